What follows belongs to an exercise in optimizing a design on an open flow for small area; a production flow would make more cautious choices.
Only simulation tests tie the RTL to the original design; equivalence was not proved.
Order is by start time. A run may have started before the one above it ended, and the first run may already hold edits.
The series may have gaps, and a smaller design here may also do less where the tests do not look. No driver is modelled on the clock port, so clocking that relies on it looks cheaper here than on a real chip.

File: run.sh
#!/bin/bash
# synth_recipe.tcl (not shown) runs the flow's synth.tcl, then flattens the netlist and writes it again
# the make line also repeats each setting of config.mk as NAME=value (left out here)
make -C /OpenROAD-flow-scripts/flow DESIGN_CONFIG=/design/flow/config.mk WORK_HOME=/design/flow/orfs CLKGATE_MAP_FILE= SYNTH_SCRIPT=/design/flow/synth_recipe.tcl finish
File: config.mk
export PLATFORM = sky130hd
export DESIGN_NAME = ahbl_sram_responder
export DESIGN_NICKNAME = ahbl_sram_responder
export VERILOG_FILES = /design/flow/design.v
export SDC_FILE = /design/flow/constraint.sdc
export NUM_CORES = 4
export LEC_CHECK = 0
export CAP_MARGIN = 20
export CORE_MARGIN = 2
export CORE_UTILIZATION = 40
export SLEW_MARGIN = 20
File: constraint.sdc
create_clock -name core_clock -period 6.0 [get_ports {clk}]
set_input_delay 1.2000 -clock core_clock [delete_from_list [all_inputs] [get_ports {clk}]]
set_output_delay 1.2000 -clock core_clock [all_outputs]
set_load 0.01 [all_outputs]
File: design.v
package ahbl_pkg;
  localparam logic [1:0] HTRANS_IDLE = 2'd0;
  localparam logic [1:0] HTRANS_BUSY = 2'd1;
  localparam logic [1:0] HTRANS_NSEQ = 2'd2;
  localparam logic [1:0] HTRANS_SEQ  = 2'd3;
  localparam logic [2:0] HSIZE_BYTE  = 3'd0;
  localparam logic [2:0] HSIZE_HALF  = 3'd1;
  localparam logic [2:0] HSIZE_WORD  = 3'd2;
  localparam logic [2:0] HSIZE_DWORD = 3'd3;
  localparam logic HRESP_OKAY  = 1'b0;
  localparam logic HRESP_ERROR = 1'b1;
  localparam logic [7:0] LFSR_TAPS = 8'hB8;
  localparam logic [7:0] LFSR_SEED = 8'h01;
  typedef enum logic [1:0] {S_IDLE, S_WAIT, S_ERR1, S_ERR2} sram_state_t;
endpackage
module ahbl_sram_responder
#(
  parameter int W_ADDR    = 32,
  parameter int W_DATA    = 32,
  parameter int DEPTH     = 64,
  parameter int NSEQ_WAIT = 1,
  parameter int SEQ_WAIT  = 0
) (
  input  logic              clk,
  input  logic              rst,
  output logic              ahbls_hready_resp,
  input  logic              ahbls_hready,
  output logic              ahbls_hresp,
  input  logic [W_ADDR-1:0] ahbls_haddr,
  input  logic              ahbls_hwrite,
  input  logic [1:0]        ahbls_htrans,
  input  logic [2:0]        ahbls_hsize,
  input  logic [2:0]        ahbls_hburst,
  input  logic [3:0]        ahbls_hprot,
  input  logic              ahbls_hmastlock,
  input  logic [W_DATA-1:0] ahbls_hwdata,
  output logic [W_DATA-1:0] ahbls_hrdata
);
  localparam int BYTES = W_DATA / 8;
  localparam int OFF_W = $clog2(BYTES);
  localparam int IDX_W = $clog2(DEPTH);
  localparam logic [W_ADDR-1:0] MEM_BYTES = W_ADDR'(DEPTH * BYTES);
  ahbl_pkg::sram_state_t             r_state, w_state_nxt;
  logic [4:0]              r_cnt, w_cnt_nxt;
  logic                    r_pend;
  logic [OFF_W+IDX_W-1:0]  r_addr;
  logic                    r_write;
  logic [2:0]              r_size;
  logic [W_DATA-1:0]       r_mem [DEPTH];
  logic [W_DATA-1:0]       r_rdata;
  logic                    w_xfer_ok, w_cap, w_in_range, w_commit;
  logic                    w_rd_en, w_rdata_clr, w_unused;
  logic [4:0]              w_base_wait, w_cap_wait;
  logic [IDX_W-1:0]        w_cap_idx, w_idx, w_rd_idx;
  logic [BYTES-1:0]        w_strb;
  logic [W_DATA-1:0]       w_rd_word;
  assign w_xfer_ok   = ahbls_hready_resp && ahbls_hready;
  assign w_cap       = w_xfer_ok && ahbls_htrans[1];
  assign w_in_range  = ahbls_haddr < MEM_BYTES;
  assign w_cap_idx   = ahbls_haddr[OFF_W +: IDX_W];
  assign w_idx       = r_addr[OFF_W +: IDX_W];
  assign w_base_wait = ahbls_htrans[0] ? 5'(SEQ_WAIT) : 5'(NSEQ_WAIT);
  assign w_commit    = r_pend && r_write && (r_state == ahbl_pkg::S_IDLE) && ahbls_hready;
  assign w_cap_wait = w_base_wait;
  assign w_unused   = ^{ahbls_hburst, ahbls_hprot, ahbls_hmastlock};
  always_comb begin
    w_strb = '0;
    for (int b = 0; b < BYTES; b++)
      w_strb[b] = (32'(b) >> r_size) == (32'(r_addr[OFF_W-1:0]) >> r_size);
  end
  always_comb begin
    w_state_nxt       = r_state;
    w_cnt_nxt         = r_cnt;
    ahbls_hready_resp = 1'b1;
    ahbls_hresp       = ahbl_pkg::HRESP_OKAY;
    w_rd_en           = 1'b0;
    w_rd_idx          = w_idx;
    w_rdata_clr       = 1'b0;
    case (r_state)
      ahbl_pkg::S_WAIT: begin
        ahbls_hready_resp = 1'b0;
        w_cnt_nxt         = r_cnt - 5'd1;
        if (r_cnt == 5'd1) begin
          w_state_nxt = ahbl_pkg::S_IDLE;
          w_rd_en     = !r_write;
        end
      end
      ahbl_pkg::S_ERR1: begin
        ahbls_hready_resp = 1'b0;
        ahbls_hresp       = ahbl_pkg::HRESP_ERROR;
        w_state_nxt       = ahbl_pkg::S_ERR2;
      end
      ahbl_pkg::S_ERR2:  ahbls_hresp = ahbl_pkg::HRESP_ERROR;
      default: ;
    endcase
    if (ahbls_hready_resp && ahbls_hready) begin
      w_state_nxt = ahbl_pkg::S_IDLE;
      if (ahbls_htrans[1]) begin
        if (!w_in_range) begin
          w_state_nxt = ahbl_pkg::S_ERR1;
          w_rdata_clr = !ahbls_hwrite;
        end else if (w_cap_wait != 5'd0) begin
          w_state_nxt = ahbl_pkg::S_WAIT;
          w_cnt_nxt   = w_cap_wait;
        end else begin
          w_rd_en  = !ahbls_hwrite;
          w_rd_idx = w_cap_idx;
        end
      end
    end
  end
  always_comb begin
    w_rd_word = r_mem[w_rd_idx];
    for (int b = 0; b < BYTES; b++)
      if (w_commit && w_strb[b] && (w_idx == w_rd_idx))
        w_rd_word[8*b +: 8] = ahbls_hwdata[8*b +: 8];
  end
  always_ff @(posedge clk) begin
    if (!rst && w_commit)
      for (int b = 0; b < BYTES; b++)
        if (w_strb[b]) r_mem[w_idx][8*b +: 8] <= ahbls_hwdata[8*b +: 8];
  end
  always_ff @(posedge clk) begin
    if (rst) begin
      r_state <= ahbl_pkg::S_IDLE;
      r_cnt   <= '0;
      r_pend  <= 1'b0;
      r_rdata <= '0;
    end else begin
      r_state <= w_state_nxt;
      r_cnt   <= w_cnt_nxt;
      if (w_xfer_ok) r_pend <= w_cap && w_in_range;
      if (w_cap) begin
        r_addr  <= ahbls_haddr[OFF_W+IDX_W-1:0];
        r_write <= ahbls_hwrite;
        r_size  <= ahbls_hsize;
      end
      if (w_rd_en)          r_rdata <= w_rd_word;
      else if (w_rdata_clr) r_rdata <= '0;
    end
  end
  assign ahbls_hrdata = r_rdata;
endmodule
==> results of run 1 <==
-- cell type report --
class                           instances  area, um^2  share of cell area
Antenna cell                           20       50.05           0.0005129
Clock buffer                          281        5704             0.05845
Clock inverter                        117        1061             0.01087
Inverter                               15       56.30           0.0005770
Multi-Input combinational cell       3180       20020              0.2052
Sequential cell                      2100       62660              0.6421
Tap cell                             2805        3510             0.03596
Timing Repair Buffer                  505        4524             0.04636
-- worst max path at each step --
| stage | start | endpoint | cells past startpoint |
|---|---|---|---|
| 2_1_floorplan | ahbls_haddr[27] | r_rdata[6]$_SDFFE_PP0P_ | 11 |
| 3_3_place_gp | ahbls_haddr[13] | r_rdata[25]$_SDFFE_PP0P_ | 13 |
| 3_5_place_dp | ahbls_haddr[18] | r_rdata[25]$_SDFFE_PP0P_ | 14 |
| 4_1_cts | ahbls_haddr[18] | r_rdata[25]$_SDFFE_PP0P_ | 14 |
| 5_1_grt | ahbls_haddr[18] | r_rdata[25]$_SDFFE_PP0P_ | 14 |
| 6_report | ahbls_haddr[18] | r_rdata[25]$_SDFFE_PP0P_ | 13 |
-- routing by layer --
layer,GRT usage,vias to the layer above,share of wire
met1,0.3513,27770,0.39
met2,0.3888,3382,0.44
met4,0.1352,28,0.056
met3,0.07570,703,0.11
li1,-,22850,-
met5,0,-,0.00060
-- cell usage after synthesis (28+ instances only) --
| cell type | number | area share |
|---|---|---|
| a21oi_1 | 196 | 0.012 |
| edfxtp_1 | 2060 | 0.73 |
| nand2_1 | 762 | 0.034 |
| nor4_1 | 78 | 0.0058 |
| o21ai_0 | 46 | 0.0027 |
| o221ai_1 | 46 | 0.0048 |
| mux2i_1 | 465 | 0.055 |
| a2111oi_0 | 35 | 0.0036 |
| and3_1 | 212 | 0.016 |
| o22ai_1 | 73 | 0.0054 |
| buf_4 | 28 | 0.0025 |
| buf_2 | 149 | 0.0088 |
| a22oi_1 | 80 | 0.0071 |
| a211oi_1 | 295 | 0.026 |
| nand3_1 | 182 | 0.011 |
| clkbuf_1 | 163 | 0.0073 |
| dfxtp_1 | 40 | 0.0095 |
| buf_1 | 38 | 0.0017 |
| a211o_1 | 33 | 0.0034 |
| nor2_1 | 319 | 0.014 |
| a31oi_1 | 46 | 0.0034 |
-- cells by family (layout without fill, tap and decap cells) --
group,Yosys count,count (layout),share of synthesized area
mux,480,480,0.05723
simple gates,1659,1659,0.08883
buf+inv,402,918,0.02217
flops,2100,2100,0.7435
other cells,0,20,0
xor+xnor,10,10,0.001039
fa+ha+maj,6,6,0.0008908
compound gates,1025,1025,0.08635
-- state kept, by name, summed over array words and instances (netlist names) --
| register | count |
|---|---|
| r_write | 1 |
| r_addr | 8 |
| r_rdata | 32 |
| r_size | 3 |
| r_pend | 1 |
| r_cnt | 5 |
| r_state | 2 |
| r_mem | 2048 |
-- worst max-delay path, cell delays in order --
cell	delay [ns]
clkdlybuf4s50_1	0.41
nor4_1	0.48
and4_1	0.63
nand2_4	0.37
nand2_8	0.36
buf_12	0.27
buf_12	0.26
mux2i_1	0.23
o221ai_1	0.19
nor4_1	0.87
buf_4	0.23
a211o_1	0.09
o21ai_1	0.06
-- placed cells by master, fill, tap and decap left out, types with 48 or more instances in the layout --
cell,count
nand3_1,182
clkbuf_16,212
nor4_1,77
a22oi_1,80
a21oi_1,191
edfxtp_1,2060
clkbuf_1,55
nand2_1,756
buf_4,353
nor2_1,310
clkdlybuf4s50_1,74
o22ai_1,73
mux2i_1,460
buf_12,48
a211oi_1,295
and3_1,212
-- metrics by stage --
stage | util | cells | cell area, um^2
floorplan | - | 5682 | 84280
global placement | 0.4329 | 8604 | 90720
detailed placement | 0.4330 | 8605 | 90750
CTS | 0.4653 | 9003 | 97520
global route | 0.4654 | 9004 | 97540
finish | 0.4657 | 9023 | 97590
==> results.txt, run 1 <==
* R2R Setup Slk at roughly 1.2 ns
* Detail Route Antenna Nets at 0
* Boundary Pins at about 120
* Drt first pass iters at 9
* Post-layout min period at 5.001 ns
* Hold path cells at 2
* Pre-CTS setup slack at about 0.17 ns
* Pin slew with the least headroom to its limit at about 1.2 ns
* Root Buffer: clkbuf_16
* WP data arrival at between 5 and 6 ns
* Syn Area/Cell at between 10 and 15 um^2
* TritonCTS clock tree: done
* R2r endpoint: r_rdata[16]$_SDFFE_PP0P_
* CP Capture Type: flop
* Slew Limit Fails at 0
* DRT iter0 DRCs at between 7,000 and 8,000
* Row count at around 170
* Area growth from synthesis to layout at 15.79%
* Largest net degree at the start of global routing at 100
* Routed length per instance at 32.07 um
* Resized Gates After CTS at 0
* Netlist cell types at 81
* Async set or reset register ratio after synthesis at 0
* Die H at 463.0 um
* Post-synthesis cell area at 84,280 um^2
* Hold Startpoint: r_pend$_SDFFE_PP0P_
* Min-Delay Path Class: flop to flop
* Synth Warn # at 1
* Hpwl dp at 183,900 um
* Reg2Reg Depth at 12
* Initial Utilization at 0.4021
* Top FF cell, synth: edfxtp_1
* Hold WS at 0.4599 ns
* Final worst-path cycle share at 0.8334
* Post-Syn Nets at ~5,800
* PortBufs at around 110
* Die width at approximately 460 um
* Setup Fix Bufs, Post-CTS at 0
* Routed WL at slightly below 300,000 um
* Peak fanout along the critical path at 34
* Core box area at around 210,000 um^2
* Startpoint Class: primary input
* H-tree Lvls at 4
* Vias at approximately 55,000
* # setup viols final at 0
* Total CTS buffers at 212
* Status: no timing/DRC/antenna violations
* Max_slew headroom at 0.1746
* WHS Endpoint: r_pend$_SDFFE_PP0P_
* GPL Wtd Cong at approximately 0.95
* Post-synth EDFFs at 2,060
* Critical Path RT at 6.74 ns
* Worst R2R Start: r_state[0]$_SDFFE_PP0P_
* Max-Cap Viols at 0
* Antenna violations before repair at 32
* GRT Resource Usage Total at 0.2625
* Reg clk slew, reported paths at 0.06 ns
* Max Fclk at 200.0 MHz
* Vias in the first global route at 51,320
* Fillers at 18,180
* Vias per cell at 6.065
* Hold Buf Count CTS at 0
* Fin nets at around 6,000
* Synthesized flop and latch total at ~2,100
* # DRC at 0
* Clk sinks at roughly 2,100
* First-pass GRT wire length at roughly 400,000 um
* Worst-Skew Late Latency at a little under 0.9 ns
* Remaining Overflow, GRT at 0
* Worst setup margin at about 1 ns
* Critical path class: primary input to flop
* Sequential-to-total area share from yosys stat at 0.7435
* Final Skew at approximately 0.034 ns
* Final Hold Viols at 0
* RSZ-0062 raised after global routing: no
* Syn Inst Count at 5,682
* Setup TNS at 0 ns
* DIE AREA at approximately 210,000 um^2
* CTS Buffer Depth at 3
* Fraction of layout cells with a size suffix above 1 at 0.1317
Power of run 1 is not shown: the default activity estimate is doubtful for this run.
==> run 2: changes to the inputs <==
==> design.v (replaced) <==
package ahbl_pkg;
  localparam logic [1:0] HTRANS_IDLE = 2'd0;
  localparam logic [1:0] HTRANS_BUSY = 2'd1;
  localparam logic [1:0] HTRANS_NSEQ = 2'd2;
  localparam logic [1:0] HTRANS_SEQ  = 2'd3;
  localparam logic [2:0] HSIZE_BYTE  = 3'd0;
  localparam logic [2:0] HSIZE_HALF  = 3'd1;
  localparam logic [2:0] HSIZE_WORD  = 3'd2;
  localparam logic [2:0] HSIZE_DWORD = 3'd3;
  localparam logic HRESP_OKAY  = 1'b0;
  localparam logic HRESP_ERROR = 1'b1;
  localparam logic [7:0] LFSR_TAPS = 8'hB8;
  localparam logic [7:0] LFSR_SEED = 8'h01;
  typedef enum logic [1:0] {S_IDLE, S_WAIT, S_ERR1, S_ERR2} sram_state_t;
endpackage
module ahbl_sram_responder
#(
  parameter int W_ADDR    = 32,
  parameter int W_DATA    = 32,
  parameter int DEPTH     = 64,
  parameter int NSEQ_WAIT = 1,
  parameter int SEQ_WAIT  = 0
) (
  input  logic              clk,
  input  logic              rst,
  output logic              ahbls_hready_resp,
  input  logic              ahbls_hready,
  output logic              ahbls_hresp,
  input  logic [W_ADDR-1:0] ahbls_haddr,
  input  logic              ahbls_hwrite,
  input  logic [1:0]        ahbls_htrans,
  input  logic [2:0]        ahbls_hsize,
  input  logic [2:0]        ahbls_hburst,
  input  logic [3:0]        ahbls_hprot,
  input  logic              ahbls_hmastlock,
  input  logic [W_DATA-1:0] ahbls_hwdata,
  output logic [W_DATA-1:0] ahbls_hrdata
);
  localparam int BYTES = W_DATA / 8;
  localparam int OFF_W = $clog2(BYTES);
  localparam int IDX_W = $clog2(DEPTH);
  localparam logic [W_ADDR-1:0] MEM_BYTES = W_ADDR'(DEPTH * BYTES);
  logic               r_wait;    
  logic               r_err;     
  logic [IDX_W-1:0]   r_idx;     
  logic [BYTES-1:0]   r_wstrb;   
  logic [W_DATA-1:0]  r_mem [DEPTH];
  logic               w_xfer, w_cap, w_in_range;
  logic [BYTES-1:0]   w_strb, w_we;
  assign ahbls_hready_resp = !r_wait;
  assign ahbls_hresp       = r_err;
  assign w_xfer     = !r_wait && ahbls_hready;
  assign w_cap      = ahbls_htrans[1];
  assign w_in_range = ahbls_haddr < MEM_BYTES;
  always_comb
    for (int b = 0; b < BYTES; b++)
      w_strb[b] = (32'(b) >> ahbls_hsize) == (32'(ahbls_haddr[OFF_W-1:0]) >> ahbls_hsize);
  assign w_we = (!rst && w_xfer) ? r_wstrb : '0;
  always_ff @(posedge clk) begin
    if (rst) begin
      r_wait  <= 1'b0;
      r_err   <= 1'b0;
      r_wstrb <= '0;
    end else begin
      r_wait <= w_xfer && w_cap && (!w_in_range || !ahbls_htrans[0]);
      if (w_xfer) begin
        r_err   <= w_cap && !w_in_range;
        r_wstrb <= (w_cap && w_in_range && ahbls_hwrite) ? w_strb : '0;
      end
    end
  end
  always_ff @(posedge clk)
    if (w_xfer) r_idx <= ahbls_haddr[OFF_W +: IDX_W];
  always_ff @(posedge clk)
    for (int b = 0; b < BYTES; b++)
      if (w_we[b]) r_mem[r_idx][8*b +: 8] <= ahbls_hwdata[8*b +: 8];
  assign ahbls_hrdata = r_mem[r_idx];
endmodule
==> results.txt, run 2 <==
* Status: no timing/DRC/antenna violations
* Reg2Reg Depth at 3
* Routed length per instance at 30.52 um
* RSZ-0062 raised after global routing: no
* Area fraction of the dominant cell type after synthesis at 0.7767
* Core box area at between 150,000 and 200,000 um^2
* Post-layout min period at approximately 5.8 ns
* Top layer in use: met5
* Met2 WL at 98,080 um
* CP Capture Type: output pin
* Sequential-to-total area share from yosys stat at 0.7797
* CP max-delay cell: dfxtp_4
* Post-synthesis compound-gate area fraction at 0.01604
* Fin cells at around 6,700
* Critical Path RT at between 4 and 5 ns
* Boundary Pins at approximately 120
* Remaining Overflow, GRT at 0
* GPL Wtd Cong at 0.8313
* Fin nets at between 3,000 and 4,000
* Peak fanout along the critical path at 31
* Hold Buf Count CTS at 0
* Hold Startpoint: r_err$_SDFFE_PP0P_
* First-pass GRT wire length at around 290,000 um
* Final Skew at approximately 0.035 ns
* Die H at ~450 um
* Resized Gates After CTS at 0
* Syn Area/Cell at 22.24 um^2
* Fillers at around 16,000
* Post-synth EDFFs at just over 2,000
* Pre-CTS setup slack at approximately 1.1 ns
* Most common cell type on the critical path: mux4_2
* DIE AREA at 202,100 um^2
* Leading cell type in the layout, fill and taps excluded: edfxtp_1
* # setup viols final at 0
* # DRC at 0
* Placed Cells at 6,283
* FF+latch area at approximately 62,000 um^2
* Post-Syn Nets at 3,651
* Vias per cell at roughly 5.7
* TritonCTS clock tree: done
* Max_slew headroom at 0.1928
* WP data arrival at between 4 and 5 ns
* Largest Register: r_mem
* GRT Resource Usage Total at 0.1992
* Worst R2R Start: r_idx[2]$_DFFE_PP_
* Die width at ~450 um
* Area growth from synthesis to layout at 14.20%
* XOR/XNOR Fraction of Synth Area at 0
* Netlist cell types at 37
* CP peak stage delay at roughly 0.95 ns
* Hold path cells at 2
* Critical-path cell list: buf_4 > mux4_2 > mux4_2 > o22ai_1 > nor2_1 > clkdlybuf4s50_1
* Post-synthesis cell area at 79,410 um^2
* Area contributors post-synth: edfxtp_1 (78%), mux4_2 (16%), nor2_1 (1.6%)
* Largest regs: r_mem: 2048 flops, r_idx: 6 flops, r_wstrb: 4 flops
* Met1 WL at 80,960 um
* Slew Limit Fails at 0
* R2R Setup Slk at 2.21 ns
* Footprint of the multi-input gates at 16,550 um^2
* Largest register FFs at 2,048
* R2r endpoint: r_mem[48][10]$_DFFE_PP_
* Root Buffer: clkbuf_16
* Commonest cells after routing, fill and taps aside: edfxtp_1 (2,054), mux4_2 (574), nor2_1 (328), clkbuf_16 (204), buf_4 (172)
* Largest family of logic cells by synthesized area: multiplexers
* DRT iter0 DRCs at ~4,600
* Hpwl dp at around 130,000 um
* Total CTS buffers at about 200
* Post-synth top cells: edfxtp_1 (2,054), mux4_2 (574), nor2_1 (328), clkbuf_1 (109)
* H-tree Lvls at 4
* Antenna violations before repair at 7
* Reg clk slew, reported paths at approximately 0.06 ns
* Fraction of layout cells with a size suffix above 1 at 0.2669
* Worst setup margin at between 0.2 and 0.25 ns
* Simple-Gate Fraction of Synth Area at 0.02470
* Syn Inst Count at roughly 3,600
* Async set or reset register ratio after synthesis at 0
* Clk sinks at about 2,100
* Detail Route Antenna Nets at 0
* WHS Endpoint: r_err$_SDFFE_PP0P_
* CTS Buffer Depth at 3
* Final Hold Viols at 0
* Setup TNS at 0 ns
* Routed WL at around 200,000 um
* Pin slew with the least headroom to its limit at about 1.2 ns
* Drt first pass iters at 8
* Initial Utilization at 0.4027
* Synth Warn # at 1
* Setup Fix Bufs, Post-CTS at 0
* Wire length on met3 at approximately 17,000 um
* Core Util, Final at 0.4598
* Max-Cap Viols at 0
* Final worst-path cycle share at 0.9614
* PortBufs at about 110
* Critical path class: flop to output pin
* Largest net degree at the start of global routing at 67
* Vias at around 38,000
* Adder-cell share of the synthesized area at 0
* Vias in the first global route at about 38,000
* Top FF cell, synth: edfxtp_1
* Post-synthesis mux area share at 0.1674
* Worst-Skew Late Latency at about 0.84 ns
* Max Fclk at 173.4 MHz
* Most common cell in the netlist: edfxtp_1
* Row count at around 160
* Min-Delay Path Class: flop to flop
* Synthesized flop and latch total at approximately 2,100
* Startpoint Class: flop
* Yosys top cell by area: edfxtp_1
==> run 2: logic make-up (layout without fill, tap and decap cells) <==
logic type | count (synthesis) | count (layout)
compound gates | 205 | 205
buf+inv | 208 | 650
flops | 2066 | 2066
mux | 610 | 610
other cells | 0 | 5
simple gates | 481 | 481
==> run 2: routing by layer <==
| metal | global-route usage | vias up |
|---|---|---|
| met3 | 0.05350 | 347 |
| met2 | 0.3188 | 1475 |
| met5 | 0 | - |
| li1 | - | 15610 |
| met4 | 0.06580 | 4 |
| met1 | 0.2653 | 20390 |
==> run 2: metrics by stage <==
stage,hold slack (ns),area (um^2)
global route,0.4770,90670
detailed placement,0.4485,84250
finish,0.4578,90690
global placement,0.4426,84230
floorplan,0.4260,79410
CTS,0.4608,90620
==> run 2: layout make-up <==
cell class | count | share of cell area
clock buffer | 251 | 0.05824
clock inverter | 118 | 0.01207
sequential | 2066 | 0.6830
timing repair buffer | 277 | 0.02750
inverter | 4 | 0.0001656
antenna | 5 | 0.0001380
tap | 2640 | 0.03642
multi-input combinational | 1296 | 0.1825
==> run 2: worst max-delay path by stage <==
stage,start,end,slack (ns)
6_report,flop,ahbls_hrdata[3],0.23
5_1_grt,flop,ahbls_hrdata[3],0.17
4_1_cts,flop,ahbls_hrdata[3],0.19
3_5_place_dp,ahbls_hready,r_mem[19][15]$_DFFE_PP_,1.08
3_3_place_gp,flop,ahbls_hrdata[3],1.09
2_1_floorplan,flop,ahbls_hrdata[6],2.81
==> run 2: worst max-delay path, delay by kind of cell (launching register included) <==
family | cells | cell delay, ns
AOI/OAI and AO/OA | 1 | 0.41
buffers and inverters | 2 | 1.03
DFF | 1 | 0.95
muxes | 2 | 1.11
and+or+nand+nor | 1 | 0.18
Power of run 2 is not shown: the default activity estimate is doubtful for this run.
==> run 3: changes to the inputs <==
--- a/design.v
+++ b/design.v
@@ -40,13 +40,16 @@
   localparam int OFF_W = $clog2(BYTES);
   localparam int IDX_W = $clog2(DEPTH);
   localparam logic [W_ADDR-1:0] MEM_BYTES = W_ADDR'(DEPTH * BYTES);
-  logic               r_wait;    
-  logic               r_err;     
-  logic [IDX_W-1:0]   r_idx;     
-  logic [BYTES-1:0]   r_wstrb;   
-  logic [W_DATA-1:0]  r_mem [DEPTH];
-  logic               w_xfer, w_cap, w_in_range;
-  logic [BYTES-1:0]   w_strb, w_we;
+  logic                    r_wait;    
+  logic                    r_err;     
+  logic [IDX_W-1:0]        r_idx;     
+  logic [BYTES-1:0]        r_wstrb;   
+  logic [DEPTH*W_DATA-1:0] r_mem;     
+  logic                    w_xfer, w_cap, w_in_range;
+  logic [BYTES-1:0]        w_strb, w_we;
+  logic [DEPTH-1:0]        w_sel;
+  logic [W_DATA-1:0]       w_wd;
+  logic [DEPTH*BYTES-1:0]  w_keep;
   assign ahbls_hready_resp = !r_wait;
   assign ahbls_hresp       = r_err;
   assign w_xfer     = !r_wait && ahbls_hready;
@@ -71,8 +74,77 @@
   end
   always_ff @(posedge clk)
     if (w_xfer) r_idx <= ahbls_haddr[OFF_W +: IDX_W];
-  always_ff @(posedge clk)
-    for (int b = 0; b < BYTES; b++)
-      if (w_we[b]) r_mem[r_idx][8*b +: 8] <= ahbls_hwdata[8*b +: 8];
-  assign ahbls_hrdata = r_mem[r_idx];
+  always_comb begin
+    for (int w = 0; w < DEPTH; w++)
+      w_sel[w] = r_idx == IDX_W'(w);
+    for (int i = 0; i < W_DATA; i++)
+      w_wd[i] = ahbls_hwdata[i] && w_we[i/8];
+    for (int w = 0; w < DEPTH; w++)
+      for (int b = 0; b < BYTES; b++)
+        w_keep[w*BYTES+b] = !(w_sel[w] && w_we[b]);
+  end
+  logic [DEPTH*W_DATA-1:0] w_mem_nxt;
+  for (genvar w = 0; w < DEPTH; w++) begin : g_word
+    for (genvar i = 0; i < W_DATA; i++) begin : g_bit
+      ahbl_sram_bit_next u_next (
+        .i_q    (r_mem[w*W_DATA+i]),
+        .i_keep (w_keep[w*BYTES+i/8]),
+        .i_sel  (w_sel[w]),
+        .i_wd   (w_wd[i]),
+        .o_d    (w_mem_nxt[w*W_DATA+i])
+      );
+    end
+  end
+  always_ff @(posedge clk) r_mem <= w_mem_nxt;
+  for (genvar i = 0; i < W_DATA; i++) begin : g_rd
+    logic [DEPTH-1:0] w_col;
+    for (genvar w = 0; w < DEPTH; w++) begin : g_col
+      assign w_col[w] = r_mem[w*W_DATA+i];
+    end
+    ahbl_sram_read_bit #(.DEPTH(DEPTH)) u_rd (
+      .i_sel  (w_sel),
+      .i_col  (w_col),
+      .o_data (ahbls_hrdata[i])
+    );
+  end
 endmodule
+module ahbl_sram_bit_next (
+  input  logic i_q,
+  input  logic i_keep,
+  input  logic i_sel,
+  input  logic i_wd,
+  output logic o_d
+);
+  assign o_d = (i_q && i_keep) || (i_wd && i_sel);
+endmodule
+module ahbl_sram_aoi3 (
+  input  logic [2:0] i_sel,
+  input  logic [2:0] i_dat,
+  output logic       o_n
+);
+  assign o_n = !(|(i_sel & i_dat));
+endmodule
+module ahbl_sram_read_bit
+#(
+  parameter int DEPTH = 64
+) (
+  input  logic [DEPTH-1:0] i_sel,
+  input  logic [DEPTH-1:0] i_col,
+  output logic             o_data
+);
+  localparam int NG = DEPTH / 3;
+  localparam int NR = DEPTH - 3*NG;
+  logic [NG-1:0] w_n;
+  for (genvar g = 0; g < NG; g++) begin : g_grp
+    ahbl_sram_aoi3 u_aoi (
+      .i_sel (i_sel[3*g +: 3]),
+      .i_dat (i_col[3*g +: 3]),
+      .o_n   (w_n[g])
+    );
+  end
+  if (NR > 0) begin : g_rest
+    assign o_data = !(&w_n) || |(i_sel[DEPTH-1 -: NR] & i_col[DEPTH-1 -: NR]);
+  end else begin : g_norest
+    assign o_data = !(&w_n);
+  end
+endmodule
--- a/config.mk
+++ b/config.mk
@@ -7,5 +7,8 @@
 export LEC_CHECK = 0
 export CAP_MARGIN = 20
 export CORE_MARGIN = 2
-export CORE_UTILIZATION = 40
+export CORE_UTILIZATION = 70
+export CTS_CLUSTER_DIAMETER = 60
+export CTS_CLUSTER_SIZE = 30
 export SLEW_MARGIN = 20
+export SYNTH_HIERARCHICAL = 1
==> results.txt, run 3 <==
* WP data arrival at 4.79 ns
* Worst-Skew Late Latency at around 0.74 ns
* Hpwl dp at ~130,000 um
* Slew Limit Fails at 0
* Async set or reset register ratio after synthesis at 0
* WP buf/inv at 2
* Critical-path cell list: and2b_1 > nand3_1 > nor2_4 > buf_4 > a222oi_1 > nand4_1 > nor4_1 > nand2_1 > clkdlybuf4s50_1
* Antenna violations before repair at 0
* RSZ-0062 raised after global routing: no
* Root Buffer: clkbuf_16
* Status: no timing/DRC/antenna violations
* Hold Buf Count CTS at 0
* Max Fclk at about 170 MHz
* CP peak stage delay at roughly 0.84 ns
* GPL Wtd Cong at 0.8913
* Final Skew at approximately 0.026 ns
* Remaining Overflow, GRT at 0
* Fin nets at ~6,000
* CP max-delay cell: nor4_1
* Critical path class: flop to output pin
* TritonCTS clock tree: done
* Vias in the first global route at around 53,000
* GRT Resource Usage Total at 0.3703
* Syn Inst Count at between 5,000 and 6,000
* Die width at 319.7 um
* Post-synthesis cell area at between 60,000 and 70,000 um^2
* Total CTS buffers at between 100 and 150
* PortBufs at ~110
* Post-layout min period at ~6 ns
* Largest regs: r_mem: 2048 flops, r_idx: 6 flops, r_wstrb: 4 flops
* Most common cell in the netlist: dfxtp_1
* Pin slew with the least headroom to its limit at approximately 1.1 ns
* Row count at ~120
* Area contributors post-synth: dfxtp_1 (59%), a22o_1 (26%), a222oi_1 (9.6%)
* Cell family with the largest share of critical-path delay: simple AND/OR/NAND/NOR gates
* Routed WL at between 150,000 and 200,000 um
* CP Capture Type: output pin
* # setup viols final at 0
* Area growth from synthesis to layout at 13.40%
* Largest register FFs at 2,048
* Commonest cells after routing, fill and taps aside: dfxtp_1 (2,054), a22o_1 (2,048), a222oi_1 (672), nand2_1 (334), buf_4 (148)
* DRT iter0 DRCs at 9,347
* First-pass GRT wire length at 306,300 um
* Detail Route Antenna Nets at 0
* Min-Delay Path Class: flop to flop
* CTS Buffer Depth at 3
* Max_slew headroom at 0.2572
* Drt first pass iters at 10
* Critical Path RT at roughly 4.8 ns
* Synth Warn # at 7
* Sequential-to-total area share from yosys stat at 0.5920
* Routed length per instance at roughly 27 um
* Top FF cell, synth: dfxtp_1
* Netlist cell types at 31
* Post-synth top cells: dfxtp_1 (2,054), a22o_1 (2,048), a222oi_1 (672), nand2_1 (335), nand4_1 (130)
* Placed Cells at between 7,000 and 8,000
* Post-Syn Nets at 5,605
* Boundary Pins at 115
* Vias per cell at ~7.7
* Final Hold Viols at 0
* Clk sinks at between 2,000 and 2,500
* Fin cells at roughly 7,300
* Post-synth EDFFs at 6
* DIE AREA at between 100,000 and 150,000 um^2
* Final worst-path cycle share at 0.9989
* N_diodes at 0
* Reg clk slew, reported paths at roughly 0.09 ns
* Fraction of layout cells with a size suffix above 1 at 0.08759
* Max-Cap Viols at 0
* Core box area at approximately 100,000 um^2
* Largest Register: r_mem
* Peak fanout along the critical path at 19
* Vias at ~56,000
* Setup TNS at 0 ns
* Area fraction of the dominant cell type after synthesis at 0.5894
* Largest net degree at the start of global routing at 69
* Startpoint Class: flop
* Synthesized flop and latch total at roughly 2,100
* Leading cell type in the layout, fill and taps excluded: dfxtp_1
* H-tree Lvls at 3
* Die H at roughly 320 um
* Syn Area/Cell at about 13 um^2
* Yosys top cell by area: dfxtp_1
* Initial Utilization at 0.7078
* # DRC at 0
run 3: cell count changes after synthesis, sizes merged, moves of 36 or more:
cell / delta
buf: -64
nand4: +127
mux4: -574
dfxtp: +2042
clkbuf: -101
nor2: -259
nand3: +36
a21oi: -63
edfxtp: -2048
o22ai: -100
a222oi: +672
a22o: +2048
nand2: +235
run 3: worst reg2reg max path: cells and delay by family, from the launching register on:
kind / cells / cell delay, ns
and+or+nand+nor: 3 / 1.94
buffers and inverters: 1 / 0.55
AOI/OAI and AO/OA: 1 / 0.30
DFF: 1 / 0.46
run 3: modules after synthesis (local to each module, per instance), excerpt:
module               cells  flip-flops and latches  times used  cell area, um^2
ahbl_sram_bit_next       1                       0        2048            8.758
ahbl_sram_responder   2516                    2060           1            43460
ahbl_sram_aoi3           1                       0         672            10.01
run 3: through the flow:
step | setup slack, ns | area [um^2] | hold WS, ns | util
finish | 0.006327 | 79120 | 0.4901 | 0.8027
floorplan | 0.9620 | 69770 | 0.4545 | -
CTS | 0.009818 | 79040 | 0.4909 | 0.8019
global placement | 0.7309 | 74590 | 0.4641 | 0.7567
detailed placement | 0.7692 | 74600 | 0.4694 | 0.7568
global route | 0.0004388 | 79120 | 0.4987 | 0.8027
run 3: timing repair:
| item | 4_1_cts | 5_1_grt |
|---|---|---|
| endpoints found under the hold margin | 0 | 0 |
| endpoints found under the setup margin | 1 | 13 |
| setup buffers | 0 | 0 |
| resized for setup | 1 | 10 |
run 3: layer usage:
metal / vias up / share of wire / GRT usage
met5: - / 0 / 0
met4: 0 / 0.050 / 0.1797
met3: 435 / 0.092 / 0.04629
met2: 3163 / 0.45 / 0.5687
met1: 27850 / 0.41 / 0.5209
li1: 24940 / - / -
run 3: final cells by class:
| type | count | area, um^2 |
|---|---|---|
| inverter | 4 | 15.01 |
| clock buffer | 127 | 3090 |
| tap | 1287 | 1610 |
| timing repair buffer | 301 | 3104 |
| multi-input combinational | 3421 | 28650 |
| sequential | 2060 | 41300 |
| fill | 5928 | 19450 |
| clock inverter | 92 | 1345 |
run 3: cells by family after synthesis:
family                 after synthesis  share of synthesized area
and+or+nand+nor                    659                    0.04519
AOI/OAI and AO/OA                 2762                     0.3580
DFF                               2060                     0.5920
buffers and inverters               43                   0.004824
run 3: final timing paths:
path	from	endpoint	slack [ns]	cells after the start
hold / removal	r_mem[1597]$_DFF_P_	r_mem[1597]$_DFF_P_	0.49	1
setup / recovery	r_idx[3]$_DFFE_PP_	ahbls_hrdata[27]	0.006	9
hold reg to reg	r_mem[1597]$_DFF_P_	r_mem[1597]$_DFF_P_	0.49	1
setup reg to reg	r_idx[5]$_DFFE_PP_	r_mem[587]$_DFF_P_	2.63	5
Power of run 3 is not shown: the default activity estimate is doubtful for this run.
==> run 4: changes to the inputs <==
==> flow/run.sh (new file) <==
#!/bin/bash
# Layout flow: the standard ORFS flow (standard.sh), unchanged synthesis,
# with two changes: clock tree synthesis builds larger sink clusters without
# dummy loads, and the port buffers use the smallest buffer cell.
set -euo pipefail
export CTS_ARGS="-sink_clustering_enable -repair_clock_nets -dont_use_dummy_load -sink_clustering_size 35 -sink_clustering_max_diameter 70"
export BUFFER_PORTS_ARGS="-buffer_cell sky130_fd_sc_hd__buf_1"
bash standard.sh > standard_flow.log 2>&1
==> standard.sh (new file) <==
#!/bin/bash
# synth_recipe.tcl (not shown) runs the flow's synth.tcl, then flattens the netlist and writes it again
# the make line also repeats each setting of config.mk as NAME=value (left out here)
make -C /OpenROAD-flow-scripts/flow DESIGN_CONFIG=/design/flow/config.mk WORK_HOME=/design/flow/orfs CLKGATE_MAP_FILE= SYNTH_SCRIPT=/design/flow/synth_recipe.tcl "${@:-finish}"
--- a/config.mk
+++ b/config.mk
@@ -8,7 +8,5 @@
 export CAP_MARGIN = 20
 export CORE_MARGIN = 2
 export CORE_UTILIZATION = 70
-export CTS_CLUSTER_DIAMETER = 60
-export CTS_CLUSTER_SIZE = 30
 export SLEW_MARGIN = 20
 export SYNTH_HIERARCHICAL = 1
removed: run.sh
==> results.txt, run 4 <==
* Final Skew at between 0.05 and 0.06 ns
* Synthesized flop and latch total at about 2,100
* # DRC at 0
* Initial Utilization at 0.7078
* RSZ-0062 raised after global routing: no
* Post-synth EDFFs at 6
* CP startpoint: r_idx[4]$_DFFE_PP_
* Boundary Pins at 115
* Area fraction of the dominant cell type after synthesis at 0.5894
* Pre-CTS setup slack at around 1.1 ns
* Commonest cells after routing, fill and taps aside: dfxtp_1 (2,054), a22o_1 (2,048), a222oi_1 (672), nand2_1 (335), nand4_1 (130)
* Hold WS at a little under 0.5 ns
* Row count at between 100 and 150
* CTS Buffer Depth at 3
* XOR/XNOR Fraction of Synth Area at 0
* Footprint of the multi-input gates at between 20,000 and 30,000 um^2
* Sequential-to-total area share from yosys stat at 0.5920
* WP data arrival at 4.50 ns
* Top FF cell, synth: dfxtp_1
* DIE AREA at approximately 100,000 um^2
* Drt first pass iters at 10
* Final worst-path cycle share at 0.9506
* GRT Resource Usage Total at 0.3575
* Area contributors post-synth: dfxtp_1 (59%), a22o_1 (26%), a222oi_1 (9.6%)
* Wire length on met3 at between 15,000 and 20,000 um
* Die width at approximately 320 um
* Fillers at about 6,500
* Setup TNS at 0 ns
* Routed WL at approximately 190,000 um
* Synth Warn # at 7
* Detail Route Antenna Nets at 0
* GPL Wtd Cong at slightly below 0.9
* Reg clk slew, reported paths at ~0.12 ns
* Fraction of layout cells with a size suffix above 1 at 0.05850
* Post-synthesis compound-gate area fraction at 0.3580
* H-tree Lvls at 3
* Largest net degree at the start of global routing at 69
* Remaining Overflow, GRT at 0
* Syn Area/Cell at roughly 13 um^2
* Most common cell in the netlist: dfxtp_1
* Worst-Skew Late Latency at between 0.7 and 0.8 ns
* Fin cells at approximately 7,100
* TritonCTS clock tree: done
* Routed length per instance at roughly 27 um
* Critical path class: flop to output pin
* N_diodes at 0
* R2R Setup Slk at about 2.6 ns
* CP Capture Type: output pin
* Reg2Reg Depth at 5
* Worst R2R Start: r_idx[5]$_DFFE_PP_
* FF+latch area at a little over 40,000 um^2
* Leading cell type in the layout, fill and taps excluded: dfxtp_1
* Met2 WL at 84,430 um
* Placed Cells at around 7,000
* Vias per cell at roughly 7.7
* Slew Limit Fails at 0
* Max-Cap Viols at 0
* Min-Delay Path Class: flop to flop
* Vias in the first global route at between 50,000 and 60,000
* Antenna violations before repair at 0
* Worst setup margin at roughly 0.3 ns
* Met1 WL at between 70,000 and 80,000 um
* Post-layout min period at ~5.7 ns
* Hold Buf Count CTS at 0
* Core box area at slightly below 100,000 um^2
* Total CTS buffers at 84
* Post-synthesis cell area at 69,770 um^2
* Root Buffer: clkbuf_16
* Largest register FFs at roughly 2,000
* First-pass GRT wire length at around 300,000 um
* Max Fclk at ~180 MHz
* Die H at 319.7 um
* Yosys top cell by area: dfxtp_1
* Post-synthesis mux area share at 0
* PortBufs at roughly 110
* Fin nets at between 5,000 and 6,000
* Post-synth top cells: dfxtp_1 (2,054), a22o_1 (2,048), a222oi_1 (672), nand2_1 (335), nand4_1 (130)
* Peak fanout along the critical path at 52
* Largest family of logic cells by synthesized area: compound AO/OA/AOI/OAI gates
* Final Hold Viols at 0
* Vias at between 50,000 and 60,000
* Hpwl dp at between 100,000 and 150,000 um
* Startpoint Class: flop
* Crit path to: ahbls_hrdata[7]
* Syn Inst Count at 5,524
* Adder-cell share of the synthesized area at 0
* Simple-Gate Fraction of Synth Area at 0.04519
* Status: no timing/DRC/antenna violations
* Netlist cell types at 31
* Critical Path RT at approximately 4.8 ns
* # setup viols final at 0
* Area growth from synthesis to layout at 8.321%
* Clk sinks at between 2,000 and 2,500
* Pin slew with the least headroom to its limit at 1.079 ns
* Async set or reset register ratio after synthesis at 0
* Max_slew headroom at 0.2806
* DRT iter0 DRCs at between 8,000 and 9,000
* Largest regs: r_mem: 2048 flops, r_idx: 6 flops, r_wstrb: 4 flops
* Resized Gates After CTS at 0
* Setup Fix Bufs, Post-CTS at 0
* R2r endpoint: r_mem[651]$_DFF_P_
* Post-Syn Nets at approximately 5,600
* Largest Register: r_mem
* Top layer in use: met4
## run 4: cell counts after synthesis
No cell type changed its count.
## run 4: cell type report
type	count	area share
Sequential cell	2060	0.5465
Multi-Input combinational cell	3421	0.3783
Tap cell	1287	0.02131
Clock buffer	84	0.02781
Inverter	4	0.0001987
Timing Repair Buffer	260	0.02586
## run 4: worst min path at each step
| stage | startpoint | endpoint | cells past startpoint |
|---|---|---|---|
| 4_1_cts | r_err$_SDFFE_PP0P_ | r_err$_SDFFE_PP0P_ | 2 |
| 3_3_place_gp | r_mem[1852]$_DFF_P_ | r_mem[1852]$_DFF_P_ | 1 |
| 2_1_floorplan | r_mem[0]$_DFF_P_ | r_mem[0]$_DFF_P_ | 1 |
| 5_1_grt | r_mem[1501]$_DFF_P_ | r_mem[1501]$_DFF_P_ | 1 |
| 6_report | r_err$_SDFFE_PP0P_ | r_err$_SDFFE_PP0P_ | 2 |
| 3_5_place_dp | r_mem[1466]$_DFF_P_ | r_mem[1466]$_DFF_P_ | 1 |
## run 4: per-stage QoR
step	area, um^2	utilization
after floorplan	69770	-
after global placement	73450	0.7452
after detailed placement	73450	0.7452
after CTS	75550	0.7665
final	75570	0.7667
after global routing	75570	0.7667
## run 4: cells by family after synthesis
logic type / Yosys count
buf+inv: 43
simple gates: 659
flops: 2060
compound gates: 2762
## run 4: worst max-delay path, cell delays in order, from the launching register on
cell	delay, ns
edfxtp_1	0.45
nand2_1	0.64
buf_4	0.35
nor2_4	0.12
buf_12	0.23
a222oi_1	0.38
nand4_1	0.27
nor4_1	0.88
nand2_1	0.25
buf_1	0.20
## run 4: per-layer routing
metal / vias to the layer above / global-route usage
li1: 24640 / -
met3: 370 / 0.04483
met1: 27170 / 0.5135
met4: 0 / 0.1708
met5: - / 0
met2: 2824 / 0.5375
## run 4: modules after synthesis (local to each module, per instance), excerpt
| module | flops+latches | copies in the design | cell area (um^2) | cells inside |
|---|---|---|---|---|
| ahbl_sram_responder | 2060 | 1 | 43460 | 2516 |
| ahbl_sram_aoi3 | 0 | 672 | 10.01 | 1 |
| ahbl_sram_bit_next | 0 | 2048 | 8.758 | 1 |
Power of run 4 is not shown: the default activity estimate is doubtful for this run.
==> run 5: changes to the inputs <==
==> flow/run.sh (replaced) <==
#!/bin/bash
# Layout flow: the standard ORFS flow (standard.sh), unchanged synthesis,
# with two changes: clock tree synthesis builds larger sink clusters without
# dummy loads, and the port buffers use the smallest buffer cell.
set -euo pipefail
export CTS_ARGS="-sink_clustering_enable -repair_clock_nets -dont_use_dummy_load -sink_clustering_size 30 -sink_clustering_max_diameter 100"
export BUFFER_PORTS_ARGS="-buffer_cell sky130_fd_sc_hd__buf_1"
bash standard.sh > standard_flow.log 2>&1
--- a/config.mk
+++ b/config.mk
@@ -7,6 +7,6 @@
 export LEC_CHECK = 0
 export CAP_MARGIN = 20
 export CORE_MARGIN = 2
-export CORE_UTILIZATION = 70
+export CORE_UTILIZATION = 80
 export SLEW_MARGIN = 20
 export SYNTH_HIERARCHICAL = 1
==> results.txt, run 5 <==
* Setup Fix Bufs, Post-CTS at 0
* Max_slew headroom at 0.1513
* Boundary Pins at 115
* Yosys top cell by area: dfxtp_1
* R2R Setup Slk at ~2.5 ns
* Hold Buf Count CTS at 0
* Fraction of layout cells with a size suffix above 1 at 0.05673
* TritonCTS clock tree: done
* Area contributors post-synth: dfxtp_1 (59%), a22o_1 (26%), a222oi_1 (9.6%)
* Syn Inst Count at between 5,000 and 6,000
* Peak fanout along the critical path at 37
* Largest net degree at the start of global routing at between 60 and 70
* Vias in the first global route at about 54,000
* Commonest cells after routing, fill and taps aside: dfxtp_1 (2,054), a22o_1 (2,048), a222oi_1 (672), nand2_1 (335), buf_4 (135)
* Core Util, Final at 0.8658
* Min-Delay Path Class: flop to flop
* Worst-Skew Late Latency at 0.69 ns
* Max Fclk at approximately 170 MHz
* Post-synthesis cell area at approximately 70,000 um^2
* Post-synth top cells: dfxtp_1 (2,054), a22o_1 (2,048), a222oi_1 (672), nand2_1 (335), nand4_1 (130)
* Resized Gates After CTS at 0
* Met2 WL at 89,210 um
* Syn Area/Cell at about 13 um^2
* GPL Wtd Cong at about 0.91
* Async set or reset register ratio after synthesis at 0
* H-tree Lvls at 3
* Largest regs: r_mem: 2048 flops, r_idx: 6 flops, r_wstrb: 4 flops
* Row count at 108
* Vias per cell at between 8 and 9
* Most common cell type on the critical path: nand2_1
* Final Hold Viols at 0
* Core box area at between 80,000 and 90,000 um^2
* DIE AREA at roughly 90,000 um^2
* RSZ-0062 raised after global routing: no
* Startpoint Class: flop
* Final worst-path cycle share at 0.9829
* Fin nets at roughly 5,900
* Sequential-to-total area share from yosys stat at 0.5920
* Detail Route Antenna Nets at 0
* Root Buffer: clkbuf_16
* Most common cell in the netlist: dfxtp_1
* Drt first pass iters at 13
* Max-Cap Viols at 0
* Critical path class: flop to output pin
* DRT iter0 DRCs at 11,600
* Clk sinks at approximately 2,100
* Reg clk slew, reported paths at 0.11 ns
* Placed Cells at 6,892
* Remaining Overflow, GRT at 0
* Critical Path RT at around 4.8 ns
* # DRC at 0
* Leading cell type in the layout, fill and taps excluded: dfxtp_1
* Post-synth EDFFs at 6
* CP max-delay cell: nor4_1
* Routed length per instance at roughly 29 um
* CP Capture Type: output pin
* WP data arrival at 4.70 ns
* Synthesized flop and latch total at 2,060
* Post-Syn Nets at 5,605
* N_diodes at 0
* Slew Limit Fails at 0
* Top FF cell, synth: dfxtp_1
* CP peak stage delay at ~0.85 ns
* Wire length on met3 at approximately 23,000 um
* Largest Register: r_mem
* Antenna violations before repair at 0
* Area fraction of the dominant cell type after synthesis at 0.5894
* Area growth from synthesis to layout at 7.496%
* Post-layout min period at between 5 and 6 ns
* Setup TNS at 0 ns
* Die width at about 300 um
* Cell family with the largest share of critical-path delay: simple AND/OR/NAND/NOR gates
* Final Skew at 0.04659 ns
* Die H at roughly 300 um
* Hold WS at a little under 0.5 ns
* Critical-path cell list: nand2_1 > nor2_4 > buf_4 > a222oi_1 > nand4_1 > nor4_1 > nand2_1 > buf_1
* Fin cells at ~7,000
* Synth Warn # at 7
* Initial Utilization at 0.8055
* PortBufs at 106
* WP buf/inv at 2
* Hpwl dp at roughly 130,000 um
* GRT Resource Usage Total at 0.4233
* Pin slew with the least headroom to its limit at ~1.3 ns
* First-pass GRT wire length at approximately 310,000 um
* Status: no timing/DRC/antenna violations
* Total CTS buffers at just under 80
* Top layer in use: met4
* Largest register FFs at 2,048
* # setup viols final at 0
* Routed WL at about 200,000 um
* Vias at 57,190
* CTS Buffer Depth at 3
* Netlist cell types at 31
* Met1 WL at about 76,000 um
[run 5: cell counts after synthesis]
No cell type changed its count.
[run 5: layout make-up]
class	instances	area, um^2
clock buffers	78	1952
fillers	4444	11620
inverters	4	15.01
multi-input cells	3421	28610
flip-flops and latches	2060	41300
well taps	1155	1445
repair buffers	254	1679
[run 5: Yosys stat by module, one instance, submodules excluded, excerpt]
module	times used	cells	flip-flops and latches	area, um^2
ahbl_sram_bit_next	2048	1	0	8.758
ahbl_sram_aoi3	672	1	0	10.01
ahbl_sram_responder	1	2516	2060	43460
[run 5: path summary, 6_finish.rpt]
check	from	end	cells after the start
max reg2reg	r_idx[0]$_DFFE_PP_	r_mem[905]$_DFF_P_	6
max	r_idx[5]$_DFFE_PP_	ahbls_hrdata[20]	8
min	r_mem[633]$_DFF_P_	r_mem[633]$_DFF_P_	1
min reg2reg	r_mem[633]$_DFF_P_	r_mem[633]$_DFF_P_	1
[run 5: worst register-to-register path: stages (launching register included)]
cell and delay, ns:
edfxtp_1 0.51, nor2_1 0.29, nand3_1 0.50, nor2_4 1.01
buf_4 0.47, nand2_1 0.32, a22o_1 0.33
[run 5: logic make-up (layout without fill, tap and decap cells)]
group                  Yosys count  after routing  share of synthesized area
flip-flops                    2060           2060                     0.5920
buffers and inverters           43            336                   0.004824
AO/OA/AOI/OAI                 2762           2762                     0.3580
AND/OR/NAND/NOR                659            659                    0.04519
[run 5: stage by stage]
stage | setup slack [ns] | area (um^2)
6_report | 0.1026 | 75000
5_1_grt | 0.09835 | 75000
4_1_cts | 0.2351 | 74940
3_5_place_dp | 1.025 | 72980
3_3_place_gp | 1.024 | 72980
2_1_floorplan | 0.9620 | 69770
[run 5: routing by layer]
layer | vias to the layer above | GRT usage
met2 | 4138 | 0.6459
met5 | - | 0
li1 | 24600 | -
met4 | 0 | 0.2363
met3 | 573 | 0.05871
met1 | 27890 | 0.5861
Power of run 5 is not shown: the default activity estimate is doubtful for this run.
==> run 6: changes to the inputs <==
--- a/design.v
+++ b/design.v
@@ -124,6 +124,24 @@
 );
   assign o_n = !(|(i_sel & i_dat));
 endmodule
+module ahbl_sram_nand2 (
+  input  logic [1:0] i_a,
+  output logic       o_n
+);
+  assign o_n = !(&i_a);
+endmodule
+module ahbl_sram_nand4 (
+  input  logic [3:0] i_a,
+  output logic       o_n
+);
+  assign o_n = !(&i_a);
+endmodule
+module ahbl_sram_nor2 (
+  input  logic [1:0] i_a,
+  output logic       o_n
+);
+  assign o_n = !(|i_a);
+endmodule
 module ahbl_sram_read_bit
 #(
   parameter int DEPTH = 64
@@ -132,19 +150,23 @@
   input  logic [DEPTH-1:0] i_col,
   output logic             o_data
 );
-  localparam int NG = DEPTH / 3;
-  localparam int NR = DEPTH - 3*NG;
-  logic [NG-1:0] w_n;
-  for (genvar g = 0; g < NG; g++) begin : g_grp
+  logic [21:0] w_n;     
+  logic [5:0]  w_any;   
+  logic [2:0]  w_none;  
+  for (genvar g = 0; g < 21; g++) begin : g_grp
     ahbl_sram_aoi3 u_aoi (
       .i_sel (i_sel[3*g +: 3]),
       .i_dat (i_col[3*g +: 3]),
       .o_n   (w_n[g])
     );
   end
-  if (NR > 0) begin : g_rest
-    assign o_data = !(&w_n) || |(i_sel[DEPTH-1 -: NR] & i_col[DEPTH-1 -: NR]);
-  end else begin : g_norest
-    assign o_data = !(&w_n);
+  ahbl_sram_nand2 u_last (.i_a({i_sel[DEPTH-1], i_col[DEPTH-1]}), .o_n(w_n[21]));
+  for (genvar k = 0; k < 5; k++) begin : g_nand
+    ahbl_sram_nand4 u_nand (.i_a(w_n[4*k +: 4]), .o_n(w_any[k]));
   end
+  ahbl_sram_nand2 u_nand2 (.i_a(w_n[21:20]), .o_n(w_any[5]));
+  for (genvar k = 0; k < 3; k++) begin : g_nor
+    ahbl_sram_nor2 u_nor (.i_a(w_any[2*k +: 2]), .o_n(w_none[k]));
+  end
+  assign o_data = !(&w_none);
 endmodule
==> results.txt, run 6 <==
* Status: no timing/DRC/antenna violations
* Critical-path cell list: or2_1 > buf_4 > nor2_4 > buf_12 > a222oi_1 > nand4_1 > nor2_1 > nand3_1 > buf_1
* Antenna violations before repair at 0
* Resized Gates After CTS at 0
* Post-synth top cells: dfxtp_1 (2,054), a22o_1 (2,048), a222oi_1 (672), nand2_1 (335), nand4_1 (162)
* Yosys top cell by area: dfxtp_1
* CTS Buffer Depth at 3
* Critical Path RT at 4.80 ns
* Setup TNS at 0 ns
* Sequential-to-total area share from yosys stat at 0.5909
* RSZ-0062 raised after global routing: no
* Slew Limit Fails at 0
* DIE AREA at between 80,000 and 90,000 um^2
* Async set or reset register ratio after synthesis at 0
* CP Capture Type: output pin
* Min-Delay Path Class: flop to flop
* Clk sinks at approximately 2,100
* DRT iter0 DRCs at approximately 12,000
* Synth Warn # at 7
* Syn Area/Cell at roughly 13 um^2
* Area fraction of the dominant cell type after synthesis at 0.5884
* N_diodes at 0
* Hold WS at about 0.49 ns
* Total CTS buffers at between 70 and 80
* Largest net degree at the start of global routing at 69
* H-tree Lvls at 3
* Leading cell type in the layout, fill and taps excluded: dfxtp_1
* Final Hold Viols at 0
* Boundary Pins at between 100 and 150
* Startpoint Class: flop
* Initial Utilization at 0.8068
* Largest regs: r_mem: 2048 flops, r_idx: 6 flops, r_wstrb: 4 flops
* CP max-delay cell: or2_1
* GPL Wtd Cong at around 0.88
* Syn Inst Count at ~5,600
* Largest register FFs at between 2,000 and 2,500
* Root Buffer: clkbuf_16
* Max Fclk at 184.2 MHz
* TritonCTS clock tree: done
* Max_slew headroom at 0.1776
* Pin slew with the least headroom to its limit at around 1.2 ns
* Hold path cells at 1
* Worst-Skew Late Latency at approximately 0.7 ns
* CP peak stage delay at 0.72 ns
* Hpwl dp at 134,000 um
* Fraction of layout cells with a size suffix above 1 at 0.05433
* WP buf/inv at 3
* # DRC at 0
* Commonest cells after routing, fill and taps aside: dfxtp_1 (2,054), a22o_1 (2,048), a222oi_1 (672), nand2_1 (335), nand4_1 (162)
* Die width at around 300 um
* Area contributors post-synth: dfxtp_1 (59%), a22o_1 (26%), a222oi_1 (9.6%)
* Fin nets at roughly 6,000
* Vias per cell at ~8.3
* Routed WL at between 200,000 and 250,000 um
* PortBufs at between 100 and 150
* Netlist cell types at 30
* Core box area at 86,620 um^2
* Max-Cap Viols at 0
* Drt first pass iters at 10
* First-pass GRT wire length at approximately 320,000 um
* Detail Route Antenna Nets at 0
* Post-Syn Nets at approximately 5,700
* Vias in the first global route at about 54,000
* Worst setup margin at about 0.57 ns
* Most common cell in the netlist: dfxtp_1
* Hold Buf Count CTS at 0
* Remaining Overflow, GRT at 0
* WP data arrival at around 4.2 ns
* Pre-CTS setup slack at 1.468 ns
* Crit path depth at 9
* Final worst-path cycle share at 0.9047
* Die H at 299.6 um
* Final Skew at just over 0.04 ns
* Largest Register: r_mem
* Setup Fix Bufs, Post-CTS at 0
* Reg2Reg Depth at 5
* Area growth from synthesis to layout at 7.510%
* Post-layout min period at 5.428 ns
* # setup viols final at 0
* Post-synth EDFFs at 6
* Synthesized flop and latch total at 2,060
* Peak fanout along the critical path at 35
* Top FF cell, synth: dfxtp_1
* GRT Resource Usage Total at 0.4524
* Row count at 108
* Routed length per instance at roughly 30 um
* Post-synthesis cell area at around 70,000 um^2
* Critical path class: flop to output pin
* Cell family with the largest share of critical-path delay: simple AND/OR/NAND/NOR gates
* Vias at 58,030
* Reg clk slew, reported paths at roughly 0.11 ns
## run 6: modules after synthesis (local to each module, per instance), a selection
module	cell area (um^2)	cells inside	times used
ahbl_sram_aoi3	10.01	1	672
ahbl_sram_responder	43460	2516	1
ahbl_sram_nor2	3.754	1	96
ahbl_sram_nand4	6.256	1	160
ahbl_sram_nand2	3.754	1	64
ahbl_sram_bit_next	8.758	1	2048
## run 6: kinds of logic after synthesis
group,count (synthesis),share of synthesized area
and+or+nand+nor,755,0.05027
buffers and inverters,43,0.004816
DFF,2060,0.5909
AOI/OAI and AO/OA,2730,0.3540
## run 6: cell type report
cell class	count	area (um^2)
flip-flops and latches	2060	41300
fillers	4398	11480
clock buffers	78	1952
repair buffers	244	1717
well taps	1155	1445
multi-input cells	3485	28710
inverters	4	15.01
## run 6: metrics by stage
stage	cell area, um^2	util	cells
6_report	75140	0.8674	7026
5_1_grt	75140	0.8674	7026
4_1_cts	75070	0.8667	7023
3_5_place_dp	73120	0.8441	6945
3_3_place_gp	73120	0.8441	6945
2_1_floorplan	69890	-	5588
## run 6: path summary, 6_finish.rpt
check / start / end / slack (ns)
worst max-delay path: r_idx[4]$_DFFE_PP_ / ahbls_hrdata[29] / 0.57
worst min-delay path: r_mem[357]$_DFF_P_ / r_mem[357]$_DFF_P_ / 0.49
worst min register to register: r_mem[357]$_DFF_P_ / r_mem[357]$_DFF_P_ / 0.49
worst max register to register: r_idx[4]$_DFFE_PP_ / r_mem[1246]$_DFF_P_ / 2.55
## run 6: routing by layer
metal  share of wire  vias up  GRT usage  routed length [um]
met5               0        -          0                   0
met4           0.060        0     0.2381               12780
met3            0.13      700    0.09306               28490
met2            0.44     4334     0.6784               92860
met1            0.37    28290     0.6222               78900
li1                -    24700          -                   -
Power of run 6 is not shown: the default activity estimate is doubtful for this run.
==> run 7: changes to the inputs <==
--- a/design.v
+++ b/design.v
@@ -45,9 +45,13 @@
   logic [IDX_W-1:0]        r_idx;     
   logic [BYTES-1:0]        r_wstrb;   
   logic [DEPTH*W_DATA-1:0] r_mem;     
+  logic [W_DATA-1:0]       r_rdata;   
   logic                    w_xfer, w_cap, w_in_range;
   logic [BYTES-1:0]        w_strb, w_we;
-  logic [DEPTH-1:0]        w_sel;
+  logic [DEPTH-1:0]        w_sel, w_rsel;
+  logic                    w_rd_cap, w_rd_wait, w_rd_clr;
+  logic [IDX_W-1:0]        w_rd_idx;
+  logic [W_DATA-1:0]       w_rd_mem, w_rd_word;
   logic [W_DATA-1:0]       w_wd;
   logic [DEPTH*BYTES-1:0]  w_keep;
   assign ahbls_hready_resp = !r_wait;
@@ -74,6 +78,22 @@
   end
   always_ff @(posedge clk)
     if (w_xfer) r_idx <= ahbls_haddr[OFF_W +: IDX_W];
+  assign w_rd_cap  = w_xfer && (ahbls_htrans == 2'b11) && w_in_range && !ahbls_hwrite;
+  assign w_rd_wait = r_wait && !r_err && (r_wstrb == '0);
+  assign w_rd_clr  = w_xfer && ahbls_htrans[1] && !w_in_range && !ahbls_hwrite;
+  assign w_rd_idx  = r_wait ? r_idx : ahbls_haddr[OFF_W +: IDX_W];
+  always_comb
+    for (int b = 0; b < BYTES; b++)
+      w_rd_word[8*b +: 8] = (w_we[b] && r_idx == w_rd_idx) ? ahbls_hwdata[8*b +: 8]
+                                                          : w_rd_mem[8*b +: 8];
+  always_ff @(posedge clk)
+    if (rst)                          r_rdata <= '0;
+    else if (w_rd_cap || w_rd_wait)   r_rdata <= w_rd_word;
+    else if (w_rd_clr)                r_rdata <= '0;
+  assign ahbls_hrdata = r_rdata;
+  always_comb
+    for (int w = 0; w < DEPTH; w++)
+      w_rsel[w] = w_rd_idx == IDX_W'(w);
   always_comb begin
     for (int w = 0; w < DEPTH; w++)
       w_sel[w] = r_idx == IDX_W'(w);
@@ -102,9 +122,9 @@
       assign w_col[w] = r_mem[w*W_DATA+i];
     end
     ahbl_sram_read_bit #(.DEPTH(DEPTH)) u_rd (
-      .i_sel  (w_sel),
+      .i_sel  (w_rsel),
       .i_col  (w_col),
-      .o_data (ahbls_hrdata[i])
+      .o_data (w_rd_mem[i])
     );
   end
 endmodule
==> flow/run.sh (replaced) <==
#!/bin/bash
# Layout flow: the standard ORFS flow (standard.sh), unchanged synthesis,
# with two changes: clock tree synthesis builds larger sink clusters without
# dummy loads, and the port buffers use the smallest buffer cell.
set -euo pipefail
export CTS_ARGS="-sink_clustering_enable -repair_clock_nets -dont_use_dummy_load -sink_clustering_size 26 -sink_clustering_max_diameter 100"
export BUFFER_PORTS_ARGS="-buffer_cell sky130_fd_sc_hd__buf_1"
bash standard.sh > standard_flow.log 2>&1
==> results.txt, run 7 <==
* DP Area at 75,230 um^2
* WP buf/inv at 3
* Vias per cell at between 8 and 9
* Routed length per instance at approximately 34 um
* Critical-path cell list: buf_1 > inv_1 > a31oi_2 > nor2_2 > buf_4 > a222oi_1 > nand4_1 > nor2_1 > nand3_1 > a221o_1
* CTS Buffer Depth at 3
* First-pass GRT wire length at about 370,000 um
* Largest net degree at the start of global routing at between 60 and 70
* Clk sinks at roughly 2,100
* Pin slew with the least headroom to its limit at around 1.3 ns
* Largest Register: r_mem
* RSZ-0062 raised after global routing: no
* Final Hold Viols at 0
* Routed WL at around 250,000 um
* Detail Route Antenna Nets at 0
* Die width at just over 300 um
* Setup Fix Bufs, Post-CTS at 0
* CP Capture Type: flop
* Remaining Overflow, GRT at 0
* Async set or reset register ratio after synthesis at 0
* Fin cells at ~7,300
* DRT iter0 DRCs at 15,170
* Startpoint Class: primary input
* Critical path class: primary input to flop
* Post-synth top cells: dfxtp_1 (2,086), a22o_1 (2,052), a222oi_1 (672), nand2_1 (356), nor2_1 (244)
* Core box area at just under 90,000 um^2
* Fin nets at a little over 6,000
* Vias in the first global route at just over 60,000
* Max_slew headroom at 0.1430
* Post-layout min period at ~4.7 ns
* Largest register FFs at around 2,000
* Syn Inst Count at between 5,000 and 6,000
* Netlist cell types at between 40 and 50
* Hold Buf Count CTS at 0
* Critical Path RT at between 6 and 7 ns
* Syn Area/Cell at 12.29 um^2
* Min-Delay Path Class: flop to flop
* # DRC at 0
* Final Cell Area at about 78,000 um^2
* Fraction of layout cells with a size suffix above 1 at 0.07750
* Leading cell type in the layout, fill and taps excluded: dfxtp_1
* Vias at 63,930
* GPL Wtd Cong at between 0.9 and 1
* Hpwl dp at roughly 150,000 um
* Area growth from synthesis to layout at 7.896%
* Yosys top cell by area: dfxtp_1
* DIE AREA at between 90,000 and 100,000 um^2
* Most common cell in the netlist: dfxtp_1
* Sequential-to-total area share from yosys stat at 0.5837
* Resized Gates After CTS at 0
* Placed Cells at slightly above 7,000
* Post-Syn Nets at ~5,900
* CP peak stage delay at approximately 1.1 ns
* Worst-Skew Late Latency at 0.75 ns
* Synthesized flop and latch total at around 2,100
* Total CTS buffers at 90
* Final Skew at 0.07102 ns
* Final worst-path cycle share at 0.7750
* Post-synthesis cell area at a little over 70,000 um^2
* Slew Limit Fails at 0
* Setup TNS at 0 ns
* Drt first pass iters at 12
* Die H at around 300 um
* Antenna violations before repair at 15
* PortBufs at approximately 110
* Fillers at between 4,000 and 5,000
* H-tree Lvls at 3
* Max Fclk at approximately 220 MHz
* Initial Utilization at 0.8105
* Root Buffer: clkbuf_16
* Area fraction of the dominant cell type after synthesis at 0.5812
* CP max-delay cell: nor2_1
* WP data arrival at between 5 and 6 ns
* Reg clk slew, reported paths at around 0.10 ns
* Area contributors post-synth: dfxtp_1 (58%), a22o_1 (25%), a222oi_1 (9.4%)
* Peak fanout along the critical path at 24
* GRT Resource Usage Total at 0.5197
* Post-synth EDFFs at 6
* Hold WS at 0.4861 ns
* Commonest cells after routing, fill and taps aside: dfxtp_1 (2,086), a22o_1 (2,052), a222oi_1 (672), nand2_1 (356), buf_4 (175)
* Largest regs: r_mem: 2048 flops, r_rdata: 32 flops, r_idx: 6 flops
* # setup viols final at 0
* Synth Warn # at 7
* Boundary Pins at approximately 120
* Top FF cell, synth: dfxtp_1
* R2R Setup Slk at about 1.5 ns
* Max-Cap Viols at 0
* Row count at 109
* TritonCTS clock tree: done
* Cell family with the largest share of critical-path delay: simple AND/OR/NAND/NOR gates
* Status: no timing/DRC/antenna violations
[run 7: cell count changes after synthesis, moves of 6 or more]
| cell | before | now |
|---|---|---|
| nor2_4 | 10 | 0 |
| nor2_1 | 153 | 244 |
| dfxtp_1 | 2054 | 2086 |
| a221o_1 | 0 | 32 |
| a22oi_1 | 0 | 7 |
| and3_1 | 32 | 38 |
| buf_6 | 21 | 3 |
| nor4b_2 | 0 | 30 |
| clkbuf_1 | 8 | 42 |
| buf_1 | 0 | 10 |
| inv_1 | 4 | 12 |
| nand2_1 | 335 | 356 |
[run 7: area by class of cell]
| class | count | area [um^2] | share of cell area |
|---|---|---|---|
| Timing Repair Buffer | 281 | 1712 | 0.02208 |
| Clock buffer | 90 | 2252 | 0.02905 |
| Antenna cell | 11 | 27.53 | 0.0003551 |
| Multi-Input combinational cell | 3678 | 30080 | 0.3880 |
| Sequential cell | 2092 | 41940 | 0.5410 |
| Inverter | 14 | 52.55 | 0.0006779 |
| Tap cell | 1165 | 1458 | 0.01880 |
[run 7: worst reg2reg max path, delay by kind of cell (launching register included)]
kind,cells,cell delay (ns)
and+or+nand+nor,7,2.52
buffers and inverters,1,0.30
DFF,1,0.51
AOI/OAI and AO/OA,3,1.09
[run 7: through the flow]
stage                     worst slack, ns    util
after floorplan                     2.468       -
after global placement              1.334  0.8487
after detailed placement            1.285  0.8487
after CTS                           1.900  0.8741
after global routing                1.399  0.8743
final                               1.350  0.8745
[run 7: kinds of logic (layout without fill, tap and decap cells)]
kind of cell,count (synthesis),in the layout,synth area share
buffers and inverters,75,385,0.004371
other,0,11,0
flip-flops,2092,2092,0.5837
AO/OA/AOI/OAI,2786,2786,0.3516
AND/OR/NAND/NOR,892,892,0.06034
[run 7: path summary, 6_finish.rpt]
path                           start                      end  depth (start not counted)
setup / recovery      ahbls_haddr[7]  r_rdata[6]$_SDFFE_PP0P_                         10
setup reg to reg  r_idx[0]$_DFFE_PP_  r_rdata[6]$_SDFFE_PP0P_                         11
hold / removal    r_err$_SDFFE_PP0P_       r_err$_SDFFE_PP0P_                          2
hold reg to reg   r_err$_SDFFE_PP0P_       r_err$_SDFFE_PP0P_                          2
[run 7: per-layer routing]
| layer | GRT usage | wire [um] |
|---|---|---|
| met1 | 0.6584 | 83860 |
| met2 | 0.7514 | 103200 |
| met3 | 0.1820 | 42700 |
| met4 | 0.3495 | 21440 |
| met5 | 0 | 62 |
[run 7: Yosys stat by module (local to each module, per instance), excerpt]
module               cells inside  times used  area, um^2  flops+latches
ahbl_sram_nor2                  1          96       3.754              0
ahbl_sram_bit_next              1        2048       8.758              0
ahbl_sram_aoi3                  1         672       10.01              0
ahbl_sram_responder          2773           1       45420           2092
ahbl_sram_nand2                 1          64       3.754              0
ahbl_sram_nand4                 1         160       6.256              0
Power of run 7 is not shown: the default activity estimate is doubtful for this run.
==> run 8: changes to the inputs <==
==> run.sh (new file) <==
#!/bin/bash
# synth_recipe.tcl (not shown) runs the flow's synth.tcl, then flattens the netlist and writes it again
# the make line also repeats each setting of config.mk as NAME=value (left out here)
make -C /OpenROAD-flow-scripts/flow DESIGN_CONFIG=/design/flow/config.mk WORK_HOME=/design/flow/orfs CLKGATE_MAP_FILE= SYNTH_SCRIPT=/design/flow/synth_recipe.tcl finish
--- a/config.mk
+++ b/config.mk
@@ -8,5 +8,7 @@
 export CAP_MARGIN = 20
 export CORE_MARGIN = 2
 export CORE_UTILIZATION = 80
+export CTS_CLUSTER_DIAMETER = 100
+export CTS_CLUSTER_SIZE = 26
 export SLEW_MARGIN = 20
 export SYNTH_HIERARCHICAL = 1
removed: flow/run.sh
removed: standard.sh
==> results.txt, run 8 <==
* Drt first pass iters at 14
* Leading cell type in the layout, fill and taps excluded: dfxtp_1
* WHS Endpoint: r_err$_SDFFE_PP0P_
* Fillers at between 3,000 and 4,000
* Post-synthesis cell area at a little over 70,000 um^2
* Core box area at 88,650 um^2
* Initial Utilization at 0.8105
* Post-synth top cells: dfxtp_1 (2,086), a22o_1 (2,052), a222oi_1 (672), nand2_1 (356), nor2_1 (244)
* Footprint of the multi-input gates at about 30,000 um^2
* Largest net degree at the start of global routing at between 60 and 70
* Final Hold Viols at 0
* Final Skew at between 0.03 and 0.04 ns
* Vias in the first global route at around 63,000
* Root Buffer: clkbuf_16
* Final worst-path cycle share at 0.8943
* Fin nets at ~6,200
* GRT Resource Usage Total at 0.5452
* Slew Limit Fails at 0
* Vias per cell at between 8 and 9
* Reg clk slew, reported paths at approximately 0.10 ns
* # setup viols final at 0
* Pin slew with the least headroom to its limit at ~1.2 ns
* First-pass GRT wire length at between 300,000 and 400,000 um
* Setup TNS at 0 ns
* Worst-Skew Late Latency at 0.74 ns
* Top FF cell, synth: dfxtp_1
* Yosys top cell by area: dfxtp_1
* Resized Gates After CTS at 0
* Hpwl dp at between 150,000 and 200,000 um
* Post-synth EDFFs at 6
* Netlist cell types at 43
* Largest register FFs at 2,048
* Area contributors post-synth: dfxtp_1 (58%), a22o_1 (25%), a222oi_1 (9.4%)
* CTS Buffer Depth at 3
* H-tree Lvls at 3
* # DRC at 0
* Startpoint Class: primary input
* Max-Cap Viols at 0
* FF+latch area at around 42,000 um^2
* Row count at 109
* Critical Path RT at between 6 and 7 ns
* Syn Area/Cell at about 12 um^2
* R2R Setup Slk at ~0.67 ns
* Vias at between 60,000 and 70,000
* PortBufs at between 100 and 150
* Hold Buf Count CTS at 0
* DRT iter0 DRCs at about 16,000
* Critical-path cell list: clkdlybuf4s50_1 > nor2_1 > a32oi_1 > nor2_2 > buf_4 > a222oi_1 > nand4_1 > nor2_1 > nand3_1 > a221o_1
* Commonest cells after routing, fill and taps aside: dfxtp_1 (2,086), a22o_1 (2,052), a222oi_1 (672), nand2_1 (356), buf_4 (177)
* Detail Route Antenna Nets at 0
* Fraction of layout cells with a size suffix above 1 at 0.07898
* RSZ-0062 raised after global routing: no
* Sequential-to-total area share from yosys stat at 0.5837
* Syn Inst Count at 5,845
* Routed WL at 263,600 um
* CP Capture Type: flop
* Synthesized flop and latch total at approximately 2,100
* Max Fclk at about 190 MHz
* TritonCTS clock tree: done
* Async set or reset register ratio after synthesis at 0
* Max_slew headroom at 0.1687
* Largest Register: r_mem
* Reg2Reg Depth at 11
* Most common cell type on the critical path: nor2_1
* WP data arrival at approximately 6 ns
* CP peak stage delay at between 1 and 1.5 ns
* Status: no timing/DRC/antenna violations
* Synth Warn # at 7
* Hold path cells at 2
* Remaining Overflow, GRT at 0
* Setup Fix Bufs, Post-CTS at 0
* Clk sinks at between 2,000 and 2,500
* Worst R2R Start: r_wait$_SDFF_PP0_
* Antenna violations before repair at 17
* Area fraction of the dominant cell type after synthesis at 0.5812
* Die width at 303.7 um
* Hold Startpoint: r_err$_SDFFE_PP0P_
* Boundary Pins at roughly 120
* Largest regs: r_mem: 2048 flops, r_rdata: 32 flops, r_idx: 6 flops
* CP max-delay cell: nor2_1
* Post-Syn Nets at ~5,900
* R2r endpoint: r_rdata[14]$_SDFFE_PP0P_
* Total CTS buffers at 90
* Area growth from synthesis to layout at 9.114%
* Die H at slightly above 300 um
* Routed length per instance at between 30 and 40 um
* DIE AREA at around 92,000 um^2
* GPL Wtd Cong at between 0.9 and 1
* Critical path class: primary input to flop
* Min-Delay Path Class: flop to flop
* Peak fanout along the critical path at 17
* Post-layout min period at 5.366 ns
* Most common cell in the netlist: dfxtp_1
-- run 8: changes by cell type in the layout (fill, tap and decap cells not counted), sizes merged --
cell,previous run,this run
clkinv,0,1
clkbuf,90,93
clkdlybuf4s50,0,106
inv,14,16
diode,11,14
buf,281,180
-- run 8: area by class of cell --
| class | count | share of cell area |
|---|---|---|
| antenna | 14 | 0.0004469 |
| timing repair buffer | 286 | 0.03114 |
| inverter | 14 | 0.0006703 |
| tap | 1165 | 0.01859 |
| multi-input combinational | 3678 | 0.3843 |
| clock inverter | 3 | 0.0005267 |
| sequential | 2092 | 0.5350 |
| clock buffer | 93 | 0.02941 |
-- run 8: how the worst max path moves through the flow --
stage                               from                        to  slack (ns)
after floorplan                      rst   r_rdata[0]$_SDFFE_PP0P_        2.47
after global placement    ahbls_haddr[6]   r_rdata[9]$_SDFFE_PP0P_        0.91
after detailed placement  ahbls_haddr[6]  r_rdata[14]$_SDFFE_PP0P_        0.75
after CTS                 ahbls_haddr[6]  r_rdata[14]$_SDFFE_PP0P_        1.33
after global routing      ahbls_haddr[6]  r_rdata[14]$_SDFFE_PP0P_        0.73
final                     ahbls_haddr[6]  r_rdata[14]$_SDFFE_PP0P_        0.63
-- run 8: cell families (layout without fill, tap and decap cells) --
family	after synthesis	count (layout)	share of synthesized area
AND/OR/NAND/NOR	892	892	0.06034
buffers and inverters	75	396	0.004371
flip-flops	2092	2092	0.5837
AO/OA/AOI/OAI	2786	2786	0.3516
other	0	14	0
-- run 8: metal layers --
layer / wire length, um / vias to the layer above / global-route usage
met5: 401 / - / 0.01602
met2: 107100 / 6922 / 0.7839
met3: 47380 / 1706 / 0.2305
li1: - / 25750 / -
met4: 23670 / 20 / 0.3848
met1: 85080 / 30740 / 0.6594
-- run 8: critical path: cells and delay by family --
kind                   cells  cell delay (ns)
AND/OR/NAND/NOR            5             2.28
AO/OA/AOI/OAI              3             1.55
buffers and inverters      2             0.94
-- run 8: stage by stage --
step	hold slack, ns	setup WS [ns]	util	cells	cell area, um^2
global route	0.4991	0.7281	0.8841	7336	78380
floorplan	0.4545	2.468	-	5845	71850
global placement	0.4641	0.9056	0.8572	7234	75990
finish	0.4863	0.6343	0.8844	7345	78400
detailed placement	0.4690	0.7477	0.8572	7234	75990
CTS	0.4785	1.329	0.8837	7330	78340
-- run 8: modules after synthesis, one instance, submodules excluded, excerpt --
module,cells,cell area [um^2]
ahbl_sram_nand4,1,6.256
ahbl_sram_bit_next,1,8.758
ahbl_sram_aoi3,1,10.01
ahbl_sram_nor2,1,3.754
ahbl_sram_responder,2773,45420
ahbl_sram_nand2,1,3.754
Power of run 8 is not shown: the default activity estimate is doubtful for this run.
==> run 9: changes to the inputs <==
--- a/design.v
+++ b/design.v
@@ -45,13 +45,9 @@
   logic [IDX_W-1:0]        r_idx;     
   logic [BYTES-1:0]        r_wstrb;   
   logic [DEPTH*W_DATA-1:0] r_mem;     
-  logic [W_DATA-1:0]       r_rdata;   
   logic                    w_xfer, w_cap, w_in_range;
   logic [BYTES-1:0]        w_strb, w_we;
-  logic [DEPTH-1:0]        w_sel, w_rsel;
-  logic                    w_rd_cap, w_rd_wait, w_rd_clr;
-  logic [IDX_W-1:0]        w_rd_idx;
-  logic [W_DATA-1:0]       w_rd_mem, w_rd_word;
+  logic [DEPTH-1:0]        w_sel;
   logic [W_DATA-1:0]       w_wd;
   logic [DEPTH*BYTES-1:0]  w_keep;
   assign ahbls_hready_resp = !r_wait;
@@ -78,22 +74,6 @@
   end
   always_ff @(posedge clk)
     if (w_xfer) r_idx <= ahbls_haddr[OFF_W +: IDX_W];
-  assign w_rd_cap  = w_xfer && (ahbls_htrans == 2'b11) && w_in_range && !ahbls_hwrite;
-  assign w_rd_wait = r_wait && !r_err && (r_wstrb == '0);
-  assign w_rd_clr  = w_xfer && ahbls_htrans[1] && !w_in_range && !ahbls_hwrite;
-  assign w_rd_idx  = r_wait ? r_idx : ahbls_haddr[OFF_W +: IDX_W];
-  always_comb
-    for (int b = 0; b < BYTES; b++)
-      w_rd_word[8*b +: 8] = (w_we[b] && r_idx == w_rd_idx) ? ahbls_hwdata[8*b +: 8]
-                                                          : w_rd_mem[8*b +: 8];
-  always_ff @(posedge clk)
-    if (rst)                          r_rdata <= '0;
-    else if (w_rd_cap || w_rd_wait)   r_rdata <= w_rd_word;
-    else if (w_rd_clr)                r_rdata <= '0;
-  assign ahbls_hrdata = r_rdata;
-  always_comb
-    for (int w = 0; w < DEPTH; w++)
-      w_rsel[w] = w_rd_idx == IDX_W'(w);
   always_comb begin
     for (int w = 0; w < DEPTH; w++)
       w_sel[w] = r_idx == IDX_W'(w);
@@ -122,9 +102,9 @@
       assign w_col[w] = r_mem[w*W_DATA+i];
     end
     ahbl_sram_read_bit #(.DEPTH(DEPTH)) u_rd (
-      .i_sel  (w_rsel),
+      .i_sel  (w_sel),
       .i_col  (w_col),
-      .o_data (w_rd_mem[i])
+      .o_data (ahbls_hrdata[i])
     );
   end
 endmodule
--- a/config.mk
+++ b/config.mk
@@ -9,6 +9,6 @@
 export CORE_MARGIN = 2
 export CORE_UTILIZATION = 80
 export CTS_CLUSTER_DIAMETER = 100
-export CTS_CLUSTER_SIZE = 26
+export CTS_CLUSTER_SIZE = 28
 export SLEW_MARGIN = 20
 export SYNTH_HIERARCHICAL = 1
==> results.txt, run 9 <==
* Area growth from synthesis to layout at 9.007%
* Startpoint Class: flop
* Largest register FFs at around 2,000
* Yosys top cell by area: dfxtp_1
* Remaining Overflow, GRT at 0
* # DRC at 0
* CTS Buffer Depth at 3
* Root Buffer: clkbuf_16
* Area contributors post-synth: dfxtp_1 (59%), a22o_1 (26%), a222oi_1 (9.6%)
* CP peak stage delay at between 0.9 and 1 ns
* TritonCTS clock tree: done
* Resized Gates After CTS at 0
* GRT Resource Usage Total at 0.4589
* Vias at ~60,000
* Hold Buf Count CTS at 0
* Fin nets at about 6,000
* Area fraction of the dominant cell type after synthesis at 0.5884
* CP startpoint: r_idx[5]$_DFFE_PP_
* Most common cell in the netlist: dfxtp_1
* Fillers at ~4,100
* Slew Limit Fails at 0
* Setup Fix Bufs, Post-CTS at 0
* Netlist cell types at 30
* Status: no timing/DRC/antenna violations
* Post-Syn Nets at approximately 5,700
* Post-layout min period at around 5.8 ns
* PortBufs at ~110
* Largest regs: r_mem: 2048 flops, r_idx: 6 flops, r_wstrb: 4 flops
* DIE AREA at 89,740 um^2
* Leading cell type in the layout, fill and taps excluded: dfxtp_1
* Max-Cap Viols at 0
* Vias per cell at approximately 8.3
* Routed WL at 217,100 um
* Min-Delay Path Class: flop to flop
* Die width at 299.6 um
* Final worst-path cycle share at 0.9634
* First-pass GRT wire length at roughly 320,000 um
* DRT iter0 DRCs at about 12,000
* Setup TNS at 0 ns
* WP data arrival at about 4.6 ns
* Post-synthesis cell area at between 60,000 and 70,000 um^2
* Worst-Skew Late Latency at 0.70 ns
* Final Hold Viols at 0
* Row count at approximately 110
* H-tree Lvls at 3
* Top FF cell, synth: dfxtp_1
* Max Fclk at 173.0 MHz
* Cell family with the largest share of critical-path delay: simple AND/OR/NAND/NOR gates
* Vias in the first global route at around 55,000
* Async set or reset register ratio after synthesis at 0
* Critical Path RT at about 4.8 ns
* Largest Register: r_mem
* Core box area at a little under 90,000 um^2
* Synthesized flop and latch total at 2,060
* Sequential-to-total area share from yosys stat at 0.5909
* Critical-path cell list: nand2b_2 > nor2_4 > buf_4 > a222oi_1 > nand4_1 > nor2_1 > nand3_1 > clkdlybuf4s50_1
* Commonest cells after routing, fill and taps aside: dfxtp_1 (2,054), a22o_1 (2,048), a222oi_1 (672), nand2_1 (335), nand4_1 (162)
* Worst R2R Start: r_idx[5]$_DFFE_PP_
* Peak fanout along the critical path at 35
* CP max-delay cell: nor2_4
* # setup viols final at 0
* GPL Wtd Cong at a little over 0.9
* Synth Warn # at 7
* Max_slew headroom at 0.2067
* RSZ-0062 raised after global routing: no
* Detail Route Antenna Nets at 0
* Post-synth EDFFs at 6
* CP Capture Type: output pin
* Boundary Pins at 115
* Syn Area/Cell at around 13 um^2
* Total CTS buffers at between 80 and 90
* Antenna violations before repair at 16
* Fraction of layout cells with a size suffix above 1 at 0.05977
* Final Skew at approximately 0.025 ns
* WP buf/inv at 2
* Critical path class: flop to output pin
* Hpwl dp at between 100,000 and 150,000 um
* Syn Inst Count at approximately 5,600
* Pin slew with the least headroom to its limit at about 1.2 ns
* Reg clk slew, reported paths at 0.11 ns
* Drt first pass iters at 11
* Die H at 299.6 um
* Post-synth top cells: dfxtp_1 (2,054), a22o_1 (2,048), a222oi_1 (672), nand2_1 (335), nand4_1 (162)
* Routed length per instance at 30.71 um
* Hold Startpoint: r_mem[458]$_DFF_P_
* Initial Utilization at 0.8068
* Clk sinks at between 2,000 and 2,500
* Largest net degree at the start of global routing at ~70
[run 9: kinds of logic after synthesis]
kind of cell,Yosys count,synth area share
AO/OA/AOI/OAI,2730,0.3540
AND/OR/NAND/NOR,755,0.05027
flip-flops,2060,0.5909
buffers and inverters,43,0.004816
[run 9: area by class of cell]
type	instances	area (um^2)	area share
repair buffers	267	2527	0.03318
clock buffers	86	2131	0.02797
diodes	8	20.02	0.0002628
well taps	1155	1445	0.01897
flip-flops and latches	2060	41300	0.5421
inverters	4	15.01	0.0001971
clock inverters	4	32.53	0.0004270
multi-input cells	3485	28710	0.3769
[run 9: per-module statistics from Yosys, one instance, submodules excluded, a selection]
module,cells,cell area (um^2)
ahbl_sram_bit_next,1,8.758
ahbl_sram_aoi3,1,10.01
ahbl_sram_nor2,1,3.754
ahbl_sram_nand2,1,3.754
ahbl_sram_responder,2516,43460
ahbl_sram_nand4,1,6.256
[run 9: layer usage]
metal | routed length [um] | part of all wire | global-route usage | vias up
met3 | 30010 | 0.14 | 0.1093 | 742
met1 | 79610 | 0.37 | 0.6224 | 28570
li1 | - | - | - | 24790
met2 | 93840 | 0.43 | 0.6815 | 4542
met4 | 13480 | 0.062 | 0.2525 | 18
met5 | 109 | 0.00050 | 0 | -
[run 9: worst reg2reg max path: cells and delay by family, from the launching register on]
kind	cells	cell delay [ns]
buffers and inverters	1	0.60
flip-flops	1	0.45
AND/OR/NAND/NOR	3	2.00
AO/OA/AOI/OAI	1	0.36
[run 9: per-stage QoR]
step / instance area (um^2) / hold WS, ns / std cells / utilization / setup slack, ns
floorplan: 69890 / 0.4545 / 5588 / - / 1.067
global placement: 73940 / 0.4636 / 6968 / 0.8536 / 1.191
detailed placement: 73960 / 0.4690 / 6969 / 0.8539 / 1.118
CTS: 76120 / 0.4945 / 7059 / 0.8788 / 0.3186
global route: 76170 / 0.5016 / 7065 / 0.8794 / 0.1681
finish: 76180 / 0.4935 / 7069 / 0.8795 / 0.2197
[run 9: worst paths after layout]
kind / to / slack (ns) / depth (start not counted)
setup / recovery: ahbls_hrdata[29] / 0.22 / 8
hold / removal: r_mem[458]$_DFF_P_ / 0.49 / 1
setup reg to reg: r_mem[539]$_DFF_P_ / 2.49 / 5
hold reg to reg: r_mem[458]$_DFF_P_ / 0.49 / 1
Power of run 9 is not shown: the default activity estimate is doubtful for this run.

## port drivers added, routing unchanged
No port has a modelled driver above. Below, the same layouts with a new extraction and two added sets of constraints.
Step 1: set_driving_cell puts a clkbuf_16 on clk and a buf_2 on each other input, an assumption about the parent block.
Step 2 times the ports against the registers' clock, not the clock port: input delays grow and output delays shrink by t, the midpoint of the rising clock arrivals with the driver on.
a / b / c = ideal / step 1 / step 2; a / b = the first two.
run	t (ns)	setup WS [ns]	hold slack, ns	worst setup path at the end
run 1	0.963	0.999 / 1.073 / 0.110	0.460 / 0.460 / 0.460	input to register
run 2	0.921	0.232 / 0.141 / 1.063	0.458 / 0.458 / 0.458	register to output
run 3	0.808	0.006 / -0.068 / 0.741	0.490 / 0.490 / 0.490	register to output
run 4	0.773	0.296 / 0.216 / 0.989	0.483 / 0.483 / 0.483	register to output
run 5	0.738	0.103 / 0.031 / 0.769	0.493 / 0.493 / 0.493	register to output
run 6	0.757	0.572 / 0.492 / 1.249	0.494 / 0.494 / 0.494	register to output
run 7	0.800	1.350 / 1.282 / 0.482	0.486 / 0.486 / 0.486	input to register
run 8	0.802	0.634 / 0.558 / -0.244	0.486 / 0.486 / 0.486	input to register
run 9	0.765	0.220 / 0.145 / 0.910	0.493 / 0.493 / 0.493	register to output
With both steps, setup timing fails in run 8, where it was met with ideal ports. The setup slack of run 1, which loses most, moves by +0.074 ns with the drivers and by -0.889 ns with both steps.
